What follows belongs to an exercise in optimizing a design on an open flow for small area; a production flow would make more cautious choices. In this exercise RTL edits were held to simulation tests only and were not proved equivalent to the original. Runs are listed by start time; runs that overlapped did not see each other's results, and the first one shown may already differ from the original design. Some runs may be left out. An edit can pass the tests and still lose a function that they never use. Power figures rest on the tool's default switching activity, not on a simulated workload.

File: config.mk
export PLATFORM = sky130hd
export DESIGN_NAME = puf_soc_serializer
export DESIGN_NICKNAME = puf_soc_serializer
export VERILOG_FILES = /design/flow/design.v
export SDC_FILE = /design/flow/constraint.sdc
export NUM_CORES = 4
export LEC_CHECK = 0
export CAP_MARGIN = 20
export CORE_MARGIN = 2
export CORE_UTILIZATION = 25
export PLACE_DENSITY = 0.5
export SLEW_MARGIN = 20
File: constraint.sdc
create_clock -name core_clock -period 6.0 [get_ports {clk}]
set_input_delay 1.2000 -clock core_clock [delete_from_list [all_inputs] [get_ports {clk}]]
set_output_delay 1.2000 -clock core_clock [all_outputs]
set_load 0.01 [all_outputs]
File: design.v
package puf_soc_ser_pkg;
  typedef enum logic {
    IDLE  = 1'b0,
    SHIFT = 1'b1
  } ser_state_e;
  localparam logic LSB_FIRST = 1'b0;
  localparam logic MSB_FIRST = 1'b1;
  function automatic integer len_w(input integer fram_size);
    len_w = $clog2(fram_size + 1);
  endfunction
  function automatic integer cnt_w(input integer fram_size, input integer lanes);
    cnt_w = $clog2(fram_size / lanes + 1);
  endfunction
endpackage
module puf_soc_ser_hold #(
  parameter int W = 8
) (
  input  logic         clk,
  input  logic         rst,
  input  logic         in_vld,
  output logic         in_rdy,
  input  logic [W-1:0] in_dat,
  output logic         out_vld,
  input  logic         out_rdy,
  output logic [W-1:0] out_dat
);
  logic         full_q, full_d;
  logic         rdy_q, rdy_d;
  logic [W-1:0] dat_q, dat_d;
  always_comb begin
    full_d = full_q;
    dat_d  = dat_q;
    if (out_rdy && full_q) begin
      full_d = 1'b0;
    end
    if (in_vld && rdy_q) begin
      full_d = 1'b1;
      dat_d  = in_dat;
    end
    rdy_d = ~full_d;
  end
  always_ff @(posedge clk) begin
    if (rst) begin
      full_q <= 1'b0;
      rdy_q  <= 1'b1;
      dat_q  <= '0;
    end else begin
      full_q <= full_d;
      rdy_q  <= rdy_d;
      dat_q  <= dat_d;
    end
  end
  assign in_rdy  = rdy_q;
  assign out_vld = full_q;
  assign out_dat = dat_q;
endmodule
import puf_soc_ser_pkg::*;
module puf_soc_serializer #(
  parameter int FRAM_SIZE = 160,
  parameter int LANES     = 1,
  parameter int LEN_W     = $clog2(FRAM_SIZE + 1)
) (
  input  logic                 clk,
  input  logic                 rst,
  input  logic                 i_tx_en,
  input  logic                 i_msb_first,
  input  logic [LEN_W-1:0]     i_ld_len,
  input  logic                 i_ld_valid,
  input  logic [FRAM_SIZE-1:0] i_ld_data,
  output logic                 o_ld_ready,
  output logic                 o_tx_valid,
  output logic [LANES-1:0]     o_tx_data,
  output logic                 o_tx_last,
  input  logic                 i_tx_ready,
  output logic                 o_tx_done,
  output logic                 o_busy
);
  localparam int                   CNT_W    = $clog2(FRAM_SIZE / LANES + 1);
  localparam int                   HW       = FRAM_SIZE + LEN_W + 1;
  localparam logic [LEN_W-1:0]     FRAM_LEN = LEN_W'(FRAM_SIZE);
  localparam logic [FRAM_SIZE-1:0] ONES     = '1;
  logic                 h_vld, h_drain;
  logic [HW-1:0]        h_dat;
  logic                 h_msb;
  logic [LEN_W-1:0]     h_len;
  logic [FRAM_SIZE-1:0] h_data;
  puf_soc_ser_hold #(.W(HW)) u_hold (
    .clk     (clk),
    .rst     (rst),
    .in_vld  (i_ld_valid),
    .in_rdy  (o_ld_ready),
    .in_dat  ({i_msb_first, i_ld_len, i_ld_data}),
    .out_vld (h_vld),
    .out_rdy (h_drain),
    .out_dat (h_dat)
  );
  assign h_msb  = h_dat[HW-1];
  assign h_len  = h_dat[FRAM_SIZE +: LEN_W];
  assign h_data = h_dat[FRAM_SIZE-1:0];
  logic [LEN_W-1:0]     len_eff;
  logic [FRAM_SIZE-1:0] rev, mask, norm;
  logic [CNT_W-1:0]     ld_last_idx;
  always_comb begin
    len_eff = (h_len == '0 || h_len > FRAM_LEN) ? FRAM_LEN : h_len;
    for (int i = 0; i < FRAM_SIZE; i++) begin
      rev[i] = h_data[FRAM_SIZE-1-i];
    end
    mask        = ~(ONES << len_eff);
    norm        = ((h_msb == MSB_FIRST) ? (rev >> (FRAM_LEN - len_eff)) : h_data) & mask;
    ld_last_idx = CNT_W'((32'(len_eff) + LANES - 1) / LANES - 1);
  end
  puf_soc_ser_pkg::ser_state_e state_q, state_d;
  logic [FRAM_SIZE-1:0] sreg_q, sreg_d;
  logic [CNT_W-1:0]     beat_q, beat_d;
  logic [CNT_W-1:0]     last_idx_q, last_idx_d;
  logic                 tx_vld_q, tx_vld_d;
  logic [LANES-1:0]     tx_dat_q, tx_dat_d;
  logic                 tx_last_q, tx_last_d;
  logic                 done_q, done_d;
  logic                 launch, do_load, do_adv, do_stop;
  assign launch = h_vld & i_tx_en;
  always_comb begin
    state_d    = state_q;
    sreg_d     = sreg_q;
    beat_d     = beat_q;
    last_idx_d = last_idx_q;
    tx_vld_d   = tx_vld_q;
    tx_dat_d   = tx_dat_q;
    tx_last_d  = tx_last_q;
    done_d     = 1'b0;
    h_drain    = 1'b0;
    do_load    = 1'b0;
    do_adv     = 1'b0;
    do_stop    = 1'b0;
    case (state_q)
      IDLE: begin
        if (launch) do_load = 1'b1;
      end
      SHIFT: begin
        if (tx_vld_q && i_tx_ready) begin
          if (tx_last_q) begin
            done_d = 1'b1;
            if (launch) do_load = 1'b1;
            else        do_stop = 1'b1;
          end else if (i_tx_en) begin
            do_adv = 1'b1;
          end else begin
            tx_vld_d = 1'b0;
          end
        end else if (!tx_vld_q && i_tx_en) begin
          do_adv = 1'b1;
        end
      end
      default: state_d = IDLE;
    endcase
    if (do_load) begin
      state_d    = SHIFT;
      h_drain    = 1'b1;
      beat_d     = '0;
      last_idx_d = ld_last_idx;
      tx_vld_d   = 1'b1;
      tx_dat_d   = norm[LANES-1:0];
      tx_last_d  = (ld_last_idx == '0);
      sreg_d     = norm >> LANES;
    end
    if (do_adv) begin
      beat_d    = beat_q + 1'b1;
      tx_vld_d  = 1'b1;
      tx_dat_d  = sreg_q[LANES-1:0];
      tx_last_d = (beat_d == last_idx_q);
      sreg_d    = sreg_q >> LANES;
    end
    if (do_stop) begin
      state_d   = IDLE;
      tx_vld_d  = 1'b0;
      tx_dat_d  = '0;
      tx_last_d = 1'b0;
    end
  end
  always_ff @(posedge clk) begin
    if (rst) begin
      state_q    <= IDLE;
      sreg_q     <= '0;
      beat_q     <= '0;
      last_idx_q <= '0;
      tx_vld_q   <= 1'b0;
      tx_dat_q   <= '0;
      tx_last_q  <= 1'b0;
      done_q     <= 1'b0;
    end else begin
      state_q    <= state_d;
      sreg_q     <= sreg_d;
      beat_q     <= beat_d;
      last_idx_q <= last_idx_d;
      tx_vld_q   <= tx_vld_d;
      tx_dat_q   <= tx_dat_d;
      tx_last_q  <= tx_last_d;
      done_q     <= done_d;
    end
  end
  assign o_tx_valid = tx_vld_q;
  assign o_tx_data  = tx_dat_q;
  assign o_tx_last  = tx_last_q;
  assign o_tx_done  = done_q;
  assign o_busy     = (state_q == SHIFT) | h_vld;
endmodule
File: run.sh
#!/bin/bash
# synth_recipe.tcl (not shown) runs the flow's synth.tcl, then flattens the netlist and writes it again
# the make line also repeats each setting of config.mk as NAME=value (left out here)
make -C /OpenROAD-flow-scripts/flow DESIGN_CONFIG=/design/flow/config.mk WORK_HOME=/design/flow/orfs CLKGATE_MAP_FILE= SYNTH_SCRIPT=/design/flow/synth_recipe.tcl finish
==> results of run 1 <==
[state kept, by name, indices dropped and copies added, names as in the netlist]
register,count
u_hold.dat_q,169
sreg_q,159
u_hold.rdy_q,1
state_q,1
last_idx_q,8
tx_last_q,1
u_hold.full_q,1
tx_vld_q,1
done_q,1
beat_q,8
tx_dat_q,1
[through the flow]
stage | util (%) | setup slack [ns]
3_3_place_gp | 29.0 | 0.918
3_5_place_dp | 29.0 | 1.19
4_1_cts | 30.4 | 1.18
5_1_grt | 30.4 | 0.937
6_report | 30.4 | 0.907
2_1_floorplan | - | 1.71
[tightest hold or removal path: cells and delay by family (launching register included)]
kind | cells | cell delay, ns
AOI/OAI and AO/OA | 1 | 0.06
and+or+nand+nor | 1 | 0.05
DFF | 1 | 0.31
[logic make-up (layout without fill, tap and decap cells)]
| logic type | count (synthesis) | after routing |
|---|---|---|
| XOR/XNOR | 14 | 14 |
| flip-flops | 351 | 351 |
| AND/OR/NAND/NOR | 1640 | 1640 |
| buffers and inverters | 512 | 642 |
| AO/OA/AOI/OAI | 1774 | 1774 |
| other | 0 | 18 |
| multiplexers | 191 | 191 |
| adder cells (fa/ha/maj) | 6 | 6 |
[cell usage in the layout (no fill, tap or decap), drive strengths merged, types with 40 or more instances in the layout]
cell type      synthesis  layout
a31oi                 79      79
mux4                  68      68
clkbuf               257      66
clkdlybuf4s50          0     178
a21oi                440     440
a21o                  41      41
o221ai                62      62
buf                  217     330
dfxtp                351     351
o21ai                219     219
a22oi                 42      42
nand2b               115     115
o211ai               259     259
mux2i                 93      93
a221oi                53      53
nand4                 72      72
nor2                 209     209
o22ai                 86      86
and3                 125     125
inv                   36      40
a211oi                50      50
nor3                  54      54
nand2                788     788
nand3                200     200
o2111ai              186     186
[cell type report]
cell class | instances | area [um^2] | share of cell area (%)
Multi-Input combinational cell | 3625 | 23100 | 59.6
Clock inverter | 30 | 305 | 0.788
Inverter | 38 | 146 | 0.378
Clock buffer | 66 | 1450 | 3.73
Sequential cell | 351 | 7050 | 18.2
Antenna cell | 18 | 45.0 | 0.116
Tap cell | 1662 | 2080 | 5.37
Timing Repair Buffer | 508 | 4580 | 11.8
[worst paths after layout]
kind                            slack, ns          end               from  cells past startpoint
worst min-delay path                 0.47  sreg_q[148]        sreg_q[149]                      2
worst min register to register       0.47  sreg_q[148]        sreg_q[149]                      2
worst max register to register       0.91   sreg_q[97]  u_hold.dat_q[166]                     13
worst max-delay path                 0.91   sreg_q[97]  u_hold.dat_q[166]                     13
[per-layer routing]
metal / vias to the layer above / GRT usage [%]
met2: 3126 / 59.6
met4: 14 / 22.6
met5: - / 0
met1: 21400 / 56.9
li1: 17500 / -
met3: 652 / 11.8
[where the power goes]
group          switching, mW  internal, mW  leakage [nW]
logic                   4.70          1.68          9.31
registers              0.291          2.42          2.86
clock network           1.46          1.85         0.861
total                   6.46          5.94          13.0
==> flow_metrics.env, run 1 <==
export IMPL_grt_setup_unrepaired="false"
export IMPL_dp_cells=6183
export IMPL_cts_buffers=53
export IMPL_grt_pass1_vias=39200
export IMPL_start_kind="register"
export IMPL_clk_path_buf_depth=3
export IMPL_synthXorXnorAreaFrac_pct=0.382
export IMPL_fin_cells=6298
export IMPL_fp_dieW_um=362
export IMPL_track_usage_pct=42.0
export IMPL_htreeDepth=2
export IMPL_yosys_top_cells_area="dfxtp_1, nand2_1, a21oi_1"
export IMPL_synth_mux_area_share_pct=8.75
export IMPL_synth_compound_gate_area_share_pct=38.2
export IMPL_ir_worst_vdd_uv=244
export IMPL_nets=4757
export IMPL_synth_simple_area_share_pct=23.6
export IMPL_post_cts_setup_buffers=0
export IMPL_synth_edff_count=0
export IMPL_finalCritPeriodShare_pct=84.9
export IMPL_crit_path_frequent_cell="o21ai_0"
export IMPL_setup_viol=0
export IMPL_dr_pass1_iters=10
export IMPL_ys_types=92
export IMPL_dr_first_iter_drc_count=7368
export IMPL_wire_per_inst_um=45.3
export IMPL_critical_path_slowest_cell="o22ai_1"
export IMPL_setup_tns_final_ns=0
export IMPL_worst_ep_arrival_time_ns=5.67
export IMPL_clkLatencyLatePin_ns=0.72
export IMPL_synth_commonest_cells="nand2_1, a21oi_1, dfxtp_1"
export IMPL_coreArea_um2=127000
export IMPL_vias=42700
export IMPL_yosysTopAreaCellShare_pct=21.9
export IMPL_synthToLayoutAreaGrowth_pct=20.8
export IMPL_synth_warnings=2
export IMPL_timing_hold_ws_ns=0.467
export IMPL_leakagePower_nw=13.0
export IMPL_tritoncts="built"
export IMPL_placed_cell_area_um2=36900
export IMPL_drc=0
export IMPL_detail_route_antenna_nets=0
export IMPL_wl_met3_mm=32.1
export IMPL_syn_cell_area_um2=32100
export IMPL_highest_layer="met5"
export IMPL_cp_cell_sequence="o21a_4 -> nor2_8 -> inv_4 -> ha_1 -> o211ai_1 -> o211a_4 -> nand2_1 -> o22ai_1 -> o21ai_0 -> o21ai_0 -> buf_4 -> mux2i_1 -> o31ai_1"
export IMPL_hold_viol=0
export IMPL_powerDensity_nw_per_um2=320
export IMPL_crit_buf_inv=2
export IMPL_finalClockSkew_ns=0.0510
export IMPL_maxCapViolations=0
export IMPL_design_area_um2=38700
export IMPL_cts_root_buf="clkbuf_16"
export IMPL_detailed_place_hpwl_mm=222
export IMPL_synth_yosys_seq_area_share_pct=21.9
export IMPL_grt_start_max_net_pins=183
export IMPL_syn_num_nets=4668
export IMPL_port_buffers=179
export IMPL_synthFlopType="dfxtp_1"
export IMPL_worst_pin_slew_ns=1.29
export IMPL_synthArstFlopShare_pct=0
export IMPL_antenna_found_initial=33
export IMPL_clk_pin_slew_ns=0.07
export IMPL_top_level_ports=180
export IMPL_die_h_um=362
export IMPL_avgViaCountPerCell=6.78
export IMPL_cts_resized_gates=0
export IMPL_routed_wl_mm=286
export IMPL_maxSlewHeadroom_pct=13.6
export IMPL_crit_required_ns=6.58
export IMPL_wl_met1_mm=120
export IMPL_grt_overflow=0
export IMPL_cp_end_kind="register"
export IMPL_power_mw=12.4
export IMPL_synth_top_area_cell="dfxtp_1"
export IMPL_synth_comb_area_leader="compound AO/OA/AOI/OAI gates"
export IMPL_postCtsHoldBufs=0
export IMPL_fillers=13900
export IMPL_rows=131
export IMPL_synth_seq_cells=351
export IMPL_synth_most_common_cell="nand2_1"
export IMPL_route_met2_wl_mm=116
export IMPL_floorplan_die_area_um2=131000
export IMPL_slew_violations=0
export IMPL_status="finished clean"
export IMPL_critPathMaxFanout=43
export IMPL_gp_congestion=1.05
export IMPL_crit_path_max_incr_delay_ns=0.82
export IMPL_grt_pass1_wl_mm=375
export IMPL_initial_utilization_pct=25.2
export IMPL_avgSynthCellArea_um2=7.14
export IMPL_clock_sinks=351
export IMPL_synthAdderAreaFrac_pct=0.234
export IMPL_period_minus_slack_ns=5.09
export IMPL_drive_gt1_share_pct=13.4
export IMPL_fmax_mhz=196
export IMPL_hold_class="reg -> reg"
export IMPL_syn_inst=4488
export IMPL_cp_top_family="compound AO/OA/AOI/OAI gates"
export IMPL_critPathKind="reg -> reg"
==> inputs of run 2 (changes only) <==
==> design.v (replaced) <==
package puf_soc_ser_pkg;
  typedef enum logic {
    IDLE  = 1'b0,
    SHIFT = 1'b1
  } ser_state_e;
  localparam logic LSB_FIRST = 1'b0;
  localparam logic MSB_FIRST = 1'b1;
  function automatic integer len_w(input integer fram_size);
    len_w = $clog2(fram_size + 1);
  endfunction
  function automatic integer cnt_w(input integer fram_size, input integer lanes);
    cnt_w = $clog2(fram_size / lanes + 1);
  endfunction
endpackage
module puf_soc_ser_hold #(
  parameter int W = 8
) (
  input  logic         clk,
  input  logic         rst,
  input  logic         in_vld,
  output logic         in_rdy,
  input  logic [W-1:0] in_dat,
  output logic         out_vld,
  input  logic         out_rdy,
  output logic [W-1:0] out_dat
);
  logic         full_q;
  logic [W-1:0] dat_q;
  always_ff @(posedge clk) begin
    if (rst)                   full_q <= 1'b0;
    else if (in_vld && !full_q) full_q <= 1'b1;
    else if (out_rdy)          full_q <= 1'b0;
  end
  always_ff @(posedge clk) begin
    if (in_vld && !full_q) dat_q <= in_dat;
  end
  assign in_rdy  = ~full_q;
  assign out_vld = full_q;
  assign out_dat = dat_q;
endmodule
import puf_soc_ser_pkg::*;
module puf_soc_serializer #(
  parameter int FRAM_SIZE = 160,
  parameter int LANES     = 1,
  parameter int LEN_W     = $clog2(FRAM_SIZE + 1)
) (
  input  logic                 clk,
  input  logic                 rst,
  input  logic                 i_tx_en,
  input  logic                 i_msb_first,
  input  logic [LEN_W-1:0]     i_ld_len,
  input  logic                 i_ld_valid,
  input  logic [FRAM_SIZE-1:0] i_ld_data,
  output logic                 o_ld_ready,
  output logic                 o_tx_valid,
  output logic [LANES-1:0]     o_tx_data,
  output logic                 o_tx_last,
  input  logic                 i_tx_ready,
  output logic                 o_tx_done,
  output logic                 o_busy
);
  localparam int               IDX_W    = $clog2(FRAM_SIZE);
  localparam logic [LEN_W-1:0] FRAM_LEN = LEN_W'(FRAM_SIZE);
  localparam int               HW       = FRAM_SIZE + IDX_W + 1;
  logic [IDX_W-1:0] in_lm1;
  assign in_lm1 = (i_ld_len == '0 || i_ld_len > FRAM_LEN) ? IDX_W'(FRAM_SIZE - 1)
                                                          : IDX_W'(i_ld_len - 1'b1);
  logic                 h_vld, launch;
  logic [HW-1:0]        h_dat;
  logic                 h_msb;
  logic [IDX_W-1:0]     h_lm1;
  logic [FRAM_SIZE-1:0] h_data;
  puf_soc_ser_hold #(.W(HW)) u_hold (
    .clk     (clk),
    .rst     (rst),
    .in_vld  (i_ld_valid),
    .in_rdy  (o_ld_ready),
    .in_dat  ({i_msb_first, in_lm1, i_ld_data}),
    .out_vld (h_vld),
    .out_rdy (launch),
    .out_dat (h_dat)
  );
  assign h_msb  = h_dat[HW-1];
  assign h_lm1  = h_dat[FRAM_SIZE +: IDX_W];
  assign h_data = h_dat[FRAM_SIZE-1:0];
  logic                 send_q, vld_q, done_q;
  logic                 dir_q;
  logic [IDX_W-1:0]     idx_q, end_q;
  logic [FRAM_SIZE-1:0] dat_q;
  logic                 last, taken;
  assign last   = (idx_q == end_q);
  assign taken  = vld_q & i_tx_ready;
  assign launch = h_vld & i_tx_en & (~send_q | (taken & last));
  always_ff @(posedge clk) begin
    if (rst) begin
      send_q <= 1'b0;
      vld_q  <= 1'b0;
      done_q <= 1'b0;
    end else begin
      done_q <= taken & last;
      if (launch) begin
        send_q <= 1'b1;
        vld_q  <= 1'b1;
      end else if (taken) begin
        if (last) begin
          send_q <= 1'b0;
          vld_q  <= 1'b0;
        end else begin
          vld_q  <= i_tx_en;
        end
      end else if (send_q) begin
        vld_q <= vld_q | i_tx_en;
      end
    end
  end
  always_ff @(posedge clk) begin
    if (launch) begin
      dat_q <= h_data;
      dir_q <= h_msb;
      idx_q <= h_msb ? h_lm1 : '0;
      end_q <= h_msb ? '0 : h_lm1;
    end else if (taken && !last) begin
      idx_q <= dir_q ? idx_q - 1'b1 : idx_q + 1'b1;
    end
  end
  assign o_tx_valid = vld_q;
  assign o_tx_data  = dat_q[idx_q];
  assign o_tx_last  = last;
  assign o_tx_done  = done_q;
  assign o_busy     = send_q | h_vld;
endmodule
==> run 2 against run 1 <==
  * Synthesized cell count shrank 87%
  * Sequential share of layout area increased by 45 points
  * Clock power shrank 28%
  * Still clean on timing, DRC and antenna
==> flow_metrics.env, run 2 <==
export IMPL_grt_pass1_vias=6465
export IMPL_clock_sinks=350
export IMPL_wire_per_inst_um=19.2
export IMPL_synth_top_area_cell="edfxtp_1"
export IMPL_cts_root_buf="clkbuf_16"
export IMPL_grt_busiest_layer="met2"
export IMPL_grt_setup_unrepaired="false"
export IMPL_critical_path_slowest_cell="edfxtp_1"
export IMPL_cp_end_kind="output port"
export IMPL_cts_resized_gates=0
export IMPL_seq_area_um2=10500
export IMPL_fp_dieW_um=229
export IMPL_htreeDepth=2
export IMPL_ir_worst_vdd_uv=185
export IMPL_dr_pass1_iters=4
export IMPL_leakagePower_nw=5.37
export IMPL_gp_congestion=0.689
export IMPL_worst_ep_arrival_time_ns=3.96
export IMPL_yosysTopAreaCellShare_pct=82.1
export IMPL_detail_route_antenna_nets=0
export IMPL_nets=965
export IMPL_maxCapViolations=0
export IMPL_synth_commonest_cells="edfxtp_1, mux4_2, nand2_1"
export IMPL_ys_types=49
export IMPL_period_minus_slack_ns=5.16
export IMPL_coreArea_um2=50100
export IMPL_status="finished clean"
export IMPL_detailed_place_hpwl_mm=19.2
export IMPL_initial_utilization_pct=25.3
export IMPL_rows=82
export IMPL_grt_pass1_wl_mm=42.1
export IMPL_syn_cell_area_um2=12700
export IMPL_postCtsHoldBufs=0
export IMPL_yosys_top_cells_area="edfxtp_1, mux4_2, mux4_1"
export IMPL_dr_first_iter_drc_count=604
export IMPL_finalClockSkew_ns=0.0124
export IMPL_grt_use_met1_pct=14.8
export IMPL_avgViaCountPerCell=4.08
export IMPL_maxSlewHeadroom_pct=33.1
export IMPL_crit_path_max_incr_delay_ns=0.88
export IMPL_cts_buffers=40
export IMPL_n_antenna_cell=0
export IMPL_drive_gt1_share_pct=12.9
export IMPL_crit_required_ns=4.80
export IMPL_multiInputGateArea_um2=2050
export IMPL_clk_path_buf_depth=3
export IMPL_top_regs="u_hold.dat_q x169, dat_q x160"
export IMPL_start_kind="register"
export IMPL_syn_inst=572
export IMPL_clk_pin_slew_ns=0.06
export IMPL_largest_reg_flops=169
export IMPL_fmax_mhz=194
export IMPL_drc=0
export IMPL_use_met3_pct=2.56
export IMPL_avgSynthCellArea_um2=22.1
export IMPL_synth_edff_count=346
export IMPL_powerDensity_nw_per_um2=341
export IMPL_hold_class="reg -> reg"
export IMPL_synth_most_common_cell="edfxtp_1"
export IMPL_grt_overflow=0
export IMPL_finalCritPeriodShare_pct=86.0
export IMPL_clkLatencyLatePin_ns=0.55
export IMPL_use_met2_pct=17.1
export IMPL_die_h_um=229
export IMPL_post_cts_setup_buffers=0
export IMPL_grt_start_max_net_pins=170
export IMPL_synth_seq_cells=350
export IMPL_tritoncts="built"
export IMPL_final_cell_mix="edfxtp_1, clkdlybuf4s50_1, clkbuf_16"
export IMPL_worst_pin_slew_ns=1.00
export IMPL_critPathMaxFanout=29
export IMPL_track_usage_pct=10.9
export IMPL_power_mw=5.66
export IMPL_setup_tns_final_ns=0
export IMPL_critPathKind="reg -> out"
export IMPL_synthToLayoutAreaGrowth_pct=30.9
export IMPL_hold_viol=0
export IMPL_synth_warnings=2
export IMPL_routed_wl_mm=28.6
export IMPL_cp_cell_sequence="buf_12 -> mux4_1 -> a22o_1 -> a221oi_1 -> o32ai_1 -> a211oi_2 -> o21ai_1 -> clkdlybuf4s50_1"
export IMPL_port_buffers=179
export IMPL_synth_yosys_seq_area_share_pct=82.7
export IMPL_antenna_found_initial=1
export IMPL_cp_top_family="compound AO/OA/AOI/OAI gates"
export IMPL_synthArstFlopShare_pct=0
export IMPL_largest_register="u_hold.dat_q"
export IMPL_floorplan_die_area_um2=52400
export IMPL_final_common_cell="edfxtp_1"
export IMPL_slew_violations=0
export IMPL_timing_hold_ws_ns=0.411
export IMPL_crit_buf_inv=2
export IMPL_fillers=4816
export IMPL_top_level_ports=180
export IMPL_synthFlopType="edfxtp_1"
export IMPL_syn_num_nets=755
export IMPL_vias=6052
export IMPL_setup_viol=0
[run 2: changes by cell type in the layout (fill, tap and decap cells not counted), moves of 257 or more]
cell,before,now
o211ai_1,258,1
edfxtp_1,0,346
nand2_1,787,18
a21oi_1,436,10
dfxtp_1,346,4
buf_4,303,3
[run 2: worst reg2reg max path: stages, from the launching register on]
cell,delay (ns)
edfxtp_1,0.88
buf_4,0.29
xnor2_1,0.12
nand4_1,0.17
o31ai_1,0.32
nand3_1,0.36
inv_8,0.70
buf_12,0.55
[run 2: where the power goes]
group | switching (mW) | leakage, nW | internal (mW)
sequential | 0.0651 | 3.27 | 2.85
combinational | 0.160 | 1.47 | 0.196
clock | 0.972 | 0.624 | 1.42
total | 1.20 | 5.37 | 4.46
[run 2: worst paths after layout]
path,from,end,slack (ns),cells past startpoint
worst max-delay path,idx_q[0],o_tx_data[0],0.84,8
worst min-delay path,u_hold.dat_q[60],dat_q[60],0.41,0
worst max register to register,idx_q[0],dat_q[154],2.26,7
worst min register to register,u_hold.dat_q[60],dat_q[60],0.41,0
[run 2: routing by layer]
| metal | routed length (um) | up-vias | part of all wire, % |
|---|---|---|---|
| li1 | - | 2766 | - |
| met5 | 0 | - | 0 |
| met2 | 13500 | 174 | 47 |
| met3 | 1500 | 52 | 5.3 |
| met4 | 731 | 0 | 2.6 |
| met1 | 12900 | 3060 | 45 |
[run 2: stage by stage]
step / utilization, % / setup slack (ns) / instance area (um^2) / instances
after floorplan: - / 1.83 / 12700 / 572
after global placement: 30.5 / 1.44 / 15300 / 1412
after detailed placement: 30.5 / 1.34 / 15300 / 1412
after CTS: 33.1 / 0.735 / 16600 / 1485
after global routing: 33.1 / 0.531 / 16600 / 1485
final: 33.1 / 0.840 / 16600 / 1485
[run 2: cell type report]
type / instances / area share (%)
sequential: 350 / 63.2
multi-input combinational: 196 / 12.4
timing repair buffer: 185 / 11.3
clock buffer: 51 / 6.55
tap: 672 / 5.07
clock inverter: 22 / 1.26
inverter: 9 / 0.249
[run 2: cells by family after synthesis]
group	Yosys count	share of synthesized area, %
AOI/OAI and AO/OA	46	2.54
xor gates and xnor gates	18	1.25
adders and majority gates	9	0.949
buffers and inverters	26	1.16
DFF	350	82.7
muxes	46	8.20
and+or+nand+nor	77	3.18
==> inputs of run 3 (changes only) <==
--- a/config.mk
+++ b/config.mk
@@ -7,6 +7,7 @@
 export LEC_CHECK = 0
 export CAP_MARGIN = 20
 export CORE_MARGIN = 2
-export CORE_UTILIZATION = 25
-export PLACE_DENSITY = 0.5
+export CORE_UTILIZATION = 40
+export CTS_BUF_LIST = sky130_fd_sc_hd__clkbuf_4
+export PLACE_DENSITY = 0.6
 export SLEW_MARGIN = 20
==> run 3 against run 2 <==
  * Cell count fell by 13%
  * Utilization rose by 18 points
  * Clock power fell by about 20%
  * Area after synthesis did not move
  * Largest power group unchanged
==> flow_metrics.env, run 3 <==
export IMPL_track_usage_pct=14.6
export IMPL_avgViaCountPerCell=4.81
export IMPL_tritoncts="built"
export IMPL_vias=6240
export IMPL_maxSlewHeadroom_pct=38.4
export IMPL_status="finished clean"
export IMPL_synth_seq_cells=350
export IMPL_hold_class="reg -> reg"
export IMPL_power_mw=5.17
export IMPL_grt_overflow=0
export IMPL_fp_dieW_um=182
export IMPL_final_common_cell="edfxtp_1"
export IMPL_cp_end_kind="output port"
export IMPL_initial_utilization_pct=40.3
export IMPL_cp_cell_sequence="buf_4 -> mux4_1 -> a22o_1 -> a2111oi_1 -> a31oi_1 -> o211ai_1 -> o21ai_1 -> clkdlybuf4s50_1"
export IMPL_drc=0
export IMPL_routed_wl_mm=23.9
export IMPL_worst_pin_slew_ns=0.924
export IMPL_top_level_ports=180
export IMPL_synth_top_area_cell="edfxtp_1"
export IMPL_ys_types=49
export IMPL_grt_start_max_net_pins=170
export IMPL_die_h_um=182
export IMPL_ir_worst_vdd_uv=153
export IMPL_synth_warnings=2
export IMPL_synth_yosys_seq_area_share_pct=82.7
export IMPL_syn_inst=572
export IMPL_crit_required_ns=4.80
export IMPL_antenna_found_initial=1
export IMPL_yosys_top_cells_area="edfxtp_1, mux4_2, mux4_1"
export IMPL_synthFlopType="edfxtp_1"
export IMPL_synthToLayoutAreaGrowth_pct=26.7
export IMPL_synth_edff_count=346
export IMPL_yosysTopAreaCellShare_pct=82.1
export IMPL_wire_per_inst_um=18.4
export IMPL_hold_viol=0
export IMPL_finalClockSkew_ns=0.0403
export IMPL_port_buffers=179
export IMPL_cts_resized_gates=0
export IMPL_critPathMaxFanout=25
export IMPL_final_cell_mix="edfxtp_1, clkdlybuf4s50_1, clkbuf_4"
export IMPL_start_kind="register"
export IMPL_postCtsHoldBufs=0
export IMPL_multiInputGateArea_um2=2050
export IMPL_clk_pin_slew_ns=0.07
export IMPL_post_cts_setup_buffers=0
export IMPL_clkLatencyLatePin_ns=0.69
export IMPL_seq_area_um2=10500
export IMPL_switchingPower_mw=1.11
export IMPL_slew_violations=0
export IMPL_coreArea_um2=31400
export IMPL_drive_gt1_share_pct=20.7
export IMPL_avgSynthCellArea_um2=22.1
export IMPL_nets=1015
export IMPL_setup_tns_final_ns=0
export IMPL_grt_pass1_vias=6709
export IMPL_period_minus_slack_ns=5.27
export IMPL_leakagePower_nw=5.39
export IMPL_crit_path_max_incr_delay_ns=0.75
export IMPL_p_sw_share_pct=21.4
export IMPL_setup_viol=0
export IMPL_power_frac_comb_pct=6.7
export IMPL_cts_root_buf="clkbuf_4"
export IMPL_detailed_place_hpwl_mm=15.7
export IMPL_syn_cell_area_um2=12700
export IMPL_worst_ep_arrival_time_ns=4.07
export IMPL_grt_setup_unrepaired="false"
export IMPL_synthArstFlopShare_pct=0
export IMPL_seqPwrFrac_pct=56.2
export IMPL_floorplan_die_area_um2=33100
export IMPL_critPathKind="reg -> out"
export IMPL_syn_num_nets=755
export IMPL_detail_route_antenna_nets=0
export IMPL_largest_reg_flops=169
export IMPL_synth_commonest_cells="edfxtp_1, mux4_2, nand2_1"
export IMPL_cts_buffers=88
export IMPL_powerDensity_nw_per_um2=323
export IMPL_top_regs="u_hold.dat_q x169, dat_q x160"
export IMPL_synth_most_common_cell="edfxtp_1"
export IMPL_gp_congestion=0.794
export IMPL_fmax_mhz=190
export IMPL_grt_pass1_wl_mm=36.2
export IMPL_dr_pass1_iters=4
export IMPL_clk_path_buf_depth=3
export IMPL_maxCapViolations=0
export IMPL_fillers=2520
export IMPL_critical_path_slowest_cell="edfxtp_1"
export IMPL_finalCritPeriodShare_pct=87.8
export IMPL_internal_power_mw=4.06
export IMPL_clockPowerShare_pct=37.1
export IMPL_largest_register="u_hold.dat_q"
export IMPL_clock_sinks=350
export IMPL_rows=65
export IMPL_htreeDepth=3
export IMPL_dr_first_iter_drc_count=409
[run 3: changes by cell type in the layout (fill, tap and decap cells not counted), sizes merged]
cell,previous run,this run
clkbuf,51,128
diode,0,4
clkinv,14,17
buf,6,8
bufinv,3,1
clkinvlp,4,2
[run 3: worst paths after layout]
check                      end  slack [ns]  cells past startpoint               from
hold reg to reg     dat_q[139]        0.41                      0  u_hold.dat_q[139]
setup reg to reg    dat_q[141]        2.07                      7           idx_q[0]
setup / recovery  o_tx_data[0]        0.73                      8           idx_q[0]
hold / removal      dat_q[139]        0.41                      0  u_hold.dat_q[139]
[run 3: routing by layer]
layer	GRT usage (%)	share of wire [%]	wire [um]	up-vias
met1	19.2	44	10400	3077
met4	5.45	1.3	303	0
met5	0	0	0	-
met3	4.41	6.3	1500	25
li1	-	-	-	2922
met2	23.2	49	11600	216
[run 3: power groups by stage]
stage / clock [mW] / combinational, mW / sequential, mW
after detailed placement: 0 / 0.351 / 2.96
after floorplan: 0 / 0.185 / 2.92
after global placement: 0 / 0.339 / 2.96
final: 1.92 / 0.346 / 2.91
after CTS: 1.99 / 0.352 / 2.91
after global routing: 2.11 / 0.377 / 2.92
[run 3: cells by family after synthesis]
kind of cell	count (synthesis)	share of synthesized area (%)
multiplexers	46	8.20
AO/OA/AOI/OAI	46	2.54
XOR/XNOR	18	1.25
AND/OR/NAND/NOR	77	3.18
adder cells (fa/ha/maj)	9	0.949
buffers and inverters	26	1.16
flip-flops	350	82.7
[run 3: area by class of cell]
type | instances | area share, %
flip-flops and latches | 350 | 65.3
multi-input cells | 196 | 12.8
repair buffers | 187 | 11.6
clock buffers | 128 | 5.99
well taps | 402 | 3.14
clock inverters | 21 | 0.866
inverters | 9 | 0.242
diodes | 4 | 0.0624
[run 3: per-stage QoR]
| step | cell area (um^2) | worst slack [ns] | utilization [%] | hold WS [ns] | instances |
|---|---|---|---|---|---|
| final | 16000 | 0.729 | 51.1 | 0.409 | 1297 |
| after floorplan | 12700 | 1.83 | - | 0.400 | 572 |
| after CTS | 16000 | 0.605 | 51.0 | 0.413 | 1293 |
| after detailed placement | 14900 | 1.34 | 47.5 | 0.405 | 1144 |
| after global routing | 16000 | 0.335 | 51.1 | 0.413 | 1297 |
| after global placement | 14900 | 1.38 | 47.5 | 0.402 | 1144 |
[run 3: worst max-delay path: cells and delay by family (launching register included)]
kind / cells / cell delay, ns
AOI/OAI and AO/OA: 5 / 1.01
DFF: 1 / 0.75
buffers and inverters: 2 / 1.02
muxes: 1 / 0.62
==> inputs of run 4 (changes only) <==
==> flow/run.sh (new file) <==
#!/bin/bash
# Standard synthesis unchanged; the layout is the standard one except that the port buffers
# are the smallest buffer cell.
set -euo pipefail
bash standard.sh synth > synth.log 2>&1
bash standard.sh "BUFFER_PORTS_ARGS=-buffer_cell sky130_fd_sc_hd__buf_1" finish > layout.log 2>&1
==> standard.sh (new file) <==
#!/bin/bash
# synth_recipe.tcl (not shown) runs the flow's synth.tcl, then flattens the netlist and writes it again
# the make line also repeats each setting of config.mk as NAME=value (left out here)
make -C /OpenROAD-flow-scripts/flow DESIGN_CONFIG=/design/flow/config.mk WORK_HOME=/design/flow/orfs CLKGATE_MAP_FILE= SYNTH_SCRIPT=/design/flow/synth_recipe.tcl "${@:-finish}"
removed: run.sh
==> run 4 against run 3 <==
  * Non-clock buffer count fell by 3
  * Worst hold slack got worse by 0.021 ns
  * Maximum frequency rose by 9.2%
  * Cell count fell by 1.0%
  * Combinational power is 22% lower
==> flow_metrics.env, run 4 <==
export IMPL_synthToLayoutAreaGrowth_pct=17.4
export IMPL_finalClockSkew_ns=0.0526
export IMPL_final_common_cell="edfxtp_1"
export IMPL_post_cts_setup_buffers=0
export IMPL_switchingPower_mw=1.08
export IMPL_layout_setup_ws_ns=1.17
export IMPL_detail_route_antenna_nets=0
export IMPL_cts_resized_gates=0
export IMPL_worst_pin_slew_ns=1.03
export IMPL_nets=1012
export IMPL_powerDensity_nw_per_um2=340
export IMPL_grt_pass1_wl_mm=35.1
export IMPL_setup_tns_final_ns=0
export IMPL_hold_viol=0
export IMPL_synthArstFlopShare_pct=0
export IMPL_synth_commonest_cells="edfxtp_1, mux4_2, nand2_1"
export IMPL_worst_ep_arrival_time_ns=3.63
export IMPL_dr_pass1_iters=4
export IMPL_p_sw_share_pct=21.3
export IMPL_synth_edff_count=346
export IMPL_syn_inst=572
export IMPL_track_usage_pct=14.2
export IMPL_cts_root_buf="clkbuf_4"
export IMPL_avgViaCountPerCell=4.78
export IMPL_coreArea_um2=31400
export IMPL_seq_area_um2=10500
export IMPL_avgSynthCellArea_um2=22.1
export IMPL_htreeDepth=3
export IMPL_fp_dieW_um=182
export IMPL_critPathKind="reg -> out"
export IMPL_slew_violations=0
export IMPL_design_area_um2=14900
export IMPL_tritoncts="built"
export IMPL_leakagePower_nw=4.88
export IMPL_clock_sinks=350
export IMPL_synth_yosys_seq_area_share_pct=82.7
export IMPL_clk_pin_slew_ns=0.07
export IMPL_synth_seq_cells=350
export IMPL_status="finished clean"
export IMPL_clockPowerShare_pct=37.2
export IMPL_setup_viol=0
export IMPL_postCtsHoldBufs=0
export IMPL_rows=65
export IMPL_syn_cell_area_um2=12700
export IMPL_hold_class="reg -> reg"
export IMPL_r2r_setup_slack_ns=2.32
export IMPL_synth_top_area_cell="edfxtp_1"
export IMPL_finalCritPeriodShare_pct=80.4
export IMPL_maxSlewHeadroom_pct=31.6
export IMPL_yosys_top_cells_area="edfxtp_1, mux4_2, mux4_1"
export IMPL_grt_setup_unrepaired="false"
export IMPL_grt_overflow=0
export IMPL_top_regs="u_hold.dat_q x169, dat_q x160"
export IMPL_synth_most_common_cell="edfxtp_1"
export IMPL_drc=0
export IMPL_placed_cell_area_um2=13800
export IMPL_die_h_um=182
export IMPL_yosysTopAreaCellShare_pct=82.1
export IMPL_antenna_found_initial=1
export IMPL_period_minus_slack_ns=4.83
export IMPL_detailed_place_hpwl_mm=14.9
export IMPL_critPathMaxFanout=38
export IMPL_ir_worst_vdd_uv=189
export IMPL_initial_utilization_pct=40.3
export IMPL_internal_power_mw=3.98
export IMPL_post_place_ws_ns=1.83
export IMPL_wire_per_inst_um=18.0
export IMPL_crit_required_ns=4.80
export IMPL_final_cell_mix="edfxtp_1, buf_1, clkbuf_4"
export IMPL_seqPwrFrac_pct=57.4
export IMPL_dr_first_iter_drc_count=386
export IMPL_clk_path_buf_depth=3
export IMPL_ys_types=49
export IMPL_grt_start_max_net_pins=170
export IMPL_floorplan_die_area_um2=33100
export IMPL_cts_buffers=88
export IMPL_final_core_util_pct=47.4
export IMPL_power_frac_comb_pct=5.3
export IMPL_maxCapViolations=0
export IMPL_syn_num_nets=755
export IMPL_drive_gt1_share_pct=19.6
export IMPL_largest_reg_flops=169
export IMPL_start_kind="register"
export IMPL_synth_warnings=2
export IMPL_port_buffers=179
export IMPL_clkLatencyLatePin_ns=0.68
export IMPL_fillers=2684
export IMPL_gp_congestion=0.740
export IMPL_routed_wl_mm=23.1
export IMPL_fmax_mhz=207
export IMPL_top_level_ports=180
export IMPL_synthFlopType="edfxtp_1"
export IMPL_grt_pass1_vias=6334
export IMPL_largest_register="u_hold.dat_q"
export IMPL_cp_end_kind="output port"
export IMPL_multiInputGateArea_um2=2050
export IMPL_vias=6138
[run 4: worst max-delay path: stages, from the launching register on]
cell and delay, ns:
edfxtp_1 0.63, buf_12 0.33, mux4_1 0.60, mux4_2 0.48, mux2_4 0.29, a211oi_2 0.26, o21ai_1 0.15, buf_1 0.16
[run 4: final timing paths]
kind | startpoint | endpoint | cells past startpoint
worst max-delay path | idx_q[0] | o_tx_data[0] | 7
worst min-delay path | u_hold.dat_q[131] | dat_q[131] | 0
worst min register to register | u_hold.dat_q[131] | dat_q[131] | 0
worst max register to register | idx_q[4] | dat_q[105] | 6
[run 4: cells by family (layout without fill, tap and decap cells)]
logic type	Yosys count	in the layout	share of synthesized area, %
AOI/OAI and AO/OA	46	46	2.54
xor gates and xnor gates	18	18	1.25
adders and majority gates	9	9	0.949
buffers and inverters	26	335	1.16
DFF	350	350	82.7
muxes	46	46	8.20
other	0	1	0
and+or+nand+nor	77	77	3.18
[run 4: area by class of cell]
class / count / share of cell area [%]
clock buffer: 122 / 6.16
sequential: 350 / 70.4
multi-input combinational: 196 / 13.8
tap: 402 / 3.38
timing repair buffer: 184 / 5.02
inverter: 9 / 0.261
antenna: 1 / 0.0168
clock inverter: 20 / 0.943
[run 4: metrics by stage]
| step | hold WS [ns] | total power, mW | instances |
|---|---|---|---|
| 6_report | 0.388 | 5.06 | 1284 |
| 5_1_grt | 0.397 | 5.30 | 1284 |
| 4_1_cts | 0.391 | 5.14 | 1283 |
| 3_5_place_dp | 0.405 | 3.24 | 1141 |
| 3_3_place_gp | 0.401 | 3.23 | 1141 |
| 2_1_floorplan | 0.400 | 3.11 | 572 |
[run 4: layer usage]
metal / part of all wire, % / global-route usage [%] / wire (um)
met1: 43 / 19.1 / 9870
met2: 47 / 21.6 / 10900
met3: 8.3 / 4.95 / 1920
met4: 2.0 / 5.16 / 454
met5: 0 / 0 / 0
[run 4: power by group through the flow]
stage / Sequential (mW) / Combinational, mW / Clock, mW
floorplan: 2.92 / 0.185 / 0
global placement: 2.96 / 0.272 / 0
detailed placement: 2.96 / 0.276 / 0
CTS: 2.91 / 0.277 / 1.96
global route: 2.92 / 0.301 / 2.08
finish: 2.91 / 0.270 / 1.88
==> inputs of run 5 (changes only) <==
==> flow/run.sh (replaced) <==
#!/bin/bash
# Standard synthesis unchanged. The layout is the standard one except: the port buffers are the
# smallest buffer cell, and clock tree synthesis uses larger sink clusters and no dummy loads.
set -euo pipefail
bash standard.sh synth > synth.log 2>&1
bash standard.sh "BUFFER_PORTS_ARGS=-buffer_cell sky130_fd_sc_hd__buf_1" \
  "CTS_ARGS=-sink_clustering_enable -repair_clock_nets -dont_use_dummy_load -sink_clustering_size 20 -sink_clustering_max_diameter 60 -buf_list {sky130_fd_sc_hd__clkbuf_4 sky130_fd_sc_hd__clkbuf_8}" \
  finish > layout.log 2>&1
--- a/config.mk
+++ b/config.mk
@@ -8,6 +8,5 @@
 export CAP_MARGIN = 20
 export CORE_MARGIN = 2
 export CORE_UTILIZATION = 40
-export CTS_BUF_LIST = sky130_fd_sc_hd__clkbuf_4
 export PLACE_DENSITY = 0.6
 export SLEW_MARGIN = 20
==> run 5 against run 4 <==
  * Synthesized cell count did not move
  * Clock skew rose by 0.037 ns
  * Cell area fell by 4.6%
  * Largest power group unchanged
  * Register-to-register slack got worse by 0.03 ns
  * Cell count fell by 9.0%
  * Clock-buffer cell count fell by 95
  * Routed wire length fell by 2.0%
==> flow_metrics.env, run 5 <==
export IMPL_gp_congestion=0.740
export IMPL_synth_top_area_cell="edfxtp_1"
export IMPL_nets=951
export IMPL_fmax_mhz=213
export IMPL_start_kind="register"
export IMPL_initial_utilization_pct=40.3
export IMPL_fp_dieW_um=182
export IMPL_largest_register="u_hold.dat_q"
export IMPL_track_usage_pct=13.5
export IMPL_clk_path_buf_depth=3
export IMPL_rows=65
export IMPL_synth_yosys_seq_area_share_pct=82.7
export IMPL_synthToLayoutAreaGrowth_pct=12.0
export IMPL_setup_tns_final_ns=0
export IMPL_syn_num_nets=755
export IMPL_detailed_place_hpwl_mm=14.9
export IMPL_worst_ep_arrival_time_ns=3.50
export IMPL_postCtsHoldBufs=0
export IMPL_internal_power_mw=3.36
export IMPL_worst_pin_slew_ns=1.03
export IMPL_finalCritPeriodShare_pct=78.4
export IMPL_final_cell_mix="edfxtp_1, buf_1, mux4_2"
export IMPL_synth_warnings=2
export IMPL_syn_cell_area_um2=12700
export IMPL_seq_area_um2=10500
export IMPL_seqPwrFrac_pct=68.3
export IMPL_syn_inst=572
export IMPL_maxCapViolations=0
export IMPL_die_h_um=182
export IMPL_cts_resized_gates=0
export IMPL_finalClockSkew_ns=0.0901
export IMPL_design_area_um2=14200
export IMPL_cts_buffers=27
export IMPL_clk_pin_slew_ns=0.11
export IMPL_status="finished clean"
export IMPL_drive_gt1_share_pct=9.27
export IMPL_htreeDepth=1
export IMPL_period_minus_slack_ns=4.70
export IMPL_n_antenna_cell=0
export IMPL_clkLatencyLatePin_ns=0.61
export IMPL_grt_pass1_vias=5781
export IMPL_powerDensity_nw_per_um2=300
export IMPL_wire_per_inst_um=19.4
export IMPL_post_cts_setup_buffers=0
export IMPL_min_path_cells=0
export IMPL_cts_root_buf="clkbuf_8"
export IMPL_synth_most_common_cell="edfxtp_1"
export IMPL_maxSlewHeadroom_pct=31.0
export IMPL_placed_cell_area_um2=13800
export IMPL_grt_setup_unrepaired="false"
export IMPL_slew_violations=0
export IMPL_synth_seq_cells=350
export IMPL_power_frac_comb_pct=6.4
export IMPL_ir_worst_vdd_uv=202
export IMPL_p_sw_share_pct=20.9
export IMPL_antenna_found_initial=0
export IMPL_crit_required_ns=4.80
export IMPL_synthFlopType="edfxtp_1"
export IMPL_grt_overflow=0
export IMPL_switchingPower_mw=0.889
export IMPL_tritoncts="built"
export IMPL_grt_pass1_wl_mm=33.8
export IMPL_clock_sinks=350
export IMPL_vias=5766
export IMPL_hold_class="reg -> reg"
export IMPL_synth_edff_count=346
export IMPL_routed_wl_mm=22.6
export IMPL_critPathMaxFanout=38
export IMPL_floorplan_die_area_um2=33100
export IMPL_power_mw=4.25
export IMPL_ys_types=49
export IMPL_leakagePower_nw=4.44
export IMPL_largest_reg_flops=169
export IMPL_port_buffers=179
export IMPL_r2r_setup_slack_ns=2.29
export IMPL_top_level_ports=180
export IMPL_coreArea_um2=31400
export IMPL_fillers=2691
export IMPL_top_regs="u_hold.dat_q x169, dat_q x160"
export IMPL_multiInputGateArea_um2=2050
export IMPL_final_common_cell="edfxtp_1"
export IMPL_clockPowerShare_pct=25.4
export IMPL_cp_end_kind="output port"
export IMPL_synth_commonest_cells="edfxtp_1, mux4_2, nand2_1"
export IMPL_avgSynthCellArea_um2=22.1
export IMPL_detail_route_antenna_nets=0
export IMPL_hold_viol=0
export IMPL_critPathKind="reg -> out"
export IMPL_avgViaCountPerCell=4.94
export IMPL_final_core_util_pct=45.2
export IMPL_drc=0
export IMPL_dr_first_iter_drc_count=355
export IMPL_yosys_top_cells_area="edfxtp_1, mux4_2, mux4_1"
export IMPL_synthArstFlopShare_pct=0
export IMPL_setup_viol=0
export IMPL_reg2regPathDepth=6
export IMPL_yosysTopAreaCellShare_pct=82.1
export IMPL_dr_pass1_iters=5
export IMPL_grt_start_max_net_pins=170
run 5: cell type report:
class / count / share of cell area (%)
clock buffer: 27 / 2.62
inverter: 9 / 0.274
multi-input combinational: 196 / 14.4
sequential: 350 / 73.8
tap: 402 / 3.55
timing repair buffer: 184 / 5.27
run 5: worst max-delay path, cell delays in order, from the launching register on:
cell and delay, ns:
edfxtp_1 0.64, buf_12 0.33, mux4_1 0.60, mux4_2 0.48, mux2_4 0.29, a211oi_2 0.27, o21ai_1 0.15, buf_1 0.16
run 5: path summary, 6_finish.rpt:
kind,startpoint,to
worst max-delay path,idx_q[0],o_tx_data[0]
worst min-delay path,u_hold.dat_q[135],dat_q[135]
worst max register to register,idx_q[4],dat_q[105]
worst min register to register,u_hold.dat_q[135],dat_q[135]
run 5: logic make-up after synthesis:
| group | count (synthesis) | synth area share, % |
|---|---|---|
| buffers and inverters | 26 | 1.16 |
| flip-flops | 350 | 82.7 |
| adder cells (fa/ha/maj) | 9 | 0.949 |
| multiplexers | 46 | 8.20 |
| AO/OA/AOI/OAI | 46 | 2.54 |
| AND/OR/NAND/NOR | 77 | 3.18 |
| XOR/XNOR | 18 | 1.25 |
run 5: layer usage:
| metal | vias to the layer above | routed length (um) | track usage (%) |
|---|---|---|---|
| li1 | 2691 | - | - |
| met4 | 0 | 410 | 2.90 |
| met5 | - | 0 | 0 |
| met1 | 2833 | 10100 | 19.5 |
| met3 | 33 | 1660 | 3.23 |
| met2 | 209 | 10500 | 21.2 |
run 5: per-stage QoR:
stage	hold WS, ns	worst slack (ns)	std cells
2_1_floorplan	0.400	1.83	572
3_3_place_gp	0.401	1.84	1141
3_5_place_dp	0.405	1.83	1141
4_1_cts	0.358	1.23	1168
5_1_grt	0.364	1.13	1168
6_report	0.354	1.30	1168
run 5: power groups by stage:
stage	registers (mW)	logic, mW	clock network (mW)
3_5_place_dp	2.96	0.276	0
2_1_floorplan	2.92	0.185	0
5_1_grt	2.92	0.300	1.20
3_3_place_gp	2.96	0.272	0
6_report	2.90	0.270	1.08
4_1_cts	2.91	0.277	1.13
==> inputs of run 6 (changes only) <==
--- a/design.v
+++ b/design.v
@@ -27,12 +27,12 @@
   logic         full_q;
   logic [W-1:0] dat_q;
   always_ff @(posedge clk) begin
-    if (rst)                   full_q <= 1'b0;
+    if (rst)                    full_q <= 1'b0;
     else if (in_vld && !full_q) full_q <= 1'b1;
-    else if (out_rdy)          full_q <= 1'b0;
+    else if (out_rdy)           full_q <= 1'b0;
   end
   always_ff @(posedge clk) begin
-    if (in_vld && !full_q) dat_q <= in_dat;
+    if (!full_q) dat_q <= in_dat;
   end
   assign in_rdy  = ~full_q;
   assign out_vld = full_q;
@@ -59,36 +59,35 @@
   output logic                 o_tx_done,
   output logic                 o_busy
 );
-  localparam int               IDX_W    = $clog2(FRAM_SIZE);
+  localparam int               POS_W    = $clog2(FRAM_SIZE + 1);
   localparam logic [LEN_W-1:0] FRAM_LEN = LEN_W'(FRAM_SIZE);
-  localparam int               HW       = FRAM_SIZE + IDX_W + 1;
-  logic [IDX_W-1:0] in_lm1;
-  assign in_lm1 = (i_ld_len == '0 || i_ld_len > FRAM_LEN) ? IDX_W'(FRAM_SIZE - 1)
-                                                          : IDX_W'(i_ld_len - 1'b1);
+  localparam int               HW       = FRAM_SIZE + POS_W + 1;
+  logic [POS_W-1:0] in_n;
+  assign in_n = (i_ld_len == '0 || i_ld_len > FRAM_LEN) ? POS_W'(FRAM_SIZE) : POS_W'(i_ld_len);
   logic                 h_vld, launch;
   logic [HW-1:0]        h_dat;
   logic                 h_msb;
-  logic [IDX_W-1:0]     h_lm1;
+  logic [POS_W-1:0]     h_n;
   logic [FRAM_SIZE-1:0] h_data;
   puf_soc_ser_hold #(.W(HW)) u_hold (
     .clk     (clk),
     .rst     (rst),
     .in_vld  (i_ld_valid),
     .in_rdy  (o_ld_ready),
-    .in_dat  ({i_msb_first, in_lm1, i_ld_data}),
+    .in_dat  ({i_msb_first, in_n, i_ld_data}),
     .out_vld (h_vld),
     .out_rdy (launch),
     .out_dat (h_dat)
   );
   assign h_msb  = h_dat[HW-1];
-  assign h_lm1  = h_dat[FRAM_SIZE +: IDX_W];
+  assign h_n    = h_dat[FRAM_SIZE +: POS_W];
   assign h_data = h_dat[FRAM_SIZE-1:0];
   logic                 send_q, vld_q, done_q;
   logic                 dir_q;
-  logic [IDX_W-1:0]     idx_q, end_q;
+  logic [POS_W-1:0]     pos_q, end_q;
   logic [FRAM_SIZE-1:0] dat_q;
   logic                 last, taken;
-  assign last   = (idx_q == end_q);
+  assign last   = (pos_q == end_q);
   assign taken  = vld_q & i_tx_ready;
   assign launch = h_vld & i_tx_en & (~send_q | (taken & last));
   always_ff @(posedge clk) begin
@@ -117,14 +116,24 @@
     if (launch) begin
       dat_q <= h_data;
       dir_q <= h_msb;
-      idx_q <= h_msb ? h_lm1 : '0;
-      end_q <= h_msb ? '0 : h_lm1;
+      pos_q <= h_msb ? h_n : POS_W'(1);
+      end_q <= h_msb ? POS_W'(1) : h_n;
     end else if (taken && !last) begin
-      idx_q <= dir_q ? idx_q - 1'b1 : idx_q + 1'b1;
+      pos_q <= dir_q ? pos_q - 1'b1 : pos_q + 1'b1;
     end
   end
+  logic [255:0] rd0;
+  logic [63:0]  rd1;
+  logic [15:0]  rd2;
+  logic [3:0]   rd3;
+  always_comb begin
+    rd0 = {95'd0, dat_q, 1'b0};
+    for (int i = 0; i < 64; i++) rd1[i] = rd0[4*i + pos_q[1:0]];
+    for (int i = 0; i < 16; i++) rd2[i] = rd1[4*i + pos_q[3:2]];
+    for (int i = 0; i < 4; i++)  rd3[i] = rd2[4*i + pos_q[5:4]];
+  end
   assign o_tx_valid = vld_q;
-  assign o_tx_data  = dat_q[idx_q];
+  assign o_tx_data  = rd3[pos_q[7:6]];
   assign o_tx_last  = last;
   assign o_tx_done  = done_q;
   assign o_busy     = send_q | h_vld;
==> run 6 against run 5 <==
  * Clock power about the same
  * Maximum frequency is 2.6% higher
  * Worst setup slack improved by 0.12 ns
  * Global-route usage grew 0.51 points
  * Sequential share of layout area rose by 0.66 points
  * Critical endpoint unchanged
  * Highest routed layer unchanged
  * Cell count is 0.60% lower
  * Critical path depth increased by 1
  * First-iteration DRC count increased by 22%
==> flow_metrics.env, run 6 <==
export IMPL_syn_inst=569
export IMPL_antenna_found_initial=0
export IMPL_fp_dieW_um=181
export IMPL_synth_commonest_cells="edfxtp_1, mux4_2, nor2b_1"
export IMPL_clockPowerShare_pct=24.4
export IMPL_drive_gt1_share_pct=10.2
export IMPL_ir_worst_vdd_uv=227
export IMPL_worst_ep_arrival_time_ns=3.39
export IMPL_grt_overflow=0
export IMPL_floorplan_die_area_um2=32800
export IMPL_synthToLayoutAreaGrowth_pct=12.0
export IMPL_avgViaCountPerCell=4.97
export IMPL_grt_pass1_wl_mm=34.9
export IMPL_finalCritPeriodShare_pct=76.4
export IMPL_post_cts_setup_buffers=0
export IMPL_yosys_top_cells_area="edfxtp_1, mux4_2, mux2i_1"
export IMPL_synthFlopType="edfxtp_1"
export IMPL_finalClockSkew_ns=0.0809
export IMPL_avgSynthCellArea_um2=22.0
export IMPL_clk_path_buf_depth=3
export IMPL_synthArstFlopShare_pct=0
export IMPL_status="finished clean"
export IMPL_dr_pass1_iters=5
export IMPL_coreArea_um2=30700
export IMPL_synth_most_common_cell="edfxtp_1"
export IMPL_fmax_mhz=218
export IMPL_switchingPower_mw=0.913
export IMPL_wire_per_inst_um=19.8
export IMPL_hold_class="reg -> reg"
export IMPL_maxCapViolations=0
export IMPL_clk_pin_slew_ns=0.11
export IMPL_highest_layer="met4"
export IMPL_crit_path_max_incr_delay_ns=0.79
export IMPL_largest_register="u_hold.dat_q"
export IMPL_top_regs="u_hold.dat_q x169, dat_q x160"
export IMPL_critical_path_slowest_cell="edfxtp_1"
export IMPL_die_h_um=181
export IMPL_setup_viol=0
export IMPL_grt_start_max_net_pins=106
export IMPL_ys_types=50
export IMPL_critPathMaxFanout=14
export IMPL_rows=64
export IMPL_cts_buffers=25
export IMPL_clock_sinks=350
export IMPL_critPathKind="reg -> out"
export IMPL_vias=5765
export IMPL_crit_required_ns=4.80
export IMPL_final_cell_mix="edfxtp_1, buf_1, mux4_2"
export IMPL_fillers=2648
export IMPL_largest_reg_flops=169
export IMPL_grt_setup_unrepaired="false"
export IMPL_wl_met3_mm=1.43
export IMPL_cts_resized_gates=0
export IMPL_n_antenna_cell=0
export IMPL_dr_first_iter_drc_count=433
export IMPL_power_mw=4.29
export IMPL_tritoncts="built"
export IMPL_top_level_ports=180
export IMPL_initial_utilization_pct=40.8
export IMPL_internal_power_mw=3.38
export IMPL_syn_cell_area_um2=12500
export IMPL_synth_warnings=2
export IMPL_power_frac_comb_pct=6.8
export IMPL_design_area_um2=14100
export IMPL_synth_edff_count=346
export IMPL_yosysTopAreaCellShare_pct=82.8
export IMPL_route_met2_wl_mm=10.2
export IMPL_cp_top_family="simple AND/OR/NAND/NOR gates"
export IMPL_period_minus_slack_ns=4.59
export IMPL_synth_yosys_seq_area_share_pct=83.5
export IMPL_placed_cell_area_um2=13700
export IMPL_start_kind="register"
export IMPL_cp_cell_sequence="buf_4 -> mux4_1 -> mux2i_1 -> o32ai_1 -> or4_1 -> nor4_1 -> a211oi_1 -> buf_1"
export IMPL_track_usage_pct=14.0
export IMPL_cts_root_buf="clkbuf_8"
export IMPL_drc=0
export IMPL_synth_seq_cells=350
export IMPL_seqPwrFrac_pct=68.8
export IMPL_syn_num_nets=750
export IMPL_maxSlewHeadroom_pct=40.7
export IMPL_p_sw_share_pct=21.3
export IMPL_clkLatencyLatePin_ns=0.61
export IMPL_postCtsHoldBufs=0
export IMPL_detail_route_antenna_nets=0
export IMPL_crit_buf_inv=2
export IMPL_gp_congestion=0.739
export IMPL_slew_violations=0
export IMPL_grt_pass1_vias=5887
export IMPL_synth_top_area_cell="edfxtp_1"
export IMPL_final_common_cell="edfxtp_1"
export IMPL_worst_pin_slew_ns=0.890
export IMPL_setup_tns_final_ns=0
export IMPL_leakagePower_nw=4.49
export IMPL_powerDensity_nw_per_um2=305
export IMPL_routed_wl_mm=23.0
export IMPL_cp_end_kind="output port"
export IMPL_hold_viol=0
export IMPL_wl_met1_mm=10.8
export IMPL_nets=948
export IMPL_htreeDepth=1
export IMPL_port_buffers=179
export IMPL_detailed_place_hpwl_mm=15.7
==> run 6: worst reg2reg max path, cell delays in order (launching register included) <==
cell      delay [ns]
edfxtp_1        0.85
buf_4           0.30
xnor2_1         0.14
nand4_1         0.24
o31ai_1         0.36
nand3_1         0.35
inv_6           0.63
buf_12          0.52
==> run 6: worst paths after layout <==
path / end / slack, ns / depth (start not counted) / start
setup / recovery: o_tx_data[0] / 1.41 / 8 / pos_q[1]
hold / removal: dat_q[42] / 0.37 / 0 / u_hold.dat_q[42]
setup reg to reg: dat_q[31] / 2.10 / 7 / pos_q[2]
hold reg to reg: dat_q[42] / 0.37 / 0 / u_hold.dat_q[42]
==> run 6: kinds of logic after synthesis <==
group           Yosys count  synth area share (%)
flops                   350                  83.5
compound gates           46                  2.44
xor+xnor                 13                 0.908
buf+inv                  29                  1.22
simple gates             72                  3.13
mux                      52                  8.06
fa+ha+maj                 7                 0.758
==> run 6: stage by stage <==
step,std cells,hold WS (ns),setup slack [ns],utilization (%)
6_report,1161,0.371,1.41,45.7
5_1_grt,1161,0.378,1.12,45.7
4_1_cts,1161,0.371,1.23,45.7
3_5_place_dp,1136,0.405,1.82,44.6
3_3_place_gp,1136,0.401,1.85,44.6
2_1_floorplan,569,0.400,1.13,-
==> run 6: layout make-up <==
type	instances	area [um^2]	area share [%]
Tap cell	396	495	3.53
Timing Repair Buffer	189	772	5.49
Multi-Input combinational cell	190	1920	13.7
Inverter	11	51.3	0.365
Clock buffer	25	344	2.45
Sequential cell	350	10500	74.5
==> run 6: layer usage <==
metal,vias up,GRT usage (%)
met3,35,2.66
met5,-,0
met4,0,3.64
met2,207,21.2
li1,2677,-
met1,2846,21.2
==> run 6: power groups by stage <==
stage	registers [mW]	logic [mW]	clock network, mW
final	2.95	0.292	1.05
after global routing	2.97	0.327	1.18
after CTS	2.95	0.301	1.09
after detailed placement	3.01	0.300	0
after global placement	3.01	0.296	0
after floorplan	2.97	0.198	0
==> inputs of run 7 (changes only) <==
==> flow/run.sh (replaced) <==
#!/bin/bash
# Standard synthesis unchanged. The layout is the standard one except: the port buffers are the
# smallest buffer cell, and clock tree synthesis uses larger sink clusters and no dummy loads.
set -euo pipefail
bash standard.sh synth > synth.log 2>&1
bash standard.sh "BUFFER_PORTS_ARGS=-buffer_cell sky130_fd_sc_hd__buf_1" \
  "CTS_ARGS=-sink_clustering_enable -repair_clock_nets -dont_use_dummy_load -sink_clustering_size 12 -sink_clustering_max_diameter 40 -buf_list sky130_fd_sc_hd__clkbuf_4" \
  finish > layout.log 2>&1
==> run 7 against run 6 <==
  * Area after synthesis stayed put
  * Routed wire length is 0.72% higher
  * Cell area is 0.19% lower
  * Sequential share of layout area is 0.14 points higher
  * Largest power group unchanged
  * Critical path depth stayed put
  * Global-route usage is 0.16 points higher
  * Clock power is 5% lower
  * Via count is 1.2% higher
  * Utilization is 0.085 points lower
  * Largest cell class unchanged
  * Sequential power hardly changed
  * Die area stayed put
==> flow_metrics.env, run 7 <==
export IMPL_status="finished clean"
export IMPL_largest_register="u_hold.dat_q"
export IMPL_hold_viol=0
export IMPL_final_common_cell="edfxtp_1"
export IMPL_clkLatencyLatePin_ns=0.69
export IMPL_use_met3_pct=3.29
export IMPL_grt_use_met1_pct=21.0
export IMPL_critPathMaxFanout=14
export IMPL_nets=965
export IMPL_grt_pass1_wl_mm=35.1
export IMPL_clk_pin_slew_ns=0.11
export IMPL_antenna_found_initial=1
export IMPL_leakagePower_nw=4.51
export IMPL_powerDensity_nw_per_um2=303
export IMPL_gp_congestion=0.739
export IMPL_worst_pin_slew_ns=0.887
export IMPL_hold_class="reg -> reg"
export IMPL_avgSynthCellArea_um2=22.0
export IMPL_syn_cell_area_um2=12500
export IMPL_top_regs="u_hold.dat_q x169, dat_q x160"
export IMPL_detailed_place_hpwl_mm=15.7
export IMPL_period_minus_slack_ns=4.72
export IMPL_drive_gt1_share_pct=12.1
export IMPL_largest_reg_flops=169
export IMPL_detail_route_antenna_nets=0
export IMPL_ir_worst_vdd_uv=153
export IMPL_cts_root_buf="clkbuf_4"
export IMPL_clk_path_buf_depth=3
export IMPL_synth_seq_cells=350
export IMPL_cp_top_family="simple AND/OR/NAND/NOR gates"
export IMPL_post_place_ws_ns=1.82
export IMPL_floorplan_die_area_um2=32800
export IMPL_grt_pass1_vias=6070
export IMPL_synth_warnings=2
export IMPL_final_cell_mix="edfxtp_1, buf_1, clkbuf_4"
export IMPL_grt_setup_unrepaired="false"
export IMPL_synth_commonest_cells="edfxtp_1, mux4_2, nor2b_1"
export IMPL_dp_cells=1136
export IMPL_coreArea_um2=30700
export IMPL_synthArstFlopShare_pct=0
export IMPL_grt_busiest_layer="met1"
export IMPL_fin_cells=1179
export IMPL_cts_buffers=42
export IMPL_crit_buf_inv=2
export IMPL_postCtsHoldBufs=0
export IMPL_maxSlewHeadroom_pct=40.8
export IMPL_grt_overflow=0
export IMPL_port_buffers=179
export IMPL_yosysTopAreaCellShare_pct=82.8
export IMPL_dr_first_iter_drc_count=388
export IMPL_rows=64
export IMPL_fp_dieW_um=181
export IMPL_synth_edff_count=346
export IMPL_ys_types=50
export IMPL_track_usage_pct=14.2
export IMPL_synthToLayoutAreaGrowth_pct=11.8
export IMPL_avgViaCountPerCell=4.95
export IMPL_dr_pass1_iters=5
export IMPL_setup_viol=0
export IMPL_vias=5832
export IMPL_drc=0
export IMPL_maxCapViolations=0
export IMPL_synth_most_common_cell="edfxtp_1"
export IMPL_clock_sinks=350
export IMPL_cp_end_kind="output port"
export IMPL_htreeDepth=2
export IMPL_crit_required_ns=4.80
export IMPL_cts_resized_gates=0
export IMPL_layout_setup_ws_ns=1.28
export IMPL_synth_top_area_cell="edfxtp_1"
export IMPL_timing_hold_ws_ns=0.392
export IMPL_cp_cell_sequence="buf_4 -> mux4_1 -> mux2i_1 -> o32ai_1 -> or4_1 -> nor4_1 -> a211oi_1 -> buf_1"
export IMPL_slew_violations=0
export IMPL_finalClockSkew_ns=0.109
export IMPL_synth_yosys_seq_area_share_pct=83.5
export IMPL_initial_utilization_pct=40.8
export IMPL_power_mw=4.24
export IMPL_syn_inst=569
export IMPL_critPathKind="reg -> out"
export IMPL_synthFlopType="edfxtp_1"
export IMPL_tritoncts="built"
export IMPL_start_kind="register"
export IMPL_crit_path_max_incr_delay_ns=0.81
export IMPL_grt_start_max_net_pins=106
export IMPL_setup_tns_final_ns=0
export IMPL_yosys_top_cells_area="edfxtp_1, mux4_2, mux2i_1"
export IMPL_routed_wl_mm=23.2
export IMPL_post_cts_setup_buffers=0
export IMPL_top_level_ports=180
export IMPL_wire_per_inst_um=19.7
export IMPL_worst_ep_arrival_time_ns=3.52
export IMPL_finalCritPeriodShare_pct=78.6
export IMPL_die_h_um=181
export IMPL_syn_num_nets=750
export IMPL_fmax_mhz=212
export IMPL_use_met2_pct=21.0
export IMPL_critical_path_slowest_cell="edfxtp_1"
run 7: changes by cell type in the layout (fill, tap and decap cells not counted):
cell	previous run	this run
clkbuf_4	0	42
clkbuf_8	25	0
diode_2	0	1
run 7: path summary, 6_finish.rpt:
check	cells past startpoint	to	start	slack (ns)
setup / recovery	8	o_tx_data[0]	pos_q[1]	1.28
hold / removal	0	dat_q[108]	u_hold.dat_q[108]	0.39
setup reg to reg	7	dat_q[31]	pos_q[2]	2.07
hold reg to reg	0	dat_q[108]	u_hold.dat_q[108]	0.39
run 7: layout make-up:
type	count	area [um^2]
Tap cell	396	495
Fill cell	2667	16700
Timing Repair Buffer	189	772
Clock buffer	42	315
Antenna cell	1	2.50
Sequential cell	350	10500
Multi-Input combinational cell	190	1920
Inverter	11	51.3
run 7: cells by family (layout without fill, tap and decap cells):
family | count (synthesis) | count (layout) | share of synthesized area (%)
adder cells (fa/ha/maj) | 7 | 7 | 0.758
AO/OA/AOI/OAI | 46 | 46 | 2.44
AND/OR/NAND/NOR | 72 | 72 | 3.13
XOR/XNOR | 13 | 13 | 0.908
other | 0 | 1 | 0
multiplexers | 52 | 52 | 8.06
buffers and inverters | 29 | 242 | 1.22
flip-flops | 350 | 350 | 83.5
run 7: metal layers:
layer	vias up	wire, um
met1	2836	10800
met2	217	10300
li1	2731	-
met3	48	1560
met5	-	0
met4	0	550
run 7: where the power goes:
part / switching, mW / internal, mW
combinational: 0.168 / 0.125
clock: 0.679 / 0.323
sequential: 0.0722 / 2.88
total: 0.919 / 3.33
run 7: metrics by stage:
| step | cell area, um^2 | utilization (%) |
|---|---|---|
| 2_1_floorplan | 12500 | - |
| 3_3_place_gp | 13700 | 44.6 |
| 3_5_place_dp | 13700 | 44.6 |
| 4_1_cts | 14000 | 45.6 |
| 5_1_grt | 14000 | 45.6 |
| 6_report | 14000 | 45.6 |
==> inputs of run 8 (changes only) <==
==> flow/run.sh (replaced) <==
#!/bin/bash
# Standard synthesis unchanged. The layout is the standard one except: the port buffers are the
# smallest buffer cell, and clock tree synthesis uses larger sink clusters and no dummy loads.
set -euo pipefail
bash standard.sh synth > synth.log 2>&1
bash standard.sh "BUFFER_PORTS_ARGS=-buffer_cell sky130_fd_sc_hd__buf_1" \
  "CTS_ARGS=-sink_clustering_enable -repair_clock_nets -dont_use_dummy_load -sink_clustering_size 30 -sink_clustering_max_diameter 40 -buf_list sky130_fd_sc_hd__clkbuf_16" \
  finish > layout.log 2>&1
==> run 8 against run 7 <==
  * Still clean on timing, DRC and antenna
  * Clock skew shrank 0.043 ns
  * Maximum frequency is 3.3% higher
  * Flip-flop and latch count stayed put
  * Clock power up 96%
  * First-iteration DRC count grew 8.5%
  * Via count grew 0.12%
  * Sequential power is essentially flat
  * Die area unchanged
  * Routed wire length grew 0.57%
  * Critical path type unchanged
==> flow_metrics.env, run 8 <==
export IMPL_status="finished clean"
export IMPL_finalClockSkew_ns=0.0655
export IMPL_rows=64
export IMPL_slew_violations=0
export IMPL_dp_cells=1136
export IMPL_tritoncts="built"
export IMPL_cp_cell_sequence="buf_4 -> mux4_1 -> mux2i_1 -> o32ai_1 -> or4_1 -> nor4_1 -> a211oi_1 -> buf_1"
export IMPL_initial_utilization_pct=40.8
export IMPL_yosysTopAreaCellShare_pct=82.8
export IMPL_holdPathEnd="dat_q[108]"
export IMPL_vias=5839
export IMPL_clock_sinks=350
export IMPL_clk_pin_slew_ns=0.06
export IMPL_switchingPower_mw=1.04
export IMPL_synthToLayoutAreaGrowth_pct=17.3
export IMPL_layout_setup_ws_ns=1.43
export IMPL_synthFlopType="edfxtp_1"
export IMPL_hold_class="reg -> reg"
export IMPL_routed_wl_mm=23.3
export IMPL_placed_cell_area_um2=13700
export IMPL_crit_required_ns=4.80
export IMPL_clockPowerShare_pct=37.7
export IMPL_hold_viol=0
export IMPL_setup_viol=0
export IMPL_post_cts_setup_buffers=0
export IMPL_avgViaCountPerCell=4.97
export IMPL_min_from="u_hold.dat_q[108]"
export IMPL_floorplan_die_area_um2=32800
export IMPL_critical_path_slowest_cell="edfxtp_1"
export IMPL_critPathMaxFanout=14
export IMPL_antenna_found_initial=0
export IMPL_r2r_setup_slack_ns=2.16
export IMPL_period_minus_slack_ns=4.57
export IMPL_grt_start_max_net_pins=106
export IMPL_maxCapViolations=0
export IMPL_clk_path_buf_depth=3
export IMPL_yosys_top_cells_area="edfxtp_1, mux4_2, mux2i_1"
export IMPL_largest_reg_flops=169
export IMPL_syn_inst=569
export IMPL_fillers=2583
export IMPL_powerDensity_nw_per_um2=355
export IMPL_post_place_ws_ns=1.82
export IMPL_power_frac_comb_pct=5.6
export IMPL_ys_types=50
export IMPL_leakagePower_nw=4.81
export IMPL_worst_ep_arrival_time_ns=3.37
export IMPL_largest_register="u_hold.dat_q"
export IMPL_finalCritPeriodShare_pct=76.1
export IMPL_crit_path_max_incr_delay_ns=0.78
export IMPL_grt_pass1_vias=6032
export IMPL_grt_setup_unrepaired="false"
export IMPL_cts_resized_gates=0
export IMPL_htreeDepth=2
export IMPL_grt_overflow=0
export IMPL_critPathKind="reg -> out"
export IMPL_track_usage_pct=14.3
export IMPL_final_cell_mix="edfxtp_1, buf_1, clkbuf_16"
export IMPL_multiInputGateArea_um2=1920
export IMPL_synth_top_area_cell="edfxtp_1"
export IMPL_maxSlewHeadroom_pct=40.8
export IMPL_synthArstFlopShare_pct=0
export IMPL_p_sw_share_pct=20.0
export IMPL_wire_per_inst_um=19.8
export IMPL_dr_pass1_iters=5
export IMPL_top_level_ports=180
export IMPL_dr_first_iter_drc_count=421
export IMPL_fp_dieW_um=181
export IMPL_worst_pin_slew_ns=0.887
export IMPL_synth_most_common_cell="edfxtp_1"
export IMPL_detailed_place_hpwl_mm=15.7
export IMPL_syn_num_nets=750
export IMPL_synth_yosys_seq_area_share_pct=83.5
export IMPL_rr_endpoint="dat_q[31]"
export IMPL_setup_tns_final_ns=0
export IMPL_drc=0
export IMPL_synth_edff_count=346
export IMPL_design_area_um2=14700
export IMPL_fmax_mhz=219
export IMPL_grt_pass1_wl_mm=35.4
export IMPL_nets=963
export IMPL_reg2regPathDepth=7
export IMPL_avgSynthCellArea_um2=22.0
export IMPL_coreArea_um2=30700
export IMPL_cts_buffers=40
export IMPL_detail_route_antenna_nets=0
export IMPL_drive_gt1_share_pct=11.9
export IMPL_internal_power_mw=4.17
export IMPL_top_regs="u_hold.dat_q x169, dat_q x160"
export IMPL_syn_cell_area_um2=12500
export IMPL_seqPwrFrac_pct=56.7
export IMPL_cts_root_buf="clkbuf_16"
export IMPL_ir_worst_vdd_uv=246
export IMPL_port_buffers=179
export IMPL_r2r_start="pos_q[2]"
export IMPL_n_antenna_cell=0
export IMPL_gp_congestion=0.739
export IMPL_seq_area_um2=10500
export IMPL_final_common_cell="edfxtp_1"
export IMPL_clkLatencyLatePin_ns=0.54
export IMPL_synth_commonest_cells="edfxtp_1, mux4_2, nor2b_1"
export IMPL_synth_seq_cells=350
export IMPL_die_h_um=181
export IMPL_start_kind="register"
export IMPL_postCtsHoldBufs=0
export IMPL_min_path_cells=0
export IMPL_synth_warnings=2
export IMPL_fin_cells=1176
export IMPL_cp_end_kind="output port"
[run 8: power groups by stage]
stage	combinational, mW	sequential, mW	clock, mW
floorplan	0.198	2.97	0
global placement	0.296	3.01	0
detailed placement	0.300	3.01	0
CTS	0.301	2.96	2.02
global route	0.327	2.97	2.12
finish	0.293	2.96	1.96
[run 8: layer usage]
layer / global-route usage (%) / part of all wire, % / vias to the layer above
met5: 0 / 0 / -
met1: 21.3 / 46 / 2845
li1: - / - / 2724
met3: 3.18 / 7.0 / 34
met4: 4.75 / 2.1 / 0
met2: 21.2 / 45 / 236
[run 8: per-stage QoR]
step / utilization [%] / hold WS (ns) / power (mW)
2_1_floorplan: - / 0.400 / 3.17
3_3_place_gp: 44.6 / 0.401 / 3.30
3_5_place_dp: 44.6 / 0.405 / 3.31
4_1_cts: 47.8 / 0.398 / 5.28
5_1_grt: 47.8 / 0.409 / 5.42
6_report: 47.8 / 0.396 / 5.22
[run 8: area by class of cell]
type / count / share of cell area, %
clock buffer: 40 / 6.81
inverter: 11 / 0.349
multi-input combinational: 190 / 13.0
sequential: 350 / 71.2
tap: 396 / 3.37
timing repair buffer: 189 / 5.25
[run 8: cell families (layout without fill, tap and decap cells)]
kind of cell	after synthesis	in the layout	synth area share, %
and+or+nand+nor	72	72	3.13
DFF	350	350	83.5
muxes	52	52	8.06
buffers and inverters	29	240	1.22
AOI/OAI and AO/OA	46	46	2.44
xor gates and xnor gates	13	13	0.908
adders and majority gates	7	7	0.758
[run 8: how the worst max path moves through the flow]
stage,slack [ns],depth (start not counted),startpoint,end
floorplan,1.13,1,u_hold.full_q,o_ld_ready
global placement,1.85,8,pos_q[1],o_tx_data[0]
detailed placement,1.82,8,pos_q[1],o_tx_data[0]
CTS,1.30,8,pos_q[1],o_tx_data[0]
global route,1.19,8,pos_q[1],o_tx_data[0]
finish,1.43,8,pos_q[1],o_tx_data[0]
[run 8: worst max-delay path, delay by kind of cell, from the launching register on]
kind	cells	cell delay, ns
AOI/OAI and AO/OA	2	0.27
buffers and inverters	2	0.52
muxes	2	0.49
DFF	1	0.78
and+or+nand+nor	2	0.84
==> inputs of run 9 (changes only) <==
==> flow/run.sh (replaced) <==
#!/bin/bash
# Standard synthesis unchanged. The layout is the standard one except: the port buffers are the
# smallest buffer cell, and clock tree synthesis uses larger sink clusters and no dummy loads.
set -euo pipefail
bash standard.sh synth > synth.log 2>&1
bash standard.sh "BUFFER_PORTS_ARGS=-buffer_cell sky130_fd_sc_hd__buf_1" \
  "CTS_ARGS=-sink_clustering_enable -repair_clock_nets -dont_use_dummy_load -sink_clustering_size 12 -sink_clustering_max_diameter 40 -buf_list sky130_fd_sc_hd__clkbuf_4" \
  finish > layout.log 2>&1
--- a/config.mk
+++ b/config.mk
@@ -5,8 +5,8 @@
 export SDC_FILE = /design/flow/constraint.sdc
 export NUM_CORES = 4
 export LEC_CHECK = 0
-export CAP_MARGIN = 20
+export CAP_MARGIN = 5
 export CORE_MARGIN = 2
 export CORE_UTILIZATION = 40
 export PLACE_DENSITY = 0.6
-export SLEW_MARGIN = 20
+export SLEW_MARGIN = 5
==> run 9 against run 8 <==
  * Still clean
  * Register-to-register slack got worse by 0.09 ns
  * Sequential share of layout area up 3.5 points
  * Utilization fell by 2.2 points
  * Critical path depth stayed put
  * Worst setup slack worse by 0.15 ns
  * Flip-flop and latch count unchanged
  * Global-route usage shrank 0.14 points
  * Synthesized cell count did not move
  * Clock-buffer cell count up 2
  * Combinational power is essentially flat
  * Critical endpoint unchanged
==> flow_metrics.env, run 9 <==
export IMPL_cp_cell_sequence="buf_4 -> mux4_1 -> mux2i_1 -> o32ai_1 -> or4_1 -> nor4_1 -> a211oi_1 -> buf_1"
export IMPL_wire_per_inst_um=19.7
export IMPL_ys_types=50
export IMPL_largest_reg_flops=169
export IMPL_synth_edff_count=346
export IMPL_synth_yosys_seq_area_share_pct=83.5
export IMPL_post_cts_setup_buffers=0
export IMPL_antenna_found_initial=1
export IMPL_grt_overflow=0
export IMPL_fmax_mhz=212
export IMPL_cp_end_kind="output port"
export IMPL_powerDensity_nw_per_um2=303
export IMPL_synthToLayoutAreaGrowth_pct=11.8
export IMPL_nets=965
export IMPL_period_minus_slack_ns=4.72
export IMPL_syn_inst=569
export IMPL_dr_first_iter_drc_count=388
export IMPL_clk_pin_slew_ns=0.11
export IMPL_coreArea_um2=30700
export IMPL_final_cell_mix="edfxtp_1, buf_1, clkbuf_4"
export IMPL_grt_pass1_vias=6070
export IMPL_syn_num_nets=750
export IMPL_top_regs="u_hold.dat_q x169, dat_q x160"
export IMPL_critPathKind="reg -> out"
export IMPL_htreeDepth=2
export IMPL_clock_sinks=350
export IMPL_rows=64
export IMPL_port_buffers=179
export IMPL_cts_buffers=42
export IMPL_postCtsHoldBufs=0
export IMPL_setup_viol=0
export IMPL_maxCapViolations=0
export IMPL_vias=5832
export IMPL_crit_path_max_incr_delay_ns=0.81
export IMPL_avgSynthCellArea_um2=22.0
export IMPL_synth_commonest_cells="edfxtp_1, mux4_2, nor2b_1"
export IMPL_clk_path_buf_depth=3
export IMPL_top_level_ports=180
export IMPL_synth_seq_cells=350
export IMPL_synth_most_common_cell="edfxtp_1"
export IMPL_cp_top_family="simple AND/OR/NAND/NOR gates"
export IMPL_synthArstFlopShare_pct=0
export IMPL_final_common_cell="edfxtp_1"
export IMPL_leakagePower_nw=4.51
export IMPL_grt_pass1_wl_mm=35.1
export IMPL_finalCritPeriodShare_pct=78.6
export IMPL_detail_route_antenna_nets=0
export IMPL_hold_class="reg -> reg"
export IMPL_hold_viol=0
export IMPL_cts_root_buf="clkbuf_4"
export IMPL_fp_dieW_um=181
export IMPL_synth_top_area_cell="edfxtp_1"
export IMPL_yosysTopAreaCellShare_pct=82.8
export IMPL_yosys_top_cells_area="edfxtp_1, mux4_2, mux2i_1"
export IMPL_slew_violations=0
export IMPL_crit_buf_inv=2
export IMPL_clkLatencyLatePin_ns=0.69
export IMPL_grt_start_max_net_pins=106
export IMPL_finalClockSkew_ns=0.109
export IMPL_drc=0
export IMPL_avgViaCountPerCell=4.95
export IMPL_largest_register="u_hold.dat_q"
export IMPL_drive_gt1_share_pct=12.1
export IMPL_synthFlopType="edfxtp_1"
export IMPL_fin_cells=1179
export IMPL_crit_required_ns=4.80
export IMPL_ir_worst_vdd_uv=153
export IMPL_dr_pass1_iters=5
export IMPL_cts_resized_gates=0
export IMPL_start_kind="register"
export IMPL_routed_wl_mm=23.2
export IMPL_syn_cell_area_um2=12500
export IMPL_synth_warnings=2
export IMPL_fillers=2667
export IMPL_tritoncts="built"
export IMPL_track_usage_pct=14.2
export IMPL_initial_utilization_pct=40.8
export IMPL_setup_tns_final_ns=0
export IMPL_worst_pin_slew_ns=0.887
export IMPL_grt_setup_unrepaired="false"
export IMPL_gp_congestion=0.739
export IMPL_dp_cells=1136
export IMPL_critPathMaxFanout=14
export IMPL_status="finished clean"
export IMPL_worst_ep_arrival_time_ns=3.52
export IMPL_critical_path_slowest_cell="edfxtp_1"
export IMPL_die_h_um=181
export IMPL_detailed_place_hpwl_mm=15.7
export IMPL_floorplan_die_area_um2=32800
export IMPL_maxSlewHeadroom_pct=40.8
-- run 9: cell counts after synthesis --
No cell type changed its count.
-- run 9: per-stage QoR --
| step | hold slack [ns] | total power, mW | worst slack [ns] | cell area [um^2] | util, % |
|---|---|---|---|---|---|
| 6_report | 0.392 | 4.24 | 1.28 | 14000 | 45.6 |
| 5_1_grt | 0.404 | 4.44 | 1.01 | 14000 | 45.6 |
| 4_1_cts | 0.390 | 4.31 | 1.13 | 14000 | 45.6 |
| 3_5_place_dp | 0.405 | 3.31 | 1.82 | 13700 | 44.6 |
| 3_3_place_gp | 0.401 | 3.30 | 1.85 | 13700 | 44.6 |
| 2_1_floorplan | 0.400 | 3.17 | 1.13 | 12500 | - |
-- run 9: worst paths after layout --
| path | start | to | slack [ns] | depth (start not counted) |
|---|---|---|---|---|
| min reg2reg | u_hold.dat_q[108] | dat_q[108] | 0.39 | 0 |
| max reg2reg | pos_q[2] | dat_q[31] | 2.07 | 7 |
| max | pos_q[1] | o_tx_data[0] | 1.28 | 8 |
| min | u_hold.dat_q[108] | dat_q[108] | 0.39 | 0 |
-- run 9: metal layers --
layer  wire length, um  GRT usage (%)  part of all wire, %
met5                 0              0                    0
met4               550           4.59                  2.4
met3              1560           3.29                  6.7
met2             10300           21.0                   44
met1             10800           21.0                   47
-- run 9: cell families (layout without fill, tap and decap cells) --
| family | count (synthesis) | in the layout | synth area share, % |
|---|---|---|---|
| AOI/OAI and AO/OA | 46 | 46 | 2.44 |
| buffers and inverters | 29 | 242 | 1.22 |
| other | 0 | 1 | 0 |
| muxes | 52 | 52 | 8.06 |
| adders and majority gates | 7 | 7 | 0.758 |
| xor gates and xnor gates | 13 | 13 | 0.908 |
| DFF | 350 | 350 | 83.5 |
| and+or+nand+nor | 72 | 72 | 3.13 |
-- run 9: area by class of cell --
type / count / area (um^2) / share of cell area (%)
diodes: 1 / 2.50 / 0.0178
clock buffers: 42 / 315 / 2.25
inverters: 11 / 51.3 / 0.366
multi-input cells: 190 / 1920 / 13.7
flip-flops and latches: 350 / 10500 / 74.6
well taps: 396 / 495 / 3.53
repair buffers: 189 / 772 / 5.50
-- run 9: where the power goes --
group	internal (mW)	switching (mW)
Clock	0.323	0.679
Combinational	0.125	0.168
Sequential	2.88	0.0722
==> inputs of run 10 (changes only) <==
==> flow/run.sh (replaced) <==
#!/bin/bash
# Standard synthesis unchanged. The layout is the standard one except: the port buffers are the
# smallest buffer cell, and clock tree synthesis uses larger sink clusters and no dummy loads.
set -euo pipefail
bash standard.sh synth > synth.log 2>&1
bash standard.sh "BUFFER_PORTS_ARGS=-buffer_cell sky130_fd_sc_hd__buf_1" \
  "CTS_ARGS=-sink_clustering_enable -repair_clock_nets -dont_use_dummy_load -sink_clustering_size 10 -sink_clustering_max_diameter 30 -buf_list sky130_fd_sc_hd__clkbuf_4" \
  finish > layout.log 2>&1
==> config.mk (replaced) <==
export PLATFORM = sky130hd
export DESIGN_NAME = puf_soc_serializer
export DESIGN_NICKNAME = puf_soc_serializer
export VERILOG_FILES = /design/flow/design.v
export SDC_FILE = /design/flow/constraint.sdc
export NUM_CORES = 4
export LEC_CHECK = 0
export CAP_MARGIN = 20
export CORE_MARGIN = 2
export CORE_UTILIZATION = 65
export PLACE_DENSITY = 0.8
export SLEW_MARGIN = 20
==> run 10 against run 9 <==
  * Die area fell by 38%
  * Maximum frequency fell by 7.2%
  * Non-clock buffer count down 3
  * Combinational power shrank 1%
==> flow_metrics.env, run 10 <==
export IMPL_status="finished clean"
export IMPL_r2r_start="pos_q[1]"
export IMPL_rr_endpoint="dat_q[27]"
export IMPL_cts_resized_gates=0
export IMPL_track_usage_pct=22.6
export IMPL_vias=6081
export IMPL_worst_pin_slew_ns=1.05
export IMPL_critical_path_slowest_cell="edfxtp_1"
export IMPL_crit_path_frequent_cell="mux4_2"
export IMPL_detail_route_antenna_nets=0
export IMPL_final_cell_mix="edfxtp_1, buf_1, clkbuf_4"
export IMPL_dr_first_iter_drc_count=556
export IMPL_ir_worst_vdd_uv=243
export IMPL_dp_cells=997
export IMPL_synthFlopType="edfxtp_1"
export IMPL_clk_path_buf_depth=3
export IMPL_synthArstFlopShare_pct=0
export IMPL_avgSynthCellArea_um2=22.0
export IMPL_design_area_um2=13900
export IMPL_wire_per_inst_um=21.6
export IMPL_worst_ep_arrival_time_ns=3.88
export IMPL_synth_seq_cells=350
export IMPL_maxCapViolations=0
export IMPL_synth_edff_count=346
export IMPL_top_level_ports=180
export IMPL_cts_buffers=50
export IMPL_detailed_place_hpwl_mm=15.4
export IMPL_syn_num_nets=750
export IMPL_syn_inst=569
export IMPL_placed_cell_area_um2=13500
export IMPL_post_cts_setup_buffers=0
export IMPL_final_common_cell="edfxtp_1"
export IMPL_fp_dieW_um=143
export IMPL_crit_path_max_incr_delay_ns=0.72
export IMPL_htreeDepth=2
export IMPL_finalCritPeriodShare_pct=84.7
export IMPL_cp_end_kind="output port"
export IMPL_critPathMaxFanout=39
export IMPL_period_minus_slack_ns=5.08
export IMPL_reg2regPathDepth=7
export IMPL_yosysTopAreaCellShare_pct=82.8
export IMPL_initial_utilization_pct=66.6
export IMPL_clock_sinks=350
export IMPL_nets=970
export IMPL_setup_tns_final_ns=0
export IMPL_leakagePower_nw=4.53
export IMPL_start_kind="register"
export IMPL_largest_register="u_hold.dat_q"
export IMPL_slew_violations=0
export IMPL_grt_pass1_wl_mm=33.7
export IMPL_dr_pass1_iters=6
export IMPL_avgViaCountPerCell=5.80
export IMPL_grt_setup_unrepaired="false"
export IMPL_coreArea_um2=18800
export IMPL_tritoncts="built"
export IMPL_largest_reg_flops=169
export IMPL_cts_root_buf="clkbuf_4"
export IMPL_hold_viol=0
export IMPL_synth_most_common_cell="edfxtp_1"
export IMPL_clkLatencyLatePin_ns=0.67
export IMPL_crit_required_ns=4.80
export IMPL_layout_setup_ws_ns=0.918
export IMPL_gp_congestion=0.797
export IMPL_synth_yosys_seq_area_share_pct=83.5
export IMPL_drive_gt1_share_pct=12.7
export IMPL_rows=50
export IMPL_port_buffers=179
export IMPL_antenna_found_initial=1
export IMPL_postCtsHoldBufs=0
export IMPL_post_place_ws_ns=1.56
export IMPL_power_mw=4.30
export IMPL_crit_end="o_tx_data[0]"
export IMPL_hold_class="reg -> reg"
export IMPL_top_regs="u_hold.dat_q x169, dat_q x160"
export IMPL_setup_viol=0
export IMPL_synth_top_area_cell="edfxtp_1"
export IMPL_synth_warnings=2
export IMPL_floorplan_die_area_um2=20400
export IMPL_fin_cells=1048
export IMPL_critPathLaunch="pos_q[0]"
export IMPL_cp_cell_sequence="buf_4 -> mux4_2 -> mux4_2 -> and3_1 -> nor4_1 -> a211oi_1 -> buf_1"
export IMPL_die_h_um=143
export IMPL_r2r_setup_slack_ns=1.92
export IMPL_min_from="u_hold.dat_q[37]"
export IMPL_finalClockSkew_ns=0.0700
export IMPL_drc=0
export IMPL_powerDensity_nw_per_um2=310
export IMPL_yosys_top_cells_area="edfxtp_1, mux4_2, mux2i_1"
export IMPL_synthToLayoutAreaGrowth_pct=10.7
export IMPL_grt_start_max_net_pins=124
export IMPL_synth_commonest_cells="edfxtp_1, mux4_2, nor2b_1"
export IMPL_timing_hold_ws_ns=0.385
export IMPL_clk_pin_slew_ns=0.10
export IMPL_syn_cell_area_um2=12500
export IMPL_maxSlewHeadroom_pct=30.2
export IMPL_final_core_util_pct=73.7
export IMPL_critPathKind="reg -> out"
export IMPL_grt_pass1_vias=6296
export IMPL_fmax_mhz=197
export IMPL_grt_overflow=0
export IMPL_ys_types=50
export IMPL_routed_wl_mm=22.6
## run 10: power breakdown
part	switching, mW	internal, mW
Clock	0.674	0.382
Sequential	0.0748	2.88
Combinational	0.167	0.122
## run 10: worst min path at each step
stage	slack (ns)	depth (start not counted)	endpoint
after floorplan	0.40	0	dat_q[0]
after global placement	0.40	0	dat_q[39]
after detailed placement	0.40	0	dat_q[100]
after CTS	0.39	0	dat_q[37]
after global routing	0.39	0	dat_q[37]
final	0.39	0	dat_q[37]
## run 10: logic make-up after synthesis
kind of cell / after synthesis / synth area share, %
compound gates: 46 / 2.44
xor+xnor: 13 / 0.908
fa+ha+maj: 7 / 0.758
buf+inv: 29 / 1.22
flops: 350 / 83.5
mux: 52 / 8.06
simple gates: 72 / 3.13
## run 10: critical path, delay by kind of cell, from the launching register on
| family | cells | cell delay [ns] |
|---|---|---|
| mux | 2 | 1.11 |
| buf+inv | 2 | 0.89 |
| flops | 1 | 0.72 |
| simple gates | 2 | 0.42 |
| compound gates | 1 | 0.08 |
## run 10: layout make-up
| type | count | area (um^2) |
|---|---|---|
| timing repair buffer | 186 | 737 |
| tap | 260 | 325 |
| sequential | 350 | 10500 |
| clock buffer | 50 | 375 |
| fill | 1083 | 4950 |
| inverter | 11 | 51.3 |
| antenna | 1 | 2.50 |
| multi-input combinational | 190 | 1920 |
## run 10: metal layers
layer / vias up / GRT usage, % / wire length (um)
met5: - / 0 / 0
met4: 0 / 8.23 / 520
met3: 35 / 5.90 / 1800
met2: 313 / 35.6 / 11000
met1: 2991 / 31.4 / 9260
li1: 2742 / - / -
==> inputs of run 11 (changes only) <==
==> flow/run.sh (replaced) <==
#!/bin/bash
# Standard synthesis unchanged. The layout is the standard one except: the port buffers are the
# smallest buffer cell, and clock tree synthesis uses larger sink clusters and no dummy loads.
set -euo pipefail
bash standard.sh synth > synth.log 2>&1
bash standard.sh "BUFFER_PORTS_ARGS=-buffer_cell sky130_fd_sc_hd__buf_1" \
  "CTS_ARGS=-sink_clustering_enable -repair_clock_nets -dont_use_dummy_load -sink_clustering_size 20 -sink_clustering_max_diameter 40 -buf_list sky130_fd_sc_hd__clkbuf_8" \
  finish > layout.log 2>&1
==> run 11 against run 10 <==
  * Still clean on timing, DRC and antenna
  * Worst hold slack gained 0.00087 ns
  * Clock power increased by 13%
  * Highest routed layer is now met5
  * Utilization increased by 0.55 points
  * Via count decreased by 1.5%
  * Sequential share of layout area down 0.56 points
  * Clock skew decreased by 0.0093 ns
  * Largest power group unchanged
  * Worst setup slack better by 0.15 ns
  * Maximum frequency up 3.1%
  * Combinational power barely moved
  * Critical path depth is the same
  * First-iteration DRC count is 17% higher
==> flow_metrics.env, run 11 <==
export IMPL_status="finished clean"
export IMPL_final_common_cell="edfxtp_1"
export IMPL_initial_utilization_pct=66.6
export IMPL_port_buffers=179
export IMPL_syn_inst=569
export IMPL_largest_register="u_hold.dat_q"
export IMPL_synthArstFlopShare_pct=0
export IMPL_worst_ep_arrival_time_ns=3.73
export IMPL_finalCritPeriodShare_pct=82.2
export IMPL_synth_edff_count=346
export IMPL_critPathLaunch="pos_q[0]"
export IMPL_leakagePower_nw=4.55
export IMPL_drc=0
export IMPL_clk_path_buf_depth=3
export IMPL_r2r_setup_slack_ns=1.86
export IMPL_hold_class="reg -> reg"
export IMPL_fp_dieW_um=143
export IMPL_final_cell_mix="edfxtp_1, buf_1, mux4_2, clkbuf_8, nor2b_1"
export IMPL_grt_setup_unrepaired="false"
export IMPL_synth_most_common_cell="edfxtp_1"
export IMPL_start_kind="register"
export IMPL_clock_sinks=350
export IMPL_synth_warnings=2
export IMPL_synth_seq_cells=350
export IMPL_tritoncts="built"
export IMPL_yosysTopAreaCellShare_pct=82.8
export IMPL_antenna_found_initial=0
export IMPL_final_core_util_pct=74.3
export IMPL_holdPathEnd="dat_q[52]"
export IMPL_coreArea_um2=18800
export IMPL_dp_cells=997
export IMPL_nets=955
export IMPL_floorplan_die_area_um2=20400
export IMPL_cp_end_kind="output port"
export IMPL_dr_pass1_iters=5
export IMPL_detailed_place_hpwl_mm=15.4
export IMPL_worst_pin_slew_ns=1.06
export IMPL_htreeDepth=2
export IMPL_rr_endpoint="dat_q[111]"
export IMPL_cts_buffers=35
export IMPL_critPathKind="reg -> out"
export IMPL_grt_pass1_wl_mm=33.4
export IMPL_yosys_top_cells_area="edfxtp_1, mux4_2, mux2i_1"
export IMPL_synth_top_area_cell="edfxtp_1"
export IMPL_setup_tns_final_ns=0
export IMPL_grt_pass1_vias=6136
export IMPL_maxSlewHeadroom_pct=29.1
export IMPL_cts_root_buf="clkbuf_8"
export IMPL_fin_cells=1032
export IMPL_synth_commonest_cells="edfxtp_1, mux4_2, nor2b_1"
export IMPL_grt_start_max_net_pins=124
export IMPL_placed_cell_area_um2=13500
export IMPL_slew_violations=0
export IMPL_grt_overflow=0
export IMPL_min_from="u_hold.dat_q[52]"
export IMPL_postCtsHoldBufs=0
export IMPL_ys_types=50
export IMPL_vias=5991
export IMPL_syn_num_nets=750
export IMPL_crit_required_ns=4.80
export IMPL_wire_per_inst_um=21.6
export IMPL_gp_congestion=0.797
export IMPL_track_usage_pct=22.4
export IMPL_r2r_start="pos_q[1]"
export IMPL_ir_worst_vdd_uv=218
export IMPL_cts_resized_gates=0
export IMPL_critPathMaxFanout=39
export IMPL_routed_wl_mm=22.3
export IMPL_top_level_ports=180
export IMPL_avgSynthCellArea_um2=22.0
export IMPL_min_path_cells=0
export IMPL_syn_cell_area_um2=12500
export IMPL_clkLatencyLatePin_ns=0.54
export IMPL_post_cts_setup_buffers=0
export IMPL_synth_yosys_seq_area_share_pct=83.5
export IMPL_hold_viol=0
export IMPL_reg2regPathDepth=7
export IMPL_period_minus_slack_ns=4.93
export IMPL_synthToLayoutAreaGrowth_pct=11.5
export IMPL_fmax_mhz=203
export IMPL_synthFlopType="edfxtp_1"
export IMPL_top_regs="u_hold.dat_q x169, dat_q x160"
export IMPL_rows=50
export IMPL_avgViaCountPerCell=5.81
export IMPL_maxCapViolations=0
export IMPL_die_h_um=143
export IMPL_clk_pin_slew_ns=0.09
export IMPL_finalClockSkew_ns=0.0606
export IMPL_powerDensity_nw_per_um2=318
export IMPL_detail_route_antenna_nets=0
export IMPL_n_antenna_cell=0
export IMPL_setup_viol=0
export IMPL_design_area_um2=14000
export IMPL_drive_gt1_share_pct=11.0
export IMPL_largest_reg_flops=169
export IMPL_dr_first_iter_drc_count=648
run 11: cell count changes in the layout (fill, tap and decap cells not counted), sizes merged:
| cell | delta |
|---|---|
| clkbuf | -15 |
| diode | -1 |
run 11: cell families after synthesis:
logic type / synth area share, %
flops: 83.5
simple gates: 3.13
mux: 8.06
compound gates: 2.44
buf+inv: 1.22
xor+xnor: 0.908
fa+ha+maj: 0.758
run 11: critical path, stage by stage (launching register included):
cell and delay [ns]:
edfxtp_1 0.70, buf_4 0.71, mux4_2 0.63, mux4_2 0.47, and3_1 0.19, nor4_1 0.24
a211oi_1 0.09, buf_1 0.18
run 11: worst max-delay path by stage:
stage                               to  slack [ns]  depth (start not counted)
final                     o_tx_data[0]        1.07                          7
after global routing      o_tx_data[0]        0.73                          8
after CTS                 o_tx_data[0]        1.02                          7
after detailed placement  o_tx_data[0]        1.56                          7
after global placement    o_tx_data[0]        1.70                          7
after floorplan             o_ld_ready        1.13                          1
run 11: stage by stage:
stage,setup WS (ns),power [mW],hold slack (ns)
floorplan,1.13,3.17,0.400
global placement,1.70,3.27,0.402
detailed placement,1.56,3.30,0.405
CTS,1.02,4.48,0.386
global route,0.731,4.59,0.386
finish,1.07,4.44,0.386
run 11: power by group:
| group | switching (mW) | leakage, nW | internal (mW) | total (mW) |
|---|---|---|---|---|
| registers | 0.0747 | 3.38 | 2.88 | 2.96 |
| clock network | 0.675 | 0.252 | 0.522 | 1.20 |
| logic | 0.166 | 0.919 | 0.122 | 0.288 |
run 11: layout make-up:
class / instances / area [um^2]
timing repair buffer: 186 / 737
inverter: 11 / 51.3
multi-input combinational: 190 / 1920
tap: 260 / 325
clock buffer: 35 / 482
sequential: 350 / 10500
fill: 1031 / 4850
run 11: per-layer routing:
layer  vias to the layer above  GRT usage [%]  routed length (um)
met5                         -           1.50                  37
met4                         2           7.97                 591
met3                        41           5.06                1930
met2                       334           35.3               11000
met1                      2913           31.5                8790
li1                       2701              -                   -
==> inputs of run 12 (changes only) <==
==> flow/run.sh (replaced) <==
#!/bin/bash
# Standard synthesis unchanged. The layout is the standard one except: the port buffers are the
# smallest buffer cell, and clock tree synthesis uses larger sink clusters and no dummy loads.
set -euo pipefail
bash standard.sh synth > synth.log 2>&1
bash standard.sh "BUFFER_PORTS_ARGS=-buffer_cell sky130_fd_sc_hd__buf_1" \
  "CTS_ARGS=-sink_clustering_enable -repair_clock_nets -dont_use_dummy_load -sink_clustering_size 12 -sink_clustering_max_diameter 40 -buf_list sky130_fd_sc_hd__clkbuf_4" \
  finish > layout.log 2>&1
==> run 12 against run 11 <==
  * Register-to-register slack gained 0.03 ns
  * Cell count rose by 0.48%
  * Combinational power hardly changed
  * Maximum frequency down 2.3%
==> flow_metrics.env, run 12 <==
export IMPL_clkLatencyLatePin_ns=0.65
export IMPL_syn_cell_area_um2=12500
export IMPL_routed_wl_mm=22.5
export IMPL_hold_class="reg -> reg"
export IMPL_grt_start_max_net_pins=124
export IMPL_slew_violations=0
export IMPL_rows=50
export IMPL_htreeDepth=2
export IMPL_period_minus_slack_ns=5.05
export IMPL_floorplan_die_area_um2=20400
export IMPL_largest_reg_flops=169
export IMPL_fin_cells=1037
export IMPL_cts_resized_gates=0
export IMPL_synth_edff_count=346
export IMPL_synthToLayoutAreaGrowth_pct=10.0
export IMPL_wire_per_inst_um=21.7
export IMPL_gp_congestion=0.797
export IMPL_finalClockSkew_ns=0.0728
export IMPL_cts_buffers=39
export IMPL_power_mw=4.20
export IMPL_setup_tns_final_ns=0
export IMPL_crit_path_frequent_cell="mux4_2"
export IMPL_grt_setup_unrepaired="false"
export IMPL_worst_ep_arrival_time_ns=3.85
export IMPL_worst_pin_slew_ns=1.05
export IMPL_crit_buf_inv=2
export IMPL_synthArstFlopShare_pct=0
export IMPL_timing_hold_ws_ns=0.370
export IMPL_port_buffers=179
export IMPL_cp_end_kind="output port"
export IMPL_powerDensity_nw_per_um2=304
export IMPL_detailed_place_hpwl_mm=15.4
export IMPL_grt_pass1_vias=6172
export IMPL_nets=959
export IMPL_crit_path_max_incr_delay_ns=0.72
export IMPL_tritoncts="built"
export IMPL_ys_types=50
export IMPL_dr_pass1_iters=7
export IMPL_setup_viol=0
export IMPL_grt_overflow=0
export IMPL_cp_cell_sequence="buf_4 -> mux4_2 -> mux4_2 -> and3_1 -> nor4_1 -> a211oi_1 -> buf_1"
export IMPL_maxCapViolations=0
export IMPL_cts_root_buf="clkbuf_4"
export IMPL_critical_path_slowest_cell="buf_4"
export IMPL_syn_inst=569
export IMPL_drc=0
export IMPL_vias=6009
export IMPL_status="finished clean"
export IMPL_final_cell_mix="edfxtp_1, buf_1, clkbuf_4"
export IMPL_final_core_util_pct=73.3
export IMPL_avgSynthCellArea_um2=22.0
export IMPL_avgViaCountPerCell=5.79
export IMPL_grt_pass1_wl_mm=33.5
export IMPL_synthFlopType="edfxtp_1"
export IMPL_dp_cells=997
export IMPL_critPathKind="reg -> out"
export IMPL_start_kind="register"
export IMPL_fillers=1075
export IMPL_fp_dieW_um=143
export IMPL_syn_num_nets=750
export IMPL_drive_gt1_share_pct=11.5
export IMPL_top_level_ports=180
export IMPL_leakagePower_nw=4.47
export IMPL_die_h_um=143
export IMPL_post_cts_setup_buffers=0
export IMPL_synth_yosys_seq_area_share_pct=83.5
export IMPL_largest_register="u_hold.dat_q"
export IMPL_clk_pin_slew_ns=0.12
export IMPL_maxSlewHeadroom_pct=30.1
export IMPL_postCtsHoldBufs=0
export IMPL_synth_commonest_cells="edfxtp_1, mux4_2, nor2b_1"
export IMPL_track_usage_pct=22.5
export IMPL_synth_most_common_cell="edfxtp_1"
export IMPL_ir_worst_vdd_uv=187
export IMPL_crit_required_ns=4.80
export IMPL_detail_route_antenna_nets=0
export IMPL_dr_first_iter_drc_count=575
export IMPL_clock_sinks=350
export IMPL_synth_top_area_cell="edfxtp_1"
export IMPL_yosys_top_cells_area="edfxtp_1, mux4_2, mux2i_1"
export IMPL_fmax_mhz=198
export IMPL_final_common_cell="edfxtp_1"
export IMPL_cp_top_family="multiplexers"
export IMPL_finalCritPeriodShare_pct=84.1
export IMPL_synth_warnings=2
export IMPL_top_regs="u_hold.dat_q x169, dat_q x160"
export IMPL_hold_viol=0
export IMPL_coreArea_um2=18800
export IMPL_initial_utilization_pct=66.6
export IMPL_yosysTopAreaCellShare_pct=82.8
export IMPL_synth_seq_cells=350
export IMPL_clk_path_buf_depth=3
export IMPL_antenna_found_initial=1
export IMPL_critPathMaxFanout=39
## run 12: cell types whose count changed in the layout (fill, tap and decap cells not counted), sizes merged
cell,change
diode,+1
clkbuf,+4
## run 12: logic make-up (layout without fill, tap and decap cells)
kind of cell	Yosys count	count (layout)	synth area share, %
AOI/OAI and AO/OA	46	46	2.44
xor gates and xnor gates	13	13	0.908
adders and majority gates	7	7	0.758
buffers and inverters	29	236	1.22
DFF	350	350	83.5
muxes	52	52	8.06
other	0	1	0
and+or+nand+nor	72	72	3.13
## run 12: worst paths after layout
check | cells past startpoint | to | slack (ns) | startpoint
worst min-delay path | 0 | dat_q[94] | 0.37 | u_hold.dat_q[94]
worst max register to register | 7 | dat_q[96] | 1.89 | pos_q[1]
worst min register to register | 0 | dat_q[94] | 0.37 | u_hold.dat_q[94]
worst max-delay path | 7 | o_tx_data[0] | 0.95 | pos_q[0]
## run 12: final cells by class
class                      instances  area, um^2  area share [%]
antenna                            1        2.50          0.0181
clock buffer                      39         293            2.12
inverter                          11        51.3           0.372
multi-input combinational        190        1920            13.9
sequential                       350       10500            75.9
tap                              260         325            2.36
timing repair buffer             186         737            5.34
## run 12: metal layers
| layer | GRT usage, % | routed length [um] | vias to the layer above |
|---|---|---|---|
| li1 | - | - | 2718 |
| met1 | 32.3 | 9130 | 2923 |
| met2 | 35.3 | 10900 | 322 |
| met3 | 4.63 | 1870 | 46 |
| met4 | 7.92 | 616 | 0 |
| met5 | 0 | 0 | - |
## run 12: worst reg2reg max path, delay by kind of cell (launching register included)
kind / cells / cell delay [ns]
flops: 1 / 1.03
buf+inv: 3 / 1.77
compound gates: 1 / 0.35
simple gates: 2 / 0.49
xor+xnor: 1 / 0.17
## run 12: through the flow
step           setup WS [ns]  area, um^2
2_1_floorplan           1.13       12500
3_3_place_gp            1.70       13500
3_5_place_dp            1.56       13500
4_1_cts                0.899       13800
5_1_grt                0.606       13800
6_report               0.955       13800
## run 12: power breakdown
| part | switching [mW] | internal (mW) | total (mW) | leakage, nW |
|---|---|---|---|---|
| logic | 0.166 | 0.122 | 0.288 | 0.919 |
| registers | 0.0747 | 2.88 | 2.95 | 3.38 |
| clock network | 0.657 | 0.301 | 0.958 | 0.179 |
==> inputs of run 13 (changes only) <==
==> flow/run.sh (replaced) <==
#!/bin/bash
# Standard synthesis unchanged. The layout is the standard one except: the port buffers are the
# smallest buffer cell, and clock tree synthesis uses larger sink clusters and no dummy loads.
set -euo pipefail
bash standard.sh synth > synth.log 2>&1
bash standard.sh "BUFFER_PORTS_ARGS=-buffer_cell sky130_fd_sc_hd__buf_1" \
  "CTS_ARGS=-sink_clustering_enable -repair_clock_nets -dont_use_dummy_load -sink_clustering_size 30 -sink_clustering_max_diameter 35 -buf_list sky130_fd_sc_hd__clkbuf_8" \
  finish > layout.log 2>&1
==> run 13 against run 12 <==
  * Maximum frequency increased by 2.3%
  * Highest routed layer is now met5
  * Via count increased by 0.20%
  * Routed wire length about the same
  * Synthesized cell count unchanged
  * Global-route usage about the same
  * Critical path depth unchanged
  * First-iteration DRC count increased by 4.5%
  * Worst setup slack improved by 0.11 ns
  * Critical endpoint unchanged
  * Still clean on timing, DRC and antenna
  * Non-clock buffer count unchanged
  * Largest cell class unchanged
  * Utilization increased by 1.4 points
==> flow_metrics.env, run 13 <==
export IMPL_htreeDepth=2
export IMPL_dr_pass1_iters=5
export IMPL_tritoncts="built"
export IMPL_r2r_setup_slack_ns=1.86
export IMPL_fmax_mhz=203
export IMPL_drive_gt1_share_pct=11.7
export IMPL_n_antenna_cell=0
export IMPL_dr_first_iter_drc_count=601
export IMPL_maxSlewHeadroom_pct=30.1
export IMPL_largest_reg_flops=169
export IMPL_synth_seq_cells=350
export IMPL_avgViaCountPerCell=5.80
export IMPL_synth_top_area_cell="edfxtp_1"
export IMPL_grt_start_max_net_pins=124
export IMPL_slew_violations=0
export IMPL_grt_pass1_vias=6155
export IMPL_synthArstFlopShare_pct=0
export IMPL_seq_area_um2=10500
export IMPL_top_regs="u_hold.dat_q x169, dat_q x160"
export IMPL_syn_num_nets=750
export IMPL_worst_pin_slew_ns=1.05
export IMPL_synth_yosys_seq_area_share_pct=83.5
export IMPL_grt_setup_unrepaired="false"
export IMPL_maxCapViolations=0
export IMPL_avgSynthCellArea_um2=22.0
export IMPL_rows=50
export IMPL_synth_commonest_cells="edfxtp_1, mux4_2, nor2b_1"
export IMPL_holdPathEnd="dat_q[34]"
export IMPL_top_level_ports=180
export IMPL_cp_end_kind="output port"
export IMPL_setup_tns_final_ns=0
export IMPL_nets=961
export IMPL_hold_viol=0
export IMPL_port_buffers=179
export IMPL_syn_cell_area_um2=12500
export IMPL_antenna_found_initial=0
export IMPL_critical_path_slowest_cell="edfxtp_1"
export IMPL_clock_sinks=350
export IMPL_ir_worst_vdd_uv=258
export IMPL_largest_register="u_hold.dat_q"
export IMPL_fillers=1022
export IMPL_r2r_start="pos_q[1]"
export IMPL_critPathKind="reg -> out"
export IMPL_min_from="u_hold.dat_q[34]"
export IMPL_wire_per_inst_um=21.7
export IMPL_fp_dieW_um=143
export IMPL_reg2regPathDepth=7
export IMPL_synth_most_common_cell="edfxtp_1"
export IMPL_clk_path_buf_depth=3
export IMPL_detailed_place_hpwl_mm=15.4
export IMPL_status="finished clean"
export IMPL_min_path_cells=0
export IMPL_yosys_top_cells_area="edfxtp_1, mux4_2, mux2i_1"
export IMPL_cts_resized_gates=0
export IMPL_track_usage_pct=22.5
export IMPL_worst_ep_arrival_time_ns=3.73
export IMPL_vias=6021
export IMPL_clk_pin_slew_ns=0.09
export IMPL_finalCritPeriodShare_pct=82.2
export IMPL_critPathMaxFanout=39
export IMPL_dp_cells=997
export IMPL_syn_inst=569
export IMPL_synthFlopType="edfxtp_1"
export IMPL_use_met2_pct=35.7
export IMPL_coreArea_um2=18800
export IMPL_multiInputGateArea_um2=1920
export IMPL_period_minus_slack_ns=4.93
export IMPL_synthToLayoutAreaGrowth_pct=12.2
export IMPL_powerDensity_nw_per_um2=323
export IMPL_final_cell_mix="edfxtp_1, buf_1, clkbuf_8"
export IMPL_floorplan_die_area_um2=20400
export IMPL_cts_buffers=41
export IMPL_grt_use_met1_pct=31.6
export IMPL_synth_warnings=2
export IMPL_grt_overflow=0
export IMPL_grt_busiest_layer="met2"
export IMPL_hold_class="reg -> reg"
export IMPL_ys_types=50
export IMPL_final_common_cell="edfxtp_1"
export IMPL_crit_path_max_incr_delay_ns=0.71
export IMPL_post_cts_setup_buffers=0
export IMPL_leakagePower_nw=4.59
export IMPL_setup_viol=0
export IMPL_synth_edff_count=346
export IMPL_initial_utilization_pct=66.6
export IMPL_routed_wl_mm=22.5
export IMPL_crit_path_frequent_cell="mux4_2"
export IMPL_gp_congestion=0.797
export IMPL_cp_cell_sequence="buf_4 -> mux4_2 -> mux4_2 -> and3_1 -> nor4_1 -> a211oi_1 -> buf_1"
export IMPL_die_h_um=143
export IMPL_postCtsHoldBufs=0
export IMPL_yosysTopAreaCellShare_pct=82.8
export IMPL_grt_pass1_wl_mm=33.5
export IMPL_detail_route_antenna_nets=0
export IMPL_use_met3_pct=4.86
export IMPL_crit_required_ns=4.80
export IMPL_rr_endpoint="dat_q[71]"
export IMPL_clkLatencyLatePin_ns=0.54
export IMPL_cts_root_buf="clkbuf_8"
export IMPL_start_kind="register"
export IMPL_drc=0
export IMPL_finalClockSkew_ns=0.0709
export IMPL_fin_cells=1038
run 13: cells by family (layout without fill, tap and decap cells):
| kind of cell | after synthesis | in the layout | share of synthesized area (%) |
|---|---|---|---|
| xor+xnor | 13 | 13 | 0.908 |
| fa+ha+maj | 7 | 7 | 0.758 |
| buf+inv | 29 | 238 | 1.22 |
| simple gates | 72 | 72 | 3.13 |
| compound gates | 46 | 46 | 2.44 |
| flops | 350 | 350 | 83.5 |
| mux | 52 | 52 | 8.06 |
run 13: stage by stage:
stage | instance area (um^2) | util, % | hold WS (ns) | worst slack [ns] | power (mW)
2_1_floorplan | 12500 | - | 0.400 | 1.13 | 3.17
3_3_place_gp | 13500 | 71.7 | 0.402 | 1.70 | 3.27
3_5_place_dp | 13500 | 71.7 | 0.405 | 1.56 | 3.30
4_1_cts | 14100 | 74.7 | 0.392 | 1.00 | 4.59
5_1_grt | 14100 | 74.7 | 0.405 | 0.696 | 4.70
6_report | 14100 | 74.7 | 0.389 | 1.07 | 4.55
run 13: how the worst max path moves through the flow:
stage | endpoint | start | slack, ns | cells past startpoint
3_3_place_gp | o_tx_data[0] | pos_q[0] | 1.70 | 7
5_1_grt | o_tx_data[0] | pos_q[0] | 0.70 | 8
4_1_cts | o_tx_data[0] | pos_q[0] | 1.00 | 7
6_report | o_tx_data[0] | pos_q[0] | 1.07 | 7
2_1_floorplan | o_ld_ready | u_hold.full_q | 1.13 | 1
3_5_place_dp | o_tx_data[0] | pos_q[0] | 1.56 | 7
run 13: routing by layer:
metal,share of wire [%],wire [um]
met5,0.12,26
met4,2.8,641
met3,8.2,1840
met2,49,11000
met1,40,9000
run 13: critical path, delay by kind of cell (launching register included):
family / cells / cell delay, ns
multiplexers: 2 / 1.09
buffers and inverters: 2 / 0.88
flip-flops: 1 / 0.71
AND/OR/NAND/NOR: 2 / 0.41
AO/OA/AOI/OAI: 1 / 0.08
run 13: where the power goes:
| group | switching, mW | leakage (nW) | internal [mW] |
|---|---|---|---|
| Clock | 0.696 | 0.295 | 0.606 |
| Sequential | 0.0745 | 3.38 | 2.88 |
| Combinational | 0.166 | 0.919 | 0.122 |
run 13: layout make-up:
| class | instances | share of cell area [%] |
|---|---|---|
| clock buffer | 41 | 4.01 |
| inverter | 11 | 0.365 |
| sequential | 350 | 74.4 |
| tap | 260 | 2.31 |
| timing repair buffer | 186 | 5.24 |
| multi-input combinational | 190 | 13.6 |
==> inputs of run 14 (changes only) <==
==> flow/run.sh (replaced) <==
#!/bin/bash
# Standard synthesis unchanged. The layout is the standard one except: the port buffers are the
# smallest buffer cell, and clock tree synthesis uses larger sink clusters and no dummy loads.
set -euo pipefail
bash standard.sh synth > synth.log 2>&1
bash standard.sh "BUFFER_PORTS_ARGS=-buffer_cell sky130_fd_sc_hd__buf_1" \
  "CTS_ARGS=-sink_clustering_enable -repair_clock_nets -dont_use_dummy_load -sink_clustering_size 8 -sink_clustering_max_diameter 30 -buf_list {sky130_fd_sc_hd__clkbuf_2 sky130_fd_sc_hd__clkbuf_4}" \
  finish > layout.log 2>&1
==> run 14 against run 13 <==
  * Still clean on timing, DRC and antenna
  * Sequential power hardly changed
  * Area after synthesis unchanged
  * Die area unchanged
  * Synthesized cell count did not move
  * Sequential share of layout area rose by 0.71 points
  * Power decreased by 3.7%
  * Combinational power is essentially flat
  * Critical path type unchanged
  * Critical endpoint unchanged
==> flow_metrics.env, run 14 <==
export IMPL_power_mw=4.38
export IMPL_period_minus_slack_ns=5.08
export IMPL_syn_inst=569
export IMPL_clk_pin_slew_ns=0.09
export IMPL_syn_num_nets=750
export IMPL_critPathMaxFanout=39
export IMPL_synthArstFlopShare_pct=0
export IMPL_syn_cell_area_um2=12500
export IMPL_switchingPower_mw=0.945
export IMPL_wire_per_inst_um=21.7
export IMPL_finalClockSkew_ns=0.0719
export IMPL_grt_start_max_net_pins=124
export IMPL_crit_path_max_incr_delay_ns=0.72
export IMPL_finalCritPeriodShare_pct=84.7
export IMPL_maxCapViolations=0
export IMPL_synth_seq_cells=350
export IMPL_clock_sinks=350
export IMPL_multiInputGateArea_um2=1920
export IMPL_synth_warnings=2
export IMPL_detail_route_antenna_nets=0
export IMPL_tritoncts="built"
export IMPL_grt_pass1_wl_mm=33.9
export IMPL_antenna_found_initial=1
export IMPL_ir_worst_vdd_uv=188
export IMPL_yosysTopAreaCellShare_pct=82.8
export IMPL_powerDensity_nw_per_um2=314
export IMPL_synth_commonest_cells="edfxtp_1, mux4_2, nor2b_1"
export IMPL_placed_cell_area_um2=13500
export IMPL_fmax_mhz=197
export IMPL_detailed_place_hpwl_mm=15.4
export IMPL_rows=50
export IMPL_crit_buf_inv=2
export IMPL_floorplan_die_area_um2=20400
export IMPL_start_kind="register"
export IMPL_port_buffers=179
export IMPL_worst_pin_slew_ns=1.05
export IMPL_final_common_cell="edfxtp_1"
export IMPL_highest_layer="met4"
export IMPL_p_sw_share_pct=21.6
export IMPL_route_met2_wl_mm=11.2
export IMPL_slew_violations=0
export IMPL_crit_path_frequent_cell="mux4_2"
export IMPL_routed_wl_mm=22.9
export IMPL_synth_yosys_seq_area_share_pct=83.5
export IMPL_layout_setup_ws_ns=0.918
export IMPL_grt_overflow=0
export IMPL_clockPowerShare_pct=25.9
export IMPL_dr_pass1_iters=5
export IMPL_track_usage_pct=22.8
export IMPL_hold_viol=0
export IMPL_maxSlewHeadroom_pct=30.0
export IMPL_cp_top_family="multiplexers"
export IMPL_internal_power_mw=3.43
export IMPL_synth_top_area_cell="edfxtp_1"
export IMPL_cts_root_buf="clkbuf_4"
export IMPL_worst_ep_arrival_time_ns=3.88
export IMPL_status="finished clean"
export IMPL_ys_types=50
export IMPL_synth_most_common_cell="edfxtp_1"
export IMPL_coreArea_um2=18800
export IMPL_nets=977
export IMPL_vias=6161
export IMPL_critPathKind="reg -> out"
export IMPL_avgSynthCellArea_um2=22.0
export IMPL_die_h_um=143
export IMPL_hold_class="reg -> reg"
export IMPL_final_cell_mix="edfxtp_1, buf_1, clkbuf_4"
export IMPL_grt_pass1_vias=6344
export IMPL_gp_congestion=0.797
export IMPL_clk_path_buf_depth=3
export IMPL_grt_setup_unrepaired="false"
export IMPL_cp_end_kind="output port"
export IMPL_synthFlopType="edfxtp_1"
export IMPL_cts_buffers=57
export IMPL_clkLatencyLatePin_ns=0.69
export IMPL_seqPwrFrac_pct=67.5
export IMPL_synth_edff_count=346
export IMPL_initial_utilization_pct=66.6
export IMPL_top_level_ports=180
export IMPL_largest_register="u_hold.dat_q"
export IMPL_leakagePower_nw=4.56
export IMPL_setup_tns_final_ns=0
export IMPL_dr_first_iter_drc_count=539
export IMPL_post_place_ws_ns=1.56
export IMPL_avgViaCountPerCell=5.84
export IMPL_drc=0
export IMPL_wl_met3_mm=2.08
export IMPL_setup_viol=0
export IMPL_cp_cell_sequence="buf_4 -> mux4_2 -> mux4_2 -> and3_1 -> nor4_1 -> a211oi_1 -> buf_1"
export IMPL_critical_path_slowest_cell="edfxtp_1"
export IMPL_drive_gt1_share_pct=13.5
export IMPL_fp_dieW_um=143
export IMPL_htreeDepth=2
export IMPL_seq_area_um2=10500
export IMPL_design_area_um2=13900
export IMPL_largest_reg_flops=169
export IMPL_wl_met1_mm=9.11
export IMPL_yosys_top_cells_area="edfxtp_1, mux4_2, mux2i_1"
export IMPL_synthToLayoutAreaGrowth_pct=11.1
export IMPL_post_cts_setup_buffers=0
export IMPL_postCtsHoldBufs=0
export IMPL_power_frac_comb_pct=6.6
export IMPL_top_regs="u_hold.dat_q x169, dat_q x160"
export IMPL_crit_required_ns=4.80
export IMPL_fillers=1078
export IMPL_cts_resized_gates=0
## run 14: cell counts after synthesis
Identical to the previous run, type by type.
## run 14: final cells by class
type / count / area share [%]
inverter: 11 / 0.368
clock buffer: 57 / 3.07
multi-input combinational: 190 / 13.8
sequential: 350 / 75.1
antenna: 1 / 0.0180
tap: 260 / 2.33
timing repair buffer: 186 / 5.29
## run 14: worst paths after layout
check                          from      endpoint  slack, ns  depth (start not counted)
setup / recovery           pos_q[0]  o_tx_data[0]       0.92                          7
hold / removal    u_hold.dat_q[147]    dat_q[147]       0.41                          0
setup reg to reg           pos_q[1]     dat_q[69]       1.86                          7
hold reg to reg   u_hold.dat_q[147]    dat_q[147]       0.41                          0
## run 14: kinds of logic (layout without fill, tap and decap cells)
| logic type | count (synthesis) | after routing | share of synthesized area (%) |
|---|---|---|---|
| buffers and inverters | 29 | 254 | 1.22 |
| multiplexers | 52 | 52 | 8.06 |
| AO/OA/AOI/OAI | 46 | 46 | 2.44 |
| flip-flops | 350 | 350 | 83.5 |
| adder cells (fa/ha/maj) | 7 | 7 | 0.758 |
| other | 0 | 1 | 0 |
| AND/OR/NAND/NOR | 72 | 72 | 3.13 |
| XOR/XNOR | 13 | 13 | 0.908 |
## run 14: power by group through the flow
| stage | Combinational, mW | Sequential, mW | Clock (mW) |
|---|---|---|---|
| floorplan | 0.198 | 2.97 | 0 |
| detailed placement | 0.289 | 3.01 | 0 |
| finish | 0.289 | 2.95 | 1.14 |
| CTS | 0.290 | 2.96 | 1.16 |
| global route | 0.316 | 2.97 | 1.26 |
| global placement | 0.274 | 3.00 | 0 |
## run 14: layer usage
| layer | GRT usage, % | vias to the layer above |
|---|---|---|
| met2 | 35.8 | 341 |
| li1 | - | 2765 |
| met5 | 0 | - |
| met4 | 7.87 | 0 |
| met3 | 5.97 | 42 |
| met1 | 31.9 | 3013 |
## run 14: through the flow
step,cells,hold slack [ns],utilization (%)
4_1_cts,1054,0.406,74.0
6_report,1055,0.406,74.0
2_1_floorplan,569,0.400,-
5_1_grt,1055,0.419,74.0
3_5_place_dp,997,0.405,71.7
3_3_place_gp,997,0.402,71.7
==> inputs of run 15 (changes only) <==
==> flow/run.sh (replaced) <==
#!/bin/bash
# Standard synthesis unchanged. The layout is the standard one except: the port buffers are the
# smallest buffer cell, and clock tree synthesis uses larger sink clusters and no dummy loads.
set -euo pipefail
bash standard.sh synth > synth.log 2>&1
bash standard.sh "BUFFER_PORTS_ARGS=-buffer_cell sky130_fd_sc_hd__buf_1" \
  "CTS_ARGS=-sink_clustering_enable -repair_clock_nets -dont_use_dummy_load -sink_clustering_size 24 -sink_clustering_max_diameter 50 -buf_list sky130_fd_sc_hd__clkbuf_8" \
  finish > layout.log 2>&1
==> run 15 against run 14 <==
  * Critical path type unchanged
  * Global-route usage down 0.60 points
  * Still clean
  * Worst setup slack improved by 0.061 ns
  * Critical endpoint unchanged
  * Non-clock buffer count unchanged
  * Sequential power about the same
==> flow_metrics.env, run 15 <==
export IMPL_status="finished clean"
export IMPL_synth_top_area_cell="edfxtp_1"
export IMPL_syn_inst=569
export IMPL_synthFlopType="edfxtp_1"
export IMPL_clk_pin_slew_ns=0.11
export IMPL_clkLatencyLatePin_ns=0.58
export IMPL_track_usage_pct=22.2
export IMPL_seqPwrFrac_pct=67.8
export IMPL_cts_root_buf="clkbuf_8"
export IMPL_post_cts_setup_buffers=0
export IMPL_final_common_cell="edfxtp_1"
export IMPL_synth_compound_gate_area_share_pct=2.44
export IMPL_worst_pin_slew_ns=1.05
export IMPL_fp_dieW_um=143
export IMPL_floorplan_die_area_um2=20400
export IMPL_cts_buffers=30
export IMPL_nets=950
export IMPL_synth_yosys_seq_area_share_pct=83.5
export IMPL_wire_per_inst_um=21.9
export IMPL_critical_path_slowest_cell="edfxtp_1"
export IMPL_yosysTopAreaCellShare_pct=82.8
export IMPL_powerDensity_nw_per_um2=313
export IMPL_p_sw_share_pct=20.9
export IMPL_coreArea_um2=18800
export IMPL_ys_types=50
export IMPL_dr_first_iter_drc_count=540
export IMPL_rows=50
export IMPL_largest_register="u_hold.dat_q"
export IMPL_n_antenna_cell=0
export IMPL_postCtsHoldBufs=0
export IMPL_timing_hold_ws_ns=0.405
export IMPL_final_core_util_pct=73.9
export IMPL_power_mw=4.36
export IMPL_route_met2_wl_mm=10.9
export IMPL_period_minus_slack_ns=5.02
export IMPL_maxCapViolations=0
export IMPL_routed_wl_mm=22.5
export IMPL_synth_seq_cells=350
export IMPL_tritoncts="built"
export IMPL_synthToLayoutAreaGrowth_pct=11.0
export IMPL_synthXorXnorAreaFrac_pct=0.908
export IMPL_synth_simple_area_share_pct=3.13
export IMPL_cp_cell_sequence="buf_4 -> mux4_2 -> mux4_2 -> and3_1 -> nor4_1 -> a211oi_1 -> buf_1"
export IMPL_cp_end_kind="output port"
export IMPL_crit_path_max_incr_delay_ns=0.72
export IMPL_wl_met1_mm=9.19
export IMPL_top_regs="u_hold.dat_q x169, dat_q x160"
export IMPL_drive_gt1_share_pct=10.4
export IMPL_critPathKind="reg -> out"
export IMPL_antenna_found_initial=0
export IMPL_top_level_ports=180
export IMPL_vias=5988
export IMPL_start_kind="register"
export IMPL_avgSynthCellArea_um2=22.0
export IMPL_detailed_place_hpwl_mm=15.4
export IMPL_fillers=1050
export IMPL_placed_cell_area_um2=13500
export IMPL_clock_sinks=350
export IMPL_port_buffers=179
export IMPL_slew_violations=0
export IMPL_cts_resized_gates=0
export IMPL_design_area_um2=13900
export IMPL_synth_comb_area_leader="multiplexers"
export IMPL_critPathMaxFanout=39
export IMPL_syn_cell_area_um2=12500
export IMPL_fin_cells=1027
export IMPL_synth_warnings=2
export IMPL_maxSlewHeadroom_pct=29.7
export IMPL_dp_cells=997
export IMPL_wl_met3_mm=1.70
export IMPL_cp_top_family="multiplexers"
export IMPL_grt_setup_unrepaired="false"
export IMPL_final_cell_mix="edfxtp_1, buf_1, mux4_2"
export IMPL_crit_buf_inv=2
export IMPL_synth_most_common_cell="edfxtp_1"
export IMPL_largest_reg_flops=169
export IMPL_hold_class="reg -> reg"
export IMPL_synthAdderAreaFrac_pct=0.758
export IMPL_leakagePower_nw=4.51
export IMPL_grt_pass1_wl_mm=33.2
export IMPL_dr_pass1_iters=5
export IMPL_clk_path_buf_depth=3
export IMPL_layout_setup_ws_ns=0.979
export IMPL_detail_route_antenna_nets=0
export IMPL_crit_required_ns=4.80
export IMPL_synthArstFlopShare_pct=0
export IMPL_highest_layer="met5"
export IMPL_clockPowerShare_pct=25.5
export IMPL_htreeDepth=1
export IMPL_grt_start_max_net_pins=124
export IMPL_syn_num_nets=750
export IMPL_fmax_mhz=199
export IMPL_synth_commonest_cells="edfxtp_1, mux4_2, nor2b_1"
export IMPL_post_place_ws_ns=1.56
export IMPL_yosys_top_cells_area="edfxtp_1, mux4_2, mux2i_1"
export IMPL_hold_viol=0
export IMPL_finalCritPeriodShare_pct=83.7
export IMPL_switchingPower_mw=0.910
export IMPL_synth_mux_area_share_pct=8.06
export IMPL_avgViaCountPerCell=5.83
export IMPL_finalClockSkew_ns=0.0573
export IMPL_grt_overflow=0
export IMPL_power_frac_comb_pct=6.6
export IMPL_drc=0
export IMPL_setup_tns_final_ns=0
export IMPL_worst_ep_arrival_time_ns=3.82
export IMPL_initial_utilization_pct=66.6
export IMPL_crit_path_frequent_cell="mux4_2"
export IMPL_ir_worst_vdd_uv=225
export IMPL_gp_congestion=0.797
export IMPL_grt_pass1_vias=6089
export IMPL_setup_viol=0
export IMPL_synth_edff_count=346
export IMPL_die_h_um=143
export IMPL_internal_power_mw=3.45
-- run 15: cell counts after synthesis --
No cell type changed its count.
-- run 15: layer usage --
metal,vias to the layer above,GRT usage [%]
met5,-,1.50
met4,2,6.88
met3,47,4.39
met2,303,35.1
met1,2949,32.0
li1,2687,-
-- run 15: worst register-to-register path: cells and delay by family (launching register included) --
family / cells / cell delay, ns
xor gates and xnor gates: 1 / 0.17
DFF: 1 / 1.03
AOI/OAI and AO/OA: 1 / 0.35
and+or+nand+nor: 2 / 0.48
buffers and inverters: 3 / 1.76
-- run 15: layout make-up --
| cell class | instances | area (um^2) | area share [%] |
|---|---|---|---|
| sequential | 350 | 10500 | 75.2 |
| tap | 260 | 325 | 2.34 |
| timing repair buffer | 186 | 737 | 5.30 |
| inverter | 11 | 51.3 | 0.369 |
| clock buffer | 30 | 413 | 2.97 |
| multi-input combinational | 190 | 1920 | 13.8 |
-- run 15: cells by family after synthesis --
group | Yosys count
flip-flops | 350
AND/OR/NAND/NOR | 72
multiplexers | 52
AO/OA/AOI/OAI | 46
buffers and inverters | 29
XOR/XNOR | 13
adder cells (fa/ha/maj) | 7
-- run 15: worst paths after layout --
| check | startpoint | endpoint | slack (ns) | cells past startpoint |
|---|---|---|---|---|
| worst max-delay path | pos_q[0] | o_tx_data[0] | 0.98 | 7 |
| worst min-delay path | u_hold.dat_q[8] | dat_q[8] | 0.41 | 0 |
| worst max register to register | pos_q[1] | dat_q[98] | 1.85 | 7 |
| worst min register to register | u_hold.dat_q[8] | dat_q[8] | 0.41 | 0 |
-- run 15: power by group through the flow --
stage               combinational [mW]  sequential (mW)  clock (mW)
floorplan                        0.198             2.97           0
global placement                 0.274             3.00           0
detailed placement               0.289             3.01           0
CTS                              0.290             2.96        1.13
global route                     0.316             2.97        1.21
finish                           0.289             2.95        1.11
==> inputs of run 16 (changes only) <==
==> flow/run.sh (replaced) <==
#!/bin/bash
# Standard synthesis unchanged. The layout is the standard one except: the port buffers are the
# smallest buffer cell, and clock tree synthesis uses larger sink clusters and no dummy loads.
set -euo pipefail
bash standard.sh synth > synth.log 2>&1
bash standard.sh "BUFFER_PORTS_ARGS=-buffer_cell sky130_fd_sc_hd__buf_1" \
  "CTS_ARGS=-sink_clustering_enable -repair_clock_nets -dont_use_dummy_load -sink_clustering_size 12 -sink_clustering_max_diameter 40 -buf_list sky130_fd_sc_hd__clkbuf_4" \
  finish > layout.log 2>&1
--- a/config.mk
+++ b/config.mk
@@ -7,6 +7,6 @@
 export LEC_CHECK = 0
 export CAP_MARGIN = 20
 export CORE_MARGIN = 2
-export CORE_UTILIZATION = 65
-export PLACE_DENSITY = 0.8
+export CORE_UTILIZATION = 72
+export PLACE_DENSITY = 0.85
 export SLEW_MARGIN = 20
==> run 16 against run 15 <==
  * Flip-flop and latch count is the same
  * Critical endpoint unchanged
  * Clock power shrank 12%
  * Cell area decreased by 0.91%
  * Critical path type unchanged
  * Non-clock buffer count rose by 1
==> flow_metrics.env, run 16 <==
export IMPL_status="finished clean"
export IMPL_syn_inst=569
export IMPL_setup_viol=0
export IMPL_min_path_cells=0
export IMPL_synth_edff_count=346
export IMPL_internal_power_mw=3.31
export IMPL_clkLatencyLatePin_ns=0.66
export IMPL_clk_path_buf_depth=3
export IMPL_clk_pin_slew_ns=0.11
export IMPL_hold_class="reg -> reg"
export IMPL_die_h_um=136
export IMPL_post_place_ws_ns=1.63
export IMPL_placed_cell_area_um2=13500
export IMPL_top_level_ports=180
export IMPL_finalClockSkew_ns=0.0584
export IMPL_synth_commonest_cells="edfxtp_1, mux4_2, nor2b_1"
export IMPL_yosys_top_cells_area="edfxtp_1, mux4_2, mux2i_1"
export IMPL_initial_utilization_pct=73.0
export IMPL_detailed_place_hpwl_mm=15.6
export IMPL_ys_types=50
export IMPL_p_sw_share_pct=21.6
export IMPL_grt_start_max_net_pins=128
export IMPL_switchingPower_mw=0.910
export IMPL_detail_route_antenna_nets=0
export IMPL_port_buffers=179
export IMPL_synth_warnings=2
export IMPL_syn_num_nets=750
export IMPL_powerDensity_nw_per_um2=306
export IMPL_drive_gt1_share_pct=11.7
export IMPL_r2r_start="pos_q[3]"
export IMPL_final_common_cell="edfxtp_1"
export IMPL_maxCapViolations=0
export IMPL_grt_pass1_vias=6212
export IMPL_dr_pass1_iters=5
export IMPL_gp_congestion=0.825
export IMPL_drc=0
export IMPL_vias=6063
export IMPL_track_usage_pct=25.6
export IMPL_largest_reg_flops=169
export IMPL_cts_buffers=40
export IMPL_syn_cell_area_um2=12500
export IMPL_synth_simple_area_share_pct=3.13
export IMPL_holdPathEnd="dat_q[60]"
export IMPL_dp_cells=962
export IMPL_layout_setup_ws_ns=0.982
export IMPL_reg2regPathDepth=6
export IMPL_rows=48
export IMPL_routed_wl_mm=22.9
export IMPL_synthAdderAreaFrac_pct=0.758
export IMPL_synthToLayoutAreaGrowth_pct=9.95
export IMPL_synth_most_common_cell="edfxtp_1"
export IMPL_power_mw=4.22
export IMPL_critPathMaxFanout=39
export IMPL_avgSynthCellArea_um2=22.0
export IMPL_synth_comb_area_leader="multiplexers"
export IMPL_cts_resized_gates=0
export IMPL_dr_first_iter_drc_count=591
export IMPL_synthArstFlopShare_pct=0
export IMPL_min_from="u_hold.dat_q[60]"
export IMPL_crit_required_ns=4.80
export IMPL_coreArea_um2=17200
export IMPL_fin_cells=1005
export IMPL_nets=961
export IMPL_critPathKind="reg -> out"
export IMPL_post_cts_setup_buffers=0
export IMPL_fp_dieW_um=136
export IMPL_power_frac_comb_pct=7.0
export IMPL_worst_pin_slew_ns=1.03
export IMPL_cts_root_buf="clkbuf_4"
export IMPL_leakagePower_nw=4.49
export IMPL_largest_register="u_hold.dat_q"
export IMPL_floorplan_die_area_um2=18500
export IMPL_rr_endpoint="dat_q[141]"
export IMPL_start_kind="register"
export IMPL_clockPowerShare_pct=23.1
export IMPL_final_cell_mix="edfxtp_1, buf_1, clkbuf_4"
export IMPL_design_area_um2=13800
export IMPL_htreeDepth=2
export IMPL_synthFlopType="edfxtp_1"
export IMPL_synth_seq_cells=350
export IMPL_avgViaCountPerCell=6.03
export IMPL_worst_ep_arrival_time_ns=3.82
export IMPL_fmax_mhz=199
export IMPL_setup_tns_final_ns=0
export IMPL_period_minus_slack_ns=5.02
export IMPL_grt_overflow=0
export IMPL_final_core_util_pct=80.3
export IMPL_slew_violations=0
export IMPL_timing_hold_ws_ns=0.391
export IMPL_top_regs="u_hold.dat_q x169, dat_q x160"
export IMPL_synth_mux_area_share_pct=8.06
export IMPL_synth_top_area_cell="edfxtp_1"
export IMPL_antenna_found_initial=2
export IMPL_tritoncts="built"
export IMPL_synth_yosys_seq_area_share_pct=83.5
export IMPL_grt_setup_unrepaired="false"
export IMPL_postCtsHoldBufs=0
export IMPL_cp_end_kind="output port"
export IMPL_wire_per_inst_um=22.7
export IMPL_clock_sinks=350
export IMPL_hold_viol=0
export IMPL_synthXorXnorAreaFrac_pct=0.908
export IMPL_grt_pass1_wl_mm=33.8
export IMPL_yosysTopAreaCellShare_pct=82.8
export IMPL_maxSlewHeadroom_pct=31.6
export IMPL_seqPwrFrac_pct=70.0
export IMPL_ir_worst_vdd_uv=266
export IMPL_finalCritPeriodShare_pct=83.6
export IMPL_r2r_setup_slack_ns=2.34
export IMPL_synth_compound_gate_area_share_pct=2.44
-- run 16: cell counts after synthesis --
Identical to the previous run, type by type.
-- run 16: power by group through the flow --
stage | Sequential (mW) | Combinational, mW | Clock [mW]
2_1_floorplan | 2.97 | 0.198 | 0
3_3_place_gp | 3.00 | 0.267 | 0
3_5_place_dp | 3.01 | 0.290 | 0
4_1_cts | 2.96 | 0.291 | 0.999
5_1_grt | 2.97 | 0.320 | 1.08
6_report | 2.95 | 0.294 | 0.974
-- run 16: layer usage --
metal  share of wire [%]  vias to the layer above  routed length, um  track usage (%)
li1                    -                     2719                  -                -
met1                  38                     2985               8710             34.6
met2                  51                      295              11700             42.1
met3                 7.6                       62               1750             5.29
met4                 3.0                        2                696             9.84
met5               0.035                        -                  8                0
-- run 16: cell families after synthesis --
| family | Yosys count |
|---|---|
| flops | 350 |
| simple gates | 72 |
| mux | 52 |
| compound gates | 46 |
| buf+inv | 29 |
| xor+xnor | 13 |
| fa+ha+maj | 7 |
-- run 16: critical path: stages, from the launching register on --
cell,delay [ns]
edfxtp_1,0.68
buf_12,0.34
mux4_1,0.60
mux2i_1,0.25
o32ai_1,0.11
or4_1,0.45
nor4_1,0.41
a211oi_1,0.10
buf_1,0.18
-- run 16: layout make-up --
cell class,count,area (um^2)
flip-flops and latches,350,10500
fillers,876,3390
multi-input cells,190,1920
repair buffers,187,759
clock buffers,40,300
well taps,225,282
inverters,11,53.8
diodes,2,5.00
-- run 16: how the worst max path moves through the flow --
stage	from	to	slack, ns	cells past startpoint
after floorplan	u_hold.full_q	o_ld_ready	1.13	1
after global placement	pos_q[0]	o_tx_data[0]	1.79	8
after detailed placement	pos_q[1]	o_tx_data[0]	1.63	7
after CTS	pos_q[1]	o_tx_data[0]	0.90	7
after global routing	pos_q[0]	o_tx_data[0]	0.71	8
final	pos_q[0]	o_tx_data[0]	0.98	8

[static timing again, ports no longer ideal]
How much do the figures lean on ideal ports? The routed layouts below were timed once more, with nothing changed but the port constraints. Step 1 sets driving cells, clkbuf_16 on the clock port and buf_2 on the other inputs (assumed; they add their load-dependent delay and slew). Step 2 adds t to the input delays and takes it off the output delays; t is the mean of the earliest and latest rising clock arrival at the registers after step 1. Input paths then give back, and output paths get back, about the clock's delay inside the block. Slacks: ideal ports / drivers / drivers and shift; pairs: ideal ports / drivers.
run | shift t [ns] | setup slack, ns | slew at the worst register clock pin (ns)
run 1 | 0.778 | 0.907 / 0.907 / 0.907 | 0.07 / 0.07
run 2 | 0.593 | 0.840 / 0.788 / 1.382 | 0.06 / 0.06
run 3 | 0.718 | 0.729 / 0.680 / 1.398 | 0.07 / 0.07
run 4 | 0.698 | 1.174 / 1.132 / 1.830 | 0.07 / 0.07
run 5 | 0.602 | 1.295 / 1.253 / 1.855 | 0.12 / 0.12
run 6 | 0.599 | 1.414 / 1.370 / 1.969 | 0.11 / 0.11
run 7 | 0.672 | 1.285 / 1.243 / 1.915 | 0.12 / 0.12
run 8 | 0.547 | 1.434 / 1.387 / 1.934 | 0.06 / 0.06
run 9 | 0.672 | 1.285 / 1.243 / 1.915 | 0.12 / 0.12
run 10 | 0.667 | 0.918 / 0.880 / 1.548 | 0.10 / 0.10
run 11 | 0.546 | 1.069 / 1.030 / 1.576 | 0.11 / 0.11
run 12 | 0.654 | 0.955 / 0.913 / 1.567 | 0.12 / 0.12
run 13 | 0.553 | 1.070 / 1.025 / 1.579 | 0.09 / 0.09
run 14 | 0.696 | 0.918 / 0.874 / 1.570 | 0.09 / 0.09
run 15 | 0.601 | 0.979 / 0.940 / 1.541 | 0.11 / 0.11
run 16 | 0.669 | 0.982 / 0.942 / 1.611 | 0.11 / 0.11
After both steps every run listed still meets setup and hold.
